Background: an optimization exercise with open tools, aiming at a short achievable clock period and few clock cycles. Do not read the settings as production practice. Only simulation tests tie the RTL to the original design; equivalence was not proved. The runs stand in the order in which they began. Some may have run side by side, so a run need not build on the results above it, and the first need not be the original design. The series may have gaps, and a smaller design here may also do less where the tests do not look. No activity file was given, so power comes from the tool's default toggle rates.

## config.mk

```make
export PLATFORM = sky130hd
export DESIGN_NAME = cache_top
export DESIGN_NICKNAME = cache_top
export VERILOG_FILES = /design/flow/design.v
export SDC_FILE = /design/flow/constraint.sdc
export NUM_CORES = 4
export LEC_CHECK = 0
export CAP_MARGIN = 20
export CORE_MARGIN = 2
export CORE_UTILIZATION = 35
export SLEW_MARGIN = 20
```

## constraint.sdc

```tcl
create_clock -name core_clock -period 6.0 [get_ports {clk_i}]
set_input_delay 1.2000 -clock core_clock [delete_from_list [all_inputs] [get_ports {clk_i}]]
set_output_delay 1.2000 -clock core_clock [all_outputs]
set_load 0.01 [all_outputs]
```

## design.v

```verilog
`default_nettype none
package cache_pkg;
    localparam int XLEN = 32;
    localparam int OFFSET_BITS = 2;
    typedef logic [XLEN-1:0] word_t;
    typedef enum logic [2:0] {
        IDLE,
        LOOKUP,
        WRITEBACK,
        FILL,
        DONE
    } cache_state_e;
    typedef enum logic {
        WAY0 = 1'b0,
        WAY1 = 1'b1
    } way_e;
endpackage
`default_nettype wire
`default_nettype none
`default_nettype wire
`default_nettype none
`default_nettype wire
`timescale 1ns/1ps
`default_nettype none
module cache_top #(
    parameter int SET_BITS = 4
) (
    input  wire logic             clk_i,
    input  wire logic             rst_i,
    input  wire logic             read_i,
    input  wire logic             write_i,
    input  wire cache_pkg::word_t address_i,
    input  wire cache_pkg::word_t writedata_i,
    output cache_pkg::word_t      readdata_o,
    output logic                  stb_o,
    output logic                  busy_o,
    input  wire cache_pkg::word_t mem_readdata_i,
    input  wire logic             mem_ack_i,
    output cache_pkg::word_t      mem_address_o,
    output cache_pkg::word_t      mem_writedata_o,
    output logic                  mem_read_o,
    output logic                  mem_write_o
);
    localparam int SETS     = 1 << SET_BITS;
    localparam int OFF      = cache_pkg::OFFSET_BITS;
    localparam int TAG_BITS = cache_pkg::XLEN - SET_BITS - OFF;
    localparam int MQD      = 6;    
    localparam int RQD      = 8;    
    localparam int FDD      = 8;    
    localparam int MCW      = 3;    
    localparam int RCW      = 4;    
    localparam int FCW      = 4;    
    typedef logic [TAG_BITS-1:0] tag_t;
    typedef logic [31:0]         word_t;
    logic [SETS-1:0] valid0_q, valid1_q, dirty0_q, dirty1_q, pend0_q, pend1_q, lru_q;
    tag_t            tag0_q  [SETS];
    tag_t            tag1_q  [SETS];
    word_t           data0_q [SETS];
    word_t           data1_q [SETS];
    logic            s0_v_q, s1_v_q;
    logic            s0_rd_q, s1_rd_q;
    word_t           s0_addr_q, s1_addr_q;
    word_t           s0_wdata_q, s1_wdata_q;
    logic [SETS-1:0] s0_sdec_q, s1_sdec_q;
    logic            s0_eq0_q, s0_eq1_q, s1_eq0_q, s1_eq1_q;
    logic            busy_q;
    logic [MCW-1:0] mq_cnt_q;
    logic                     mq_w_q   [MQD];
    word_t                    mq_a_q   [MQD];
    word_t                    mq_d_q   [MQD];
    logic [SETS-1:0]          mq_sdec_q[MQD];
    logic                     mq_way_q [MQD];
    logic                     mem_read_q, mem_write_q;
    logic [RCW-1:0] rq_cnt_q;
    logic                     rq_wait_q[RQD];
    word_t                    rq_d_q   [RQD];
    logic [FCW-1:0] fd_cnt_q;
    word_t                    fd_q     [FDD];
    logic                     stb_q;
    word_t                    readdata_q;
    tag_t  s0_tag;
    logic  v0, v1, d0, d1, p0, p1, lru;
    tag_t  t0, t1;
    word_t dd0, dd1;
    logic  f_go, hit, hway, victim, way, wb, rmiss;
    tag_t  vtag;
    word_t ldata;
    assign s0_tag = s0_addr_q[cache_pkg::XLEN-1 -: TAG_BITS];
    always_comb begin
        v0 = |(valid0_q & s0_sdec_q);
        v1 = |(valid1_q & s0_sdec_q);
        d0 = |(dirty0_q & s0_sdec_q);
        d1 = |(dirty1_q & s0_sdec_q);
        p0 = |(pend0_q & s0_sdec_q);
        p1 = |(pend1_q & s0_sdec_q);
        lru = |(lru_q & s0_sdec_q);
        t0 = '0;
        t1 = '0;
        dd0 = '0;
        dd1 = '0;
        for (int s = 0; s < SETS; s++) begin
            t0  = t0  | (tag0_q[s]  & {TAG_BITS{s0_sdec_q[s]}});
            t1  = t1  | (tag1_q[s]  & {TAG_BITS{s0_sdec_q[s]}});
            dd0 = dd0 | (data0_q[s] & {32{s0_sdec_q[s]}});
            dd1 = dd1 | (data1_q[s] & {32{s0_sdec_q[s]}});
        end
    end
    assign f_go   = s0_v_q && !(p0 || p1) && (mq_cnt_q <= MQD - 2) && (rq_cnt_q < RQD);
    assign hit    = (s0_eq0_q && v0) || (s0_eq1_q && v1);
    assign hway   = s0_eq1_q && v1;
    assign victim = !v0 ? 1'b0 : (!v1 ? 1'b1 : lru);
    assign way    = hit ? hway : victim;
    assign wb     = !hit && (victim ? (v1 && d1) : (v0 && d0));
    assign rmiss  = !hit && s0_rd_q;
    assign vtag   = victim ? t1 : t0;
    assign ldata  = way ? dd1 : dd0;
    tag_t            in_tag, s1_tag;
    logic [SETS-1:0] in_sdec;
    logic            in_eq0, in_eq1;
    logic            accept;
    assign in_tag  = address_i[cache_pkg::XLEN-1 -: TAG_BITS];
    assign s1_tag  = s1_addr_q[cache_pkg::XLEN-1 -: TAG_BITS];
    assign accept  = !busy_q && (read_i || write_i);
    always_comb begin
        in_sdec = '0;
        in_sdec[address_i[OFF +: SET_BITS]] = 1'b1;
        in_eq0 = 1'b0;
        in_eq1 = 1'b0;
        for (int s = 0; s < SETS; s++) begin
            in_eq0 = in_eq0 | (in_sdec[s] && (tag0_q[s] == in_tag));
            in_eq1 = in_eq1 | (in_sdec[s] && (tag1_q[s] == in_tag));
        end
    end
    logic same_in, same_s1;
    logic upd_in, upd_s1;
    logic in_eq0_n, in_eq1_n, s1_eq0_n, s1_eq1_n;
    assign same_in  = (in_tag == s0_tag);
    assign same_s1  = (s1_tag == s0_tag);
    assign upd_in   = f_go && |(in_sdec & s0_sdec_q);
    assign upd_s1   = f_go && |(s1_sdec_q & s0_sdec_q);
    assign in_eq0_n = (upd_in && !way) ? same_in : in_eq0;
    assign in_eq1_n = (upd_in &&  way) ? same_in : in_eq1;
    assign s1_eq0_n = (upd_s1 && !way) ? same_s1 : s1_eq0_q;
    assign s1_eq1_n = (upd_s1 &&  way) ? same_s1 : s1_eq1_q;
    logic mq_pop, fill;
    assign mq_pop = (mq_cnt_q != 0) && mem_ack_i;
    assign fill   = mq_pop && !mq_w_q[0];
    logic  rq_avail, rq_pop, fd_pop;
    word_t rq_out;
    assign rq_avail = (rq_cnt_q != 0) && (!rq_wait_q[0] || (fd_cnt_q != 0) || fill);
    assign rq_pop   = rq_avail;
    assign fd_pop   = rq_pop && rq_wait_q[0];
    assign rq_out   = !rq_wait_q[0] ? rq_d_q[0] : ((fd_cnt_q != 0) ? fd_q[0] : mem_readdata_i);
    always_ff @(posedge clk_i) begin
        for (int s = 0; s < SETS; s++) begin
            if (f_go && s0_sdec_q[s] && !way) begin
                tag0_q[s] <= s0_tag;
                if (!s0_rd_q) data0_q[s] <= s0_wdata_q;
            end
            if (f_go && s0_sdec_q[s] && way) begin
                tag1_q[s] <= s0_tag;
                if (!s0_rd_q) data1_q[s] <= s0_wdata_q;
            end
            if (fill && mq_sdec_q[0][s] && !mq_way_q[0]) data0_q[s] <= mem_readdata_i;
            if (fill && mq_sdec_q[0][s] &&  mq_way_q[0]) data1_q[s] <= mem_readdata_i;
        end
        if (!f_go && s0_v_q) begin
            if (accept) begin
                s1_rd_q    <= read_i;
                s1_addr_q  <= address_i;
                s1_wdata_q <= writedata_i;
                s1_sdec_q  <= in_sdec;
                s1_eq0_q   <= in_eq0;
                s1_eq1_q   <= in_eq1;
            end
        end else if (s1_v_q) begin
            s0_rd_q    <= s1_rd_q;
            s0_addr_q  <= s1_addr_q;
            s0_wdata_q <= s1_wdata_q;
            s0_sdec_q  <= s1_sdec_q;
            s0_eq0_q   <= s1_eq0_n;
            s0_eq1_q   <= s1_eq1_n;
            s1_rd_q    <= read_i;
            s1_addr_q  <= address_i;
            s1_wdata_q <= writedata_i;
            s1_sdec_q  <= in_sdec;
            s1_eq0_q   <= in_eq0_n;
            s1_eq1_q   <= in_eq1_n;
        end else begin
            s0_rd_q    <= read_i;
            s0_addr_q  <= address_i;
            s0_wdata_q <= writedata_i;
            s0_sdec_q  <= in_sdec;
            s0_eq0_q   <= in_eq0_n;
            s0_eq1_q   <= in_eq1_n;
        end
        begin
            logic [MCW-1:0] base;
            for (int i = 0; i < MQD; i++) begin
                if (mq_pop && i + 1 < MQD) begin
                    mq_w_q[i]    <= mq_w_q[i+1];
                    mq_a_q[i]    <= mq_a_q[i+1];
                    mq_d_q[i]    <= mq_d_q[i+1];
                    mq_sdec_q[i] <= mq_sdec_q[i+1];
                    mq_way_q[i]  <= mq_way_q[i+1];
                end
            end
            base = mq_cnt_q - {{(MCW-1){1'b0}}, mq_pop};
            for (int i = 0; i < MQD; i++) begin
                if (f_go && wb && i == base) begin
                    mq_w_q[i]    <= 1'b1;
                    mq_a_q[i]    <= {vtag, s0_addr_q[OFF +: SET_BITS], {OFF{1'b0}}};
                    mq_d_q[i]    <= ldata;
                end else if (f_go && rmiss && (wb ? i == base + 1 : i == base)) begin
                    mq_w_q[i]    <= 1'b0;
                    mq_a_q[i]    <= s0_addr_q;
                    mq_sdec_q[i] <= s0_sdec_q;
                    mq_way_q[i]  <= way;
                end
            end
        end
        begin
            logic [RCW-1:0] rbase;
            logic [FCW-1:0] fbase;
            for (int i = 0; i + 1 < RQD; i++) begin
                if (rq_pop) begin
                    rq_wait_q[i] <= rq_wait_q[i+1];
                    rq_d_q[i]    <= rq_d_q[i+1];
                end
            end
            rbase = rq_cnt_q - {{(RCW-1){1'b0}}, rq_pop};
            for (int i = 0; i < RQD; i++) begin
                if (f_go && i == rbase) begin
                    rq_wait_q[i] <= rmiss;
                    rq_d_q[i]    <= ldata;
                end
            end
            for (int i = 0; i + 1 < FDD; i++) begin
                if (fd_pop && fd_cnt_q != 0) fd_q[i] <= fd_q[i+1];
            end
            fbase = fd_cnt_q - {{(FCW-1){1'b0}}, (fd_pop && fd_cnt_q != 0)};
            for (int i = 0; i < FDD; i++) begin
                if (fill && i == fbase) fd_q[i] <= mem_readdata_i;
            end
        end
        if (rq_pop) readdata_q <= rq_out;
        if (rst_i) begin
            valid0_q   <= '0;
            valid1_q   <= '0;
            dirty0_q   <= '0;
            dirty1_q   <= '0;
            pend0_q    <= '0;
            pend1_q    <= '0;
            lru_q      <= '0;
            s0_v_q     <= 1'b0;
            s1_v_q     <= 1'b0;
            busy_q     <= 1'b0;
            mq_cnt_q   <= '0;
            mem_read_q <= 1'b0;
            mem_write_q<= 1'b0;
            rq_cnt_q   <= '0;
            fd_cnt_q   <= '0;
            stb_q      <= 1'b0;
        end else begin
            for (int s = 0; s < SETS; s++) begin
                if (f_go && s0_sdec_q[s]) begin
                    if (!way) begin
                        valid0_q[s] <= 1'b1;
                        dirty0_q[s] <= s0_rd_q ? (hit && d0) : 1'b1;
                        pend0_q[s]  <= rmiss;
                    end else begin
                        valid1_q[s] <= 1'b1;
                        dirty1_q[s] <= s0_rd_q ? (hit && d1) : 1'b1;
                        pend1_q[s]  <= rmiss;
                    end
                    lru_q[s] <= !way;
                end
                if (fill && mq_sdec_q[0][s] && !mq_way_q[0]) pend0_q[s] <= 1'b0;
                if (fill && mq_sdec_q[0][s] &&  mq_way_q[0]) pend1_q[s] <= 1'b0;
            end
            begin
                logic [1:0] occ;
                occ = {1'b0, s0_v_q} + {1'b0, s1_v_q} + {1'b0, accept} - {1'b0, f_go};
                s0_v_q <= (occ != 0);
                s1_v_q <= (occ == 2);
                busy_q <= (occ == 2);
            end
            begin
                logic [MCW-1:0] n;
                logic                     w0;
                n = mq_cnt_q - {{(MCW-1){1'b0}}, mq_pop}
                    + {{(MCW-1){1'b0}}, (f_go && wb)}
                    + {{(MCW-1){1'b0}}, (f_go && rmiss)};
                mq_cnt_q <= n;
                if (mq_pop) w0 = (mq_cnt_q > 1) ? mq_w_q[1] : wb;
                else        w0 = (mq_cnt_q != 0) ? mq_w_q[0] : wb;
                mem_read_q  <= (n != 0) && !w0;
                mem_write_q <= (n != 0) &&  w0;
            end
            rq_cnt_q <= rq_cnt_q - {{(RCW-1){1'b0}}, rq_pop}
                        + {{(RCW-1){1'b0}}, f_go};
            fd_cnt_q <= fd_cnt_q - {{(FCW-1){1'b0}}, (fd_pop && fd_cnt_q != 0)}
                        + {{(FCW-1){1'b0}}, (fill && !(fd_pop && fd_cnt_q == 0))};
            stb_q <= rq_pop;
        end
    end
    assign busy_o          = busy_q;
    assign stb_o           = stb_q;
    assign readdata_o      = readdata_q;
    assign mem_read_o      = mem_read_q;
    assign mem_write_o     = mem_write_q;
    assign mem_address_o   = mq_a_q[0];
    assign mem_writedata_o = mq_d_q[0];
endmodule
`default_nettype wire
```

## run.sh

```bash
#!/bin/bash
# synth_recipe.tcl (not shown) runs the flow's synth.tcl, then flattens the netlist and writes it again
# the make line also repeats each setting of config.mk as NAME=value (left out here)
make -C /OpenROAD-flow-scripts/flow DESIGN_CONFIG=/design/flow/config.mk WORK_HOME=/design/flow/orfs CLKGATE_MAP_FILE= SYNTH_SCRIPT=/design/flow/synth_recipe.tcl finish
```

==> Flow_metrics.wiki, run 1 <==
{| class="wikitable"
! Metric !! Value
|-
| Result of the run || finished clean
|-
| Worst Reg-to-Reg Cells || 10
|-
| Share of cells above drive strength 1 || roughly a quarter
|-
| Placer congestion estimate || 0.996
|-
| Transition time at the pin with the least slew margin || 1290 ps
|-
| Total Die Area || 420000 µm²
|-
| Yosys warning total || 13
|-
| Fraction of registers with async set or reset after synthesis || 0%
|-
| Total wirelength of the detailed-routed design || 572 mm
|-
| Area of all sequential standard cells || 93600 µm²
|-
| Most frequent cells after synthesis || sky130_fd_sc_hd__edfxtp_1 (2963), sky130_fd_sc_hd__mux2_2 (1330), sky130_fd_sc_hd__nand2_1 (656)
|-
| Hold path startpoint || mq_w_q[5]$_SDFFE_PP1P_
|-
| Clock transition at the registers of the reported paths || 60 ps
|-
| Most frequently used cell type in the post-synthesis netlist || sky130_fd_sc_hd__edfxtp_1
|-
| Final Cycle Share || 87.7%
|-
| Data required, critical path || 6560 ps
|-
| Clock buffers created by TritonCTS || around 350
|-
| Reg2reg setup slack || between 700 and 800 ps
|-
| Setup bufs post-CTS || 0
|-
| Nature of the critical path endpoint || flop
|-
| Area contributors post-synth || sky130_fd_sc_hd__edfxtp_1 (61%), sky130_fd_sc_hd__mux2_2 (10%), sky130_fd_sc_hd__dfxtp_1 (3.2%), sky130_fd_sc_hd__a22oi_1 (3.1%), sky130_fd_sc_hd__xor2_1 (2.8%)
|-
| Cell Pwr Density || around 570 nW/µm²
|-
| WHS Path Cells || 2
|-
| Overall fraction of global-route tracks in use || 26.4%
|-
| Core Area || 413000 µm²
|-
| Length of routed met3 wiring || approximately 66 mm
|-
| EDFF count, synth || 2963
|-
| Total power || roughly 94000 µW
|-
| Fraction of post-synthesis cell area in the top cell type by area || between 60% and 70%
|-
| Arrival time of data at the critical path endpoint || 5820 ps
|-
| Netlist area before placement || 145000 µm²
|-
| Number of global-route vias before repair || 95500
|-
| Die height || 648 µm
|-
| Number of buffers between clock root and the deepest sink || 4
|-
| Pleak || 0.0556 µW
|-
| Routed length per instance || 35.2 µm
|-
| IO Count || 201
|-
| Area of the multi-input gates || between 40000 and 50000 µm²
|-
| Cell at the root of the clock tree || sky130_fd_sc_hd__clkbuf_16
|-
| Count of endpoints failing hold in the final timing report || 0
|-
| Number of standard cells after synthesis || 10500
|-
| Met1 layer wirelength in the final routing || ~230 mm
|-
| Distinct cell type count after synthesis || 85
|-
| Syn_nets || 10600
|-
| Dpl cells || roughly 16000
|-
| Seq/Total Area, Yosys || 64.5%
|-
| #FFs+latches synth || 3194
|-
| # port buffers || 200
|-
| Worst relative slew slack || 13.7%
|-
| Commonest register cell after synthesis || sky130_fd_sc_hd__edfxtp_1
|-
| Placement Rows || 236
|-
| Final min period || ~5300 ps
|-
| TritonCTS clock tree || done
|-
| Max Cap Viol || 0
|-
| Dpl hpwl || around 360 mm
|-
| Count of vias placed by the detailed router || approximately 100000
|-
| Global-route congestion overflow total || 0
|-
| Largest net degree at the start of global routing || 95
|-
| Starting density of the core || 35.2%
|-
| DR vias/cell || 6.11
|-
| Initial antenna violation count || 59
|-
| Worst Path Max Fanout || 94
|-
| RR Startpoint || s0_sdec_q[10]$_DFFE_PN_
|-
| Synth-to-Final Area Change || 14.6%
|-
| Max IR drop VDD || 0.000389 V
|-
| Dpl cell area || 155000 µm²
|-
| # H-tree levels || 5
|-
| Critical path startpoint category || flop
|-
| Critical R2R Capture || mq_d_q[4][14]$_DFFE_PP_
|-
| Total iterations of the first detailed-routing run || 8
|-
| Hold EP || mq_w_q[5]$_SDFFE_PP1P_
|-
| Hold Slack || 470 ps
|-
| Number of design rule violations left after detail routing || 0
|-
| Total of fill cells in the finished design || approximately 38000
|-
| Avg Synthesized Cell Area || 13.9 µm²
|-
| Clock Skews || 114 ps
|-
| Global-route wire length before repair || 783 mm
|-
| Leading area contributor after synthesis || sky130_fd_sc_hd__edfxtp_1
|-
| Nets || 10600
|-
| Setup Crit Path Kind || reg -> reg
|-
| Hold-fix buffers at CTS || 0
|-
| Final count of pins violating max slew || 0
|-
| Total setup violations reported at the end of the flow || 0
|-
| Total length of routed met2 wires || roughly 240 mm
|-
| Post-route setup TNS || 0 ps
|-
| Unrepaired setup endpoints after global routing || no
|-
| Finished Layout Cells || 16300
|-
| Post-route ant nets || 0
|-
| Clock latency of the later-clocked register in the worst-skew pair || slightly above 1000 ps
|-
| Type of the worst min-delay path || reg -> reg
|-
| Clock sink total || 3194
|-
| Post-cts repair resize count || 0
|-
| Iteration-0 DRC count of the detailed router || 15700
|-
| Max Clock Freq || 0.190 GHz
|-
| Top Metal Used || met5
|-
| Die X || 648 µm
|-
| Area of all placed cells without fillers || 166000 µm²
|}
## report_power, final
group | switching (µW) | internal [µW]
logic | 24200 | 10600
registers | 3480 | 34400
clock network | 9410 | 12300
## kinds of logic (layout without fill, tap and decap cells)
group,after synthesis,after routing,synth area share [%]
compound gates,1974,1974,9.56
fa+ha+maj,19,19,0.174
simple gates,1825,1825,6.01
buf+inv,1080,1395,3.06
xor+xnor,897,897,5.41
other cells,0,23,0
flops,3194,3194,64.5
mux,1477,1477,11.3
## per-stage QoR
step / util (%) / worst slack, ps
2_1_floorplan: - / 298
3_3_place_gp: 37.5 / 613
3_5_place_dp: 37.5 / 549
4_1_cts: 40.2 / 934
5_1_grt: 40.3 / 742
6_report: 40.3 / 736
## layer usage
layer  global-route usage [%]  up-vias
met5                        0        -
met4                     13.5       24
met3                     6.37     1446
met2                     39.0     6888
met1                     36.0    50900
li1                         -    40200
## worst max-delay path: stages, from the launching register on
cell and delay (ps):
sky130_fd_sc_hd__edfxtp_1 920, sky130_fd_sc_hd__buf_4 470, sky130_fd_sc_hd__buf_4 490, sky130_fd_sc_hd__a22o_1 200, sky130_fd_sc_hd__a221oi_1 60, sky130_fd_sc_hd__and4_1 370, sky130_fd_sc_hd__mux2i_4 470, sky130_fd_sc_hd__nand2_2 280
sky130_fd_sc_hd__or3_4 780, sky130_fd_sc_hd__nand2_1 190, sky130_fd_sc_hd__buf_4 410
## worst max-delay path by stage
stage,start,to,slack (ps),depth (start not counted)
global route,s0_sdec_q[10]$_DFFE_PN_,mq_d_q[4][25]$_DFFE_PP_,740,10
CTS,s0_sdec_q[10]$_DFFE_PN_,mq_d_q[4][25]$_DFFE_PP_,930,10
finish,s0_sdec_q[10]$_DFFE_PN_,mq_d_q[4][14]$_DFFE_PP_,740,10
floorplan,mem_ack_i,mq_a_q[2][10]$_DFFE_PP_,300,15
detailed placement,mem_ack_i,rq_d_q[4][16]$_DFFE_PP_,550,12
global placement,mem_ack_i,rq_d_q[6][1]$_DFFE_PP_,610,13
## cell type report
cell class	instances	area share, %
tap	5474	4.12
antenna	23	0.0346
multi-input combinational	6192	28.9
clock inverter	194	1.08
inverter	73	0.177
sequential	3194	56.2
clock buffer	453	5.72
timing repair buffer	675	3.68
## flip-flops by register name, indices dropped and copies added, names as in the netlist, 32 cells and up
| register | count |
|---|---|
| rq_d_q | 256 |
| tag0_q | 416 |
| mq_sdec_q | 96 |
| s0_wdata_q | 32 |
| mq_d_q | 192 |
| s1_wdata_q | 32 |
| data0_q | 512 |
| mq_a_q | 192 |
| readdata_q | 32 |
| s1_addr_q | 32 |
| data1_q | 512 |
| tag1_q | 416 |
| fd_q | 256 |
| s0_addr_q | 32 |
## cells in the final DEF (no fill, tap or decap), drive strengths merged, types with 6 or more instances in the layout
master | Yosys | final
edfxtp | 2963 | 2963
mux2 | 1334 | 1334
nand2 | 660 | 660
a22oi | 604 | 604
buf | 476 | 522
o21ai | 462 | 462
xor2 | 458 | 458
clkbuf | 531 | 453
xnor2 | 439 | 439
nor2 | 321 | 321
a221oi | 270 | 270
a22o | 269 | 269
nand3 | 237 | 237
dfxtp | 231 | 231
a21oi | 231 | 231
nand4 | 223 | 223
clkdlybuf4s50 | 0 | 153
clkinv | 2 | 149
mux2i | 143 | 143
nor4 | 127 | 127
nor3 | 99 | 99
inv | 71 | 87
and3 | 72 | 72
o31ai | 41 | 41
and2 | 26 | 26
bufinv | 0 | 24
diode | 0 | 23
a211oi | 21 | 21
or3 | 21 | 21
a41oi | 18 | 18
a21o | 18 | 18
ha | 17 | 17
nor2b | 9 | 9
or2 | 8 | 8
clkinvlp | 0 | 7
nand2b | 6 | 6
Testbench counts, summed over its fixed seeds: cycles 15,250.
==> run 2: changes to the inputs <==
==> design.v (replaced) <==
`default_nettype none
package cache_pkg;
    localparam int XLEN = 32;
    localparam int OFFSET_BITS = 2;
    typedef logic [XLEN-1:0] word_t;
    typedef enum logic [2:0] {
        IDLE,
        LOOKUP,
        WRITEBACK,
        FILL,
        DONE
    } cache_state_e;
    typedef enum logic {
        WAY0 = 1'b0,
        WAY1 = 1'b1
    } way_e;
endpackage
`default_nettype wire
`default_nettype none
`default_nettype wire
`default_nettype none
`default_nettype wire
`timescale 1ns/1ps
`default_nettype none
module cache_top #(
    parameter int SET_BITS = 4
) (
    input  wire logic             clk_i,
    input  wire logic             rst_i,
    input  wire logic             read_i,
    input  wire logic             write_i,
    input  wire cache_pkg::word_t address_i,
    input  wire cache_pkg::word_t writedata_i,
    output cache_pkg::word_t      readdata_o,
    output logic                  stb_o,
    output logic                  busy_o,
    input  wire cache_pkg::word_t mem_readdata_i,
    input  wire logic             mem_ack_i,
    output cache_pkg::word_t      mem_address_o,
    output cache_pkg::word_t      mem_writedata_o,
    output logic                  mem_read_o,
    output logic                  mem_write_o
);
    localparam int SETS     = 1 << SET_BITS;
    localparam int OFF      = cache_pkg::OFFSET_BITS;
    localparam int TAG_BITS = cache_pkg::XLEN - SET_BITS - OFF;
    localparam int MQD      = 16;   
    localparam int RQD      = 32;   
    localparam int IDW      = 4;    
    typedef logic [TAG_BITS-1:0] tag_t;
    typedef logic [31:0]         word_t;
    logic [SETS-1:0] valid0_q, valid1_q, dirty0_q, dirty1_q, pend0_q, pend1_q, lru_q;
    tag_t            tag0_q  [SETS];
    tag_t            tag1_q  [SETS];
    word_t           data0_q [SETS];
    word_t           data1_q [SETS];
    logic [IDW-1:0]  pid0_q  [SETS];
    logic [IDW-1:0]  pid1_q  [SETS];
    logic [IDW-1:0]  nid_q;
    logic            s1_v_q, s1_rd_q;
    word_t           s1_addr_q, s1_wdata_q;
    logic [SETS-1:0] s1_sdec_q, s1_eq0_q, s1_eq1_q;
    logic            s1_same_q;
    logic            busy_q;
    logic            s0_v_q, s0_rd_q;
    word_t           s0_addr_q, s0_wdata_q;
    logic [SETS-1:0] s0_sel0_q, s0_sel1_q;    
    logic            s0_hit_q, s0_way_q, s0_wb_q, s0_rmiss_q, s0_dnew_q;
    logic [MQD:0]             mq_t_q;     
    logic                     mq_ok_q;    
    logic                     mq_w_q   [MQD];
    word_t                    mq_a_q   [MQD];
    word_t                    mq_d_q   [MQD];
    logic [SET_BITS-1:0]      mq_set_q [MQD];
    logic                     mq_way_q [MQD];
    logic [IDW-1:0]           mq_id_q  [MQD];
    logic                     mem_read_q, mem_write_q;
    logic [RQD:0]             rq_t_q;     
    logic                     rq_ok_q;    
    logic                     rq_wait_q[RQD];
    logic [IDW-1:0]           rq_id_q  [RQD];
    word_t                    rq_d_q   [RQD];
    logic                     stb_q;
    word_t                    readdata_q;
    tag_t            s0_tag;
    logic [SET_BITS-1:0] s0_set;
    logic            f_go;
    tag_t            vtag;
    word_t           ldata;
    logic            hp;
    logic [IDW-1:0]  hpid;
    assign s0_tag = s0_addr_q[cache_pkg::XLEN-1 -: TAG_BITS];
    assign s0_set = s0_addr_q[OFF +: SET_BITS];
    assign f_go   = s0_v_q && mq_ok_q && rq_ok_q;
    always_comb begin
        vtag  = '0;
        ldata = '0;
        hp    = 1'b0;
        hpid  = '0;
        for (int s = 0; s < SETS; s++) begin
            vtag  = vtag  | (tag0_q[s]  & {TAG_BITS{s0_sel0_q[s]}}) | (tag1_q[s]  & {TAG_BITS{s0_sel1_q[s]}});
            ldata = ldata | (data0_q[s] & {32{s0_sel0_q[s]}})       | (data1_q[s] & {32{s0_sel1_q[s]}});
            hp    = hp    | (pend0_q[s] & s0_sel0_q[s])             | (pend1_q[s] & s0_sel1_q[s]);
            hpid  = hpid  | (pid0_q[s]  & {IDW{s0_sel0_q[s]}})      | (pid1_q[s]  & {IDW{s0_sel1_q[s]}});
        end
    end
    logic            accept, x_from_s1;
    logic            x_rd;
    word_t           x_addr;
    tag_t            in_tag;
    logic [SETS-1:0] in_sdec, in_eq0, in_eq1;
    logic            in_same;
    logic [SETS-1:0] x_sdec, x_eq0, x_eq1;
    logic            x_same;
    logic [SETS-1:0] sh_hit, sh_way, sh_wb, sh_hd;
    logic            x_hit, x_way, x_wb, x_hd, x_rmiss, x_dnew;
    assign accept    = !busy_q && (read_i || write_i);
    assign x_from_s1 = s1_v_q;
    assign in_tag    = address_i[cache_pkg::XLEN-1 -: TAG_BITS];
    assign in_same   = (in_tag == s0_tag);
    always_comb begin
        in_sdec = '0;
        in_sdec[address_i[OFF +: SET_BITS]] = 1'b1;
        for (int s = 0; s < SETS; s++) begin
            in_eq0[s] = (tag0_q[s] == in_tag);
            in_eq1[s] = (tag1_q[s] == in_tag);
        end
    end
    assign x_rd   = x_from_s1 ? s1_rd_q   : read_i;
    assign x_addr = x_from_s1 ? s1_addr_q : address_i;
    assign x_sdec = x_from_s1 ? s1_sdec_q : in_sdec;
    assign x_eq0  = x_from_s1 ? s1_eq0_q  : in_eq0;
    assign x_eq1  = x_from_s1 ? s1_eq1_q  : in_eq1;
    assign x_same = x_from_s1 ? s1_same_q : in_same;
    always_comb begin
        for (int s = 0; s < SETS; s++) begin
            logic fw0, fw1, e0, e1, v0, v1, d0, d1, l, h0, h1, vic;
            fw0 = f_go && s0_sel0_q[s];
            fw1 = f_go && s0_sel1_q[s];
            e0  = fw0 ? x_same : x_eq0[s];
            e1  = fw1 ? x_same : x_eq1[s];
            v0  = valid0_q[s] || fw0;
            v1  = valid1_q[s] || fw1;
            d0  = fw0 ? s0_dnew_q : dirty0_q[s];
            d1  = fw1 ? s0_dnew_q : dirty1_q[s];
            l   = (fw0 || fw1) ? fw0 : lru_q[s];
            h0  = e0 && v0;
            h1  = e1 && v1;
            vic = !v0 ? 1'b0 : (!v1 ? 1'b1 : l);
            sh_hit[s] = h0 || h1;
            sh_way[s] = (h0 || h1) ? h1 : vic;
            sh_wb[s]  = !(h0 || h1) && (vic ? (v1 && d1) : (v0 && d0));
            sh_hd[s]  = h1 ? d1 : d0;
        end
    end
    assign x_hit   = |(x_sdec & sh_hit);
    assign x_way   = |(x_sdec & sh_way);
    assign x_wb    = |(x_sdec & sh_wb);
    assign x_hd    = |(x_sdec & sh_hd);
    assign x_rmiss = !x_hit && x_rd;
    assign x_dnew  = x_rd ? (x_hit && x_hd) : 1'b1;
    logic mq_pop, fill;
    assign mq_pop = !mq_t_q[0] && mem_ack_i;
    assign fill   = mq_pop && !mq_w_q[0];
    logic [SETS-1:0] fill0, fill1;
    always_comb begin
        for (int s = 0; s < SETS; s++) begin
            fill0[s] = fill && (mq_set_q[0] == s) && !mq_way_q[0] && pend0_q[s] && (pid0_q[s] == mq_id_q[0]);
            fill1[s] = fill && (mq_set_q[0] == s) &&  mq_way_q[0] && pend1_q[s] && (pid1_q[s] == mq_id_q[0]);
        end
    end
    logic            rq_avail, rq_pop;
    word_t           rq_out;
    logic [RQD-1:0]  rq_cap;
    logic            r_wait, r_now;
    logic [IDW-1:0]  r_id;
    always_comb begin
        for (int i = 0; i < RQD; i++) rq_cap[i] = fill && rq_wait_q[i] && (rq_id_q[i] == mq_id_q[0]);
    end
    assign rq_avail = !rq_t_q[0] && (!rq_wait_q[0] || rq_cap[0]);
    assign rq_pop   = rq_avail;
    assign rq_out   = rq_wait_q[0] ? mem_readdata_i : rq_d_q[0];
    assign r_wait = s0_rd_q && (s0_rmiss_q || hp);
    assign r_id   = s0_rmiss_q ? nid_q : hpid;
    assign r_now  = s0_rd_q && !s0_rmiss_q && hp && fill && (hpid == mq_id_q[0]);
    logic [MQD:0] mq_p1, mq_p2;
    logic [RQD:0] rq_p;
    assign mq_p1 = mq_pop ? {1'b0, mq_t_q[MQD:1]} : mq_t_q;
    assign mq_p2 = {mq_p1[MQD-1:0], 1'b0};
    assign rq_p  = rq_pop ? {1'b0, rq_t_q[RQD:1]} : rq_t_q;
    always_ff @(posedge clk_i) begin
        for (int s = 0; s < SETS; s++) begin
            if (fill0[s]) data0_q[s] <= mem_readdata_i;
            if (fill1[s]) data1_q[s] <= mem_readdata_i;
            if (f_go && s0_sel0_q[s]) begin
                tag0_q[s] <= s0_tag;
                if (!s0_rd_q) data0_q[s] <= s0_wdata_q;
                if (s0_rmiss_q) pid0_q[s] <= nid_q;
            end
            if (f_go && s0_sel1_q[s]) begin
                tag1_q[s] <= s0_tag;
                if (!s0_rd_q) data1_q[s] <= s0_wdata_q;
                if (s0_rmiss_q) pid1_q[s] <= nid_q;
            end
        end
        if (!s0_v_q || f_go) begin
            s0_rd_q    <= x_rd;
            s0_addr_q  <= x_addr;
            s0_wdata_q <= x_from_s1 ? s1_wdata_q : writedata_i;
            s0_sel0_q  <= x_sdec & ~sh_way;
            s0_sel1_q  <= x_sdec & sh_way;
            s0_hit_q   <= x_hit;
            s0_way_q   <= x_way;
            s0_wb_q    <= x_wb;
            s0_rmiss_q <= x_rmiss;
            s0_dnew_q  <= x_dnew;
        end else if (accept) begin
            s1_rd_q    <= read_i;
            s1_addr_q  <= address_i;
            s1_wdata_q <= writedata_i;
            s1_sdec_q  <= in_sdec;
            s1_eq0_q   <= in_eq0;
            s1_eq1_q   <= in_eq1;
            s1_same_q  <= in_same;
        end
        begin
            for (int i = 0; i + 1 < MQD; i++) begin
                if (mq_pop) begin
                    mq_w_q[i]   <= mq_w_q[i+1];
                    mq_a_q[i]   <= mq_a_q[i+1];
                    mq_d_q[i]   <= mq_d_q[i+1];
                    mq_set_q[i] <= mq_set_q[i+1];
                    mq_way_q[i] <= mq_way_q[i+1];
                    mq_id_q[i]  <= mq_id_q[i+1];
                end
            end
            for (int i = 0; i < MQD; i++) begin
                if (f_go && s0_wb_q && mq_p1[i]) begin
                    mq_w_q[i]   <= 1'b1;
                    mq_a_q[i]   <= {vtag, s0_set, {OFF{1'b0}}};
                    mq_d_q[i]   <= ldata;
                end else if (f_go && s0_rmiss_q && (s0_wb_q ? mq_p2[i] : mq_p1[i])) begin
                    mq_w_q[i]   <= 1'b0;
                    mq_a_q[i]   <= s0_addr_q;
                    mq_set_q[i] <= s0_set;
                    mq_way_q[i] <= s0_way_q;
                    mq_id_q[i]  <= nid_q;
                end
            end
        end
        begin
            for (int i = 0; i < RQD; i++) begin
                if (rq_pop) begin
                    if (i + 1 < RQD) begin
                        rq_wait_q[i] <= rq_wait_q[i+1] && !rq_cap[i+1];
                        rq_id_q[i]   <= rq_id_q[i+1];
                        rq_d_q[i]    <= rq_cap[i+1] ? mem_readdata_i : rq_d_q[i+1];
                    end
                end else begin
                    rq_wait_q[i] <= rq_wait_q[i] && !rq_cap[i];
                    if (rq_cap[i]) rq_d_q[i] <= mem_readdata_i;
                end
            end
            for (int i = 0; i < RQD; i++) begin
                if (f_go && rq_p[i]) begin
                    rq_wait_q[i] <= r_wait && !r_now;
                    rq_d_q[i]    <= r_now ? mem_readdata_i : ldata;
                    rq_id_q[i]   <= r_id;
                end
            end
        end
        if (rq_pop) readdata_q <= rq_out;
        if (rst_i) begin
            valid0_q    <= '0;
            valid1_q    <= '0;
            dirty0_q    <= '0;
            dirty1_q    <= '0;
            pend0_q     <= '0;
            pend1_q     <= '0;
            lru_q       <= '0;
            s0_v_q      <= 1'b0;
            s1_v_q      <= 1'b0;
            busy_q      <= 1'b0;
            mq_t_q      <= {{MQD{1'b0}}, 1'b1};
            mq_ok_q     <= 1'b1;
            mem_read_q  <= 1'b0;
            mem_write_q <= 1'b0;
            rq_t_q      <= {{RQD{1'b0}}, 1'b1};
            rq_ok_q     <= 1'b1;
            stb_q       <= 1'b0;
        end else begin
            for (int s = 0; s < SETS; s++) begin
                if (fill0[s]) pend0_q[s] <= 1'b0;
                if (fill1[s]) pend1_q[s] <= 1'b0;
                if (f_go && s0_sel0_q[s]) begin
                    valid0_q[s] <= 1'b1;
                    dirty0_q[s] <= s0_dnew_q;
                    if (!s0_rd_q || s0_rmiss_q) pend0_q[s] <= s0_rmiss_q;
                end
                if (f_go && s0_sel1_q[s]) begin
                    valid1_q[s] <= 1'b1;
                    dirty1_q[s] <= s0_dnew_q;
                    if (!s0_rd_q || s0_rmiss_q) pend1_q[s] <= s0_rmiss_q;
                end
                if (f_go && (s0_sel0_q[s] || s0_sel1_q[s])) lru_q[s] <= s0_sel0_q[s];
            end
            if (f_go && s0_rmiss_q) nid_q <= nid_q + 1'b1;
            begin
                logic [1:0] occ;
                occ = {1'b0, s0_v_q} + {1'b0, s1_v_q} + {1'b0, accept} - {1'b0, f_go};
                s0_v_q <= (occ != 0);
                s1_v_q <= (occ == 2);
                busy_q <= (occ == 2);
            end
            begin
                logic [MQD:0] n;
                logic         w0;
                n = mq_p1;
                if (f_go && s0_wb_q)    n = {n[MQD-1:0], 1'b0};
                if (f_go && s0_rmiss_q) n = {n[MQD-1:0], 1'b0};
                mq_t_q  <= n;
                mq_ok_q <= !(n[MQD] || n[MQD-1]);
                if (mq_pop) w0 = !mq_t_q[1] ? mq_w_q[1] : s0_wb_q;
                else        w0 = !mq_t_q[0] ? mq_w_q[0] : s0_wb_q;
                mem_read_q  <= !n[0] && !w0;
                mem_write_q <= !n[0] &&  w0;
            end
            begin
                logic [RQD:0] n;
                n = f_go ? {rq_p[RQD-1:0], 1'b0} : rq_p;
                rq_t_q  <= n;
                rq_ok_q <= !n[RQD];
            end
            stb_q <= rq_pop;
        end
    end
    assign busy_o          = busy_q;
    assign stb_o           = stb_q;
    assign readdata_o      = readdata_q;
    assign mem_read_o      = mem_read_q;
    assign mem_write_o     = mem_write_q;
    assign mem_address_o   = mq_a_q[0];
    assign mem_writedata_o = mq_d_q[0];
endmodule
`default_nettype wire
--- a/config.mk
+++ b/config.mk
@@ -7,2 +7,3 @@
 export LEC_CHECK = 0
+export ABC_CLOCK_PERIOD_IN_PS = 2500
 export CAP_MARGIN = 20
@@ -10,2 +11,4 @@
 export CORE_UTILIZATION = 35
+export SETUP_SLACK_MARGIN = 3.0
 export SLEW_MARGIN = 20
+export TNS_END_PERCENT = 5
==> Flow_metrics.wiki, run 2 <==
{| class="wikitable"
! Metric !! Value
|-
| Result of the run || finished clean
|-
| Total wirelength of the detailed-routed design || 1030 mm (+80%)
|-
| Initial antenna violation count || 70 (+19%)
|-
| Max IR drop VDD || 0.000388 V (-0.13%)
|-
| Count of endpoints failing hold in the final timing report || 0 (unchanged)
|-
| Number of standard cells after synthesis || 21800 (+110%)
|-
| Seq/Total Area, Yosys || 54.7% (-9.7 points)
|-
| Hold path startpoint || address_i[18]
|-
| Transition time at the pin with the least slew margin || 1290 ps (-2.48 ps)
|-
| Worst relative slew slack || 13.9% (+0.17 points)
|-
| Total length of routed met2 wires || 436 mm (+78%)
|-
| Worst Reg-to-Reg Cells || 8 (-2)
|-
| Clock transition at the registers of the reported paths || 60 ps (about the same)
|-
| Type of the worst min-delay path || in -> reg
|-
| Number of buffers between clock root and the deepest sink || 4 (unchanged)
|-
| Global-route wire length before repair || 1390 mm (+77%)
|-
| Clock latency of the later-clocked register in the worst-skew pair || 1150 ps (+130 ps)
|-
| Total power || 136000 µW (+44%)
|-
| Count of vias placed by the detailed router || 189000 (+90%)
|-
| Synth-to-Final Area Change || 18.2%
|-
| Hold EP || s1_addr_q[18]$_DFFE_PP_
|-
| IO Count || 201 (unchanged)
|-
| Max Clock Freq || 0.252 GHz (+33%)
|-
| Total setup violations reported at the end of the flow || 0 (unchanged)
|-
| Area of the multi-input gates || 93700 µm² (+95%)
|-
| Largest register FFs || 1024
|-
| Worst Path Max Fanout || 17 (-82%)
|-
| Starting density of the core || 35.1% (-0.067 points)
|-
| Core Util, Final || 41.5% (+1.2 points)
|-
| Core Area || 623000 µm² (+51%)
|-
| Total iterations of the first detailed-routing run || 15 (+7)
|-
| Most frequent cells after synthesis || sky130_fd_sc_hd__nor2_1 (2914), sky130_fd_sc_hd__edfxtp_1 (2405), sky130_fd_sc_hd__dfxtp_1 (2367)
|-
| Die X || 794 µm (+23%)
|-
| Arrival time of data at the critical path endpoint || 4780 ps (-1040 ps)
|-
| Top Metal Used || met5
|-
| Setup slack of the critical path after layout || 2030 ps (+1290 ps)
|-
| Total of fill cells in the finished design || 59300 (+57%)
|-
| Post-route ant nets || 0 (unchanged)
|-
| Total Die Area || 631000 µm² (+50%)
|-
| Most frequently used cell type in the post-synthesis netlist || sky130_fd_sc_hd__nor2_1
|-
| Post-route setup TNS || 0 ps (unchanged)
|-
| Number of global-route vias before repair || 172000 (+80%)
|-
| Share of cells above drive strength 1 || 13.9% (-9.7 points)
|-
| Avg Synthesized Cell Area || 10.0 µm² (-28%)
|-
| Final Cycle Share || 66.2% (-22 points)
|-
| Data required, critical path || 6810 ps (+250 ps)
|-
| TritonCTS clock tree || done
|-
| Placement Rows || 290 (+23%)
|-
| #FFs+latches synth || 4772 (+49%)
|-
| Die height || 794 µm (+23%)
|-
| Critical path startpoint category || flop
|-
| EDFF count, synth || 2405 (-19%)
|-
| Cell Pwr Density || 526 nW/µm² (-7.2%)
|-
| Length of routed met3 wiring || 123 mm (+87%)
|-
| Critical R2R Capture || mq_a_q[3][23]$_DFFE_PP_
|-
| Setup Crit Path Kind || reg -> reg
|-
| Max Cap Viol || 0 (unchanged)
|-
| Hold-fix buffers at CTS || 0 (unchanged)
|-
| Nets || 21700 (+100%)
|-
| Distinct cell type count after synthesis || 84 (-1.2%)
|-
| WHS Path Cells || 1 (-1)
|-
| Dpl hpwl || 621 mm (+74%)
|-
| DR vias/cell || 6.21 (+1.6%)
|-
| Unrepaired setup endpoints after global routing || yes
|-
| Fraction of registers with async set or reset after synthesis || 0% (unchanged)
|-
| Area contributors post-synth || sky130_fd_sc_hd__edfxtp_1 (33%), sky130_fd_sc_hd__dfxtp_1 (22%), sky130_fd_sc_hd__mux2i_1 (5.9%), sky130_fd_sc_hd__nor2_1 (5.0%), sky130_fd_sc_hd__a21oi_1 (3.8%)
|-
| Area of all sequential standard cells || 120000 µm² (+28%)
|-
| Overall fraction of global-route tracks in use || 30.6% (+4.2 points)
|-
| Global-route congestion overflow total || 0 (unchanged)
|-
| Reg2reg setup slack || 2030 ps (+1290 ps)
|-
| Cell at the root of the clock tree || sky130_fd_sc_hd__clkbuf_16
|-
| Placement Setup Slack || -44.5 ps (-593 ps)
|-
| Final min period || 3970 ps (-1290 ps)
|-
| Largest net degree at the start of global routing || 154 (+62%)
|-
| Leading area contributor after synthesis || sky130_fd_sc_hd__edfxtp_1
|-
| Netlist area before placement || 218000 µm² (+50%)
|-
| Pleak || 0.0900 µW (+62%)
|-
| Iteration-0 DRC count of the detailed router || 31200 (+99%)
|-
| Clock buffers created by TritonCTS || 544 (+55%)
|-
| Fraction of post-synthesis cell area in the top cell type by area || 33.1% (-28 points)
|-
| RR Startpoint || s0_sel0_q[10]$_DFFE_PN_
|-
| Number of design rule violations left after detail routing || 0 (unchanged)
|-
| Syn_nets || 21900 (+110%)
|-
| Register containing the most flip-flops in the final layout || rq_d_q
|-
| Most common cell after layout, fill and taps aside || sky130_fd_sc_hd__nor2_1
|-
| Commonest register cell after synthesis || sky130_fd_sc_hd__edfxtp_1
|-
| Yosys warning total || 16 (+3)
|-
| Commonest cells after routing, fill and taps aside || sky130_fd_sc_hd__nor2_1 (2857), sky130_fd_sc_hd__edfxtp_1 (2405), sky130_fd_sc_hd__dfxtp_1 (2358)
|-
| Met1 layer wirelength in the final routing || 372 mm (+64%)
|-
| Placer congestion estimate || 1.05 (+5.0%)
|-
| Final count of pins violating max slew || 0 (unchanged)
|-
| Clock sink total || 4772 (+49%)
|-
| Hold Slack || 327 ps (-143 ps)
|-
| Clock Skews || 94.1 ps (-20.0 ps)
|-
| Routed length per instance || 34.0 µm (-3.4%)
|-
| Nature of the critical path endpoint || flop
|-
| # port buffers || 200 (unchanged)
|-
| # H-tree levels || 6 (+1)
|}
run 2: changes by cell type after synthesis, sizes merged, moves of 971 or more:
cell | before | now
mux2 | 1334 | 190
nor2 | 321 | 2946
a21oi | 231 | 1666
nand2 | 660 | 1972
dfxtp | 231 | 2367
o22ai | 4 | 975
mux2i | 143 | 1291
run 2: layer usage:
metal	GRT usage, %	vias up
met1	37.8	92400
li1	-	79200
met4	23.6	40
met5	0	-
met2	45.6	13600
met3	7.98	3482
run 2: logic make-up (layout without fill, tap and decap cells):
group | after synthesis | count (layout) | synth area share [%]
compound gates | 5737 | 5738 | 17.3
buf+inv | 2677 | 2851 | 5.08
fa+ha+maj | 8 | 8 | 0.0493
xor+xnor | 1122 | 1122 | 4.50
other cells | 0 | 39 | 0
flops | 4772 | 4772 | 54.7
simple gates | 5975 | 5994 | 11.4
mux | 1481 | 1537 | 6.95
run 2: critical path, stage by stage (launching register included):
cell                       delay [ps]
sky130_fd_sc_hd__edfxtp_1         440
sky130_fd_sc_hd__buf_6            250
sky130_fd_sc_hd__buf_12           240
sky130_fd_sc_hd__a22oi_1          760
sky130_fd_sc_hd__nand4_1          690
sky130_fd_sc_hd__or4_4            640
sky130_fd_sc_hd__buf_12           170
sky130_fd_sc_hd__a222oi_1         340
sky130_fd_sc_hd__inv_1             80
run 2: metrics by stage:
| stage | std cells | cell area [µm²] |
|---|---|---|
| 5_1_grt | 30300 | 258000 |
| 2_1_floorplan | 21800 | 219000 |
| 6_report | 30400 | 258000 |
| 3_3_place_gp | 28900 | 230000 |
| 4_1_cts | 30200 | 255000 |
| 3_5_place_dp | 28900 | 231000 |
run 2: how the worst max path moves through the flow:
stage | cells past startpoint | startpoint | slack, ps | end
2_1_floorplan | 6 | s0_v_q$_SDFF_PP0_ | -1890 | s1_addr_q[0]$_DFFE_PP_
3_3_place_gp | 12 | address_i[27] | -700 | s0_wb_q$_DFFE_PN_
3_5_place_dp | 12 | address_i[27] | -40 | s0_wb_q$_DFFE_PN_
4_1_cts | 12 | s0_sel0_q[11]$_DFFE_PN_ | 2170 | rq_d_q[0][29]$_DFFE_PP_
5_1_grt | 14 | s0_sel0_q[11]$_DFFE_PN_ | 2060 | rq_d_q[20][5]$_DFF_P_
6_report | 8 | s0_sel0_q[10]$_DFFE_PN_ | 2030 | mq_a_q[3][23]$_DFFE_PP_
run 2: layout make-up:
class                      instances  share of cell area, %
multi-input combinational      14400                   36.3
clock buffer                     785                   5.96
inverter                         472                  0.734
tap                             8322                   4.03
clock inverter                   182                  0.701
sequential                      4772                   46.3
timing repair buffer            1412                   5.89
antenna                           39                 0.0378
run 2: report_power, final:
| group | switching [µW] | internal [µW] | total (µW) |
|---|---|---|---|
| Combinational | 31900 | 16300 | 48200 |
| Clock | 14400 | 18800 | 33200 |
| Sequential | 7040 | 47300 | 54400 |
| Total | 53400 | 82400 | 136000 |
run 2: what timing repair did:
item,4_1_cts,5_1_grt
setup buffers,272,75
pin swaps,158,85
cloned,65,40
setup endpoints to repair,5797,3788
gates resized for setup,637,246
Testbench counts for the RTL of run 2, summed over its fixed seeds: cycles 12,434.
==> run 3: changes to the inputs <==
--- a/design.v
+++ b/design.v
@@ -84,2 +84,5 @@
     word_t                    readdata_q;
+    logic                     lf_v_q;
+    logic [IDW-1:0]           lf_id_q;
+    word_t                    lf_d_q;
     tag_t            s0_tag;
@@ -174,6 +177,10 @@
     logic [RQD-1:0]  rq_cap;
-    logic            r_wait, r_now;
+    logic            r_wait;
+    logic [RQD-1:0]  rq_capl;
     logic [IDW-1:0]  r_id;
     always_comb begin
-        for (int i = 0; i < RQD; i++) rq_cap[i] = fill && rq_wait_q[i] && (rq_id_q[i] == mq_id_q[0]);
+        for (int i = 0; i < RQD; i++) begin
+            rq_capl[i] = lf_v_q && rq_wait_q[i] && (rq_id_q[i] == lf_id_q);
+            rq_cap[i]  = (fill && rq_wait_q[i] && (rq_id_q[i] == mq_id_q[0])) || rq_capl[i];
+        end
     end
@@ -181,6 +188,5 @@
     assign rq_pop   = rq_avail;
-    assign rq_out   = rq_wait_q[0] ? mem_readdata_i : rq_d_q[0];
+    assign rq_out   = !rq_wait_q[0] ? rq_d_q[0] : (rq_capl[0] ? lf_d_q : mem_readdata_i);
     assign r_wait = s0_rd_q && (s0_rmiss_q || hp);
     assign r_id   = s0_rmiss_q ? nid_q : hpid;
-    assign r_now  = s0_rd_q && !s0_rmiss_q && hp && fill && (hpid == mq_id_q[0]);
     logic [MQD:0] mq_p1, mq_p2;
@@ -256,3 +262,3 @@
                         rq_id_q[i]   <= rq_id_q[i+1];
-                        rq_d_q[i]    <= rq_cap[i+1] ? mem_readdata_i : rq_d_q[i+1];
+                        rq_d_q[i]    <= !rq_cap[i+1] ? rq_d_q[i+1] : (rq_capl[i+1] ? lf_d_q : mem_readdata_i);
                     end
@@ -260,3 +266,3 @@
                     rq_wait_q[i] <= rq_wait_q[i] && !rq_cap[i];
-                    if (rq_cap[i]) rq_d_q[i] <= mem_readdata_i;
+                    if (rq_cap[i]) rq_d_q[i] <= rq_capl[i] ? lf_d_q : mem_readdata_i;
                 end
@@ -265,4 +271,4 @@
                 if (f_go && rq_p[i]) begin
-                    rq_wait_q[i] <= r_wait && !r_now;
-                    rq_d_q[i]    <= r_now ? mem_readdata_i : ldata;
+                    rq_wait_q[i] <= r_wait;
+                    rq_d_q[i]    <= ldata;
                     rq_id_q[i]   <= r_id;
@@ -272,2 +278,4 @@
         if (rq_pop) readdata_q <= rq_out;
+        lf_id_q <= mq_id_q[0];
+        lf_d_q  <= mem_readdata_i;
         if (rst_i) begin
@@ -290,3 +298,5 @@
             stb_q       <= 1'b0;
+            lf_v_q      <= 1'b0;
         end else begin
+            lf_v_q <= fill;
             for (int s = 0; s < SETS; s++) begin
==> Flow_metrics.wiki, run 3 <==
{| class="wikitable"
! Metric !! Value
|-
| Clock sink total || 4809 (+0.78%)
|-
| Clock transition at the registers of the reported paths || 60 ps (about the same)
|-
| Cell Pwr Density || 510 nW/µm² (-3.1%)
|-
| Hold Slack || 267 ps (-60.2 ps)
|-
| Overall fraction of global-route tracks in use || 29.6% (-0.96 points)
|-
| Distinct cell type count after synthesis || 89 (+6.0%)
|-
| Synth-to-Final Area Change || 18.0%
|-
| RR Startpoint || s0_sel0_q[11]$_DFFE_PN_
|-
| Cell at the root of the clock tree || sky130_fd_sc_hd__clkbuf_16
|-
| Fraction of post-synthesis cell area in the top cell type by area || 30.3% (-2.7 points)
|-
| Clock Skews || 122 ps (+27.5 ps)
|-
| Yosys warning total || 16 (unchanged)
|-
| Critical path depth || 7 (-1)
|-
| Sw frac || 39.7% (+0.38 points)
|-
| # H-tree levels || 6 (unchanged)
|-
| Type of the worst min-delay path || in -> reg
|-
| Largest register FFs || 1024 (unchanged)
|-
| Transition time at the pin with the least slew margin || 1300 ps (+12.1 ps)
|-
| Worst Path Buf+Inv || 3 (-1)
|-
| Commonest cells after routing, fill and taps aside || sky130_fd_sc_hd__mux2i_1 (3128), sky130_fd_sc_hd__nor2_1 (2755), sky130_fd_sc_hd__a21oi_1 (2576)
|-
| Core Area || 677000 µm² (+8.8%)
|-
| Dpl hpwl || 647 mm (+4.2%)
|-
| Setup Crit Path Kind || reg -> reg
|-
| Total setup violations reported at the end of the flow || 0 (unchanged)
|-
| Data required, critical path || 6860 ps (+50 ps)
|-
| Share of cells above drive strength 1 || 14.0% (+0.12 points)
|-
| Switch Pwr || 56900 µW (+6.4%)
|-
| Starting density of the core || 35.2% (+0.079 points)
|-
| Count of endpoints failing hold in the final timing report || 0 (unchanged)
|-
| Compound-gate portion of the synthesized area || 14.6% (-2.6 points)
|-
| Clock latency of the later-clocked register in the worst-skew pair || 1200 ps (+50 ps)
|-
| Total iterations of the first detailed-routing run || 15 (unchanged)
|-
| Placer congestion estimate || 1.09 (+4.2%)
|-
| Area contributors post-synth || sky130_fd_sc_hd__edfxtp_1 (30%), sky130_fd_sc_hd__dfxtp_1 (20%), sky130_fd_sc_hd__mux2i_1 (13%), sky130_fd_sc_hd__a21oi_1 (5.5%), sky130_fd_sc_hd__nor2_1 (4.4%)
|-
| Hold-fix buffers at CTS || 0 (unchanged)
|-
| Worst Path Max Fanout || 15 (-2)
|-
| Max Clock Freq || 0.250 GHz (-0.69%)
|-
| Pleak || 0.0984 µW (+9.4%)
|-
| Internal cell power || 86300 µW (+4.8%)
|-
| XOR/XNOR Fraction of Synth Area || 4.49% (about the same)
|-
| Register containing the most flip-flops in the final layout || rq_d_q
|-
| Total power || 143000 µW (+5.4%)
|-
| Power share of the combinational group || 38.6% (+3.1 points)
|-
| Global-route wire length before repair || 1470 mm (+6.2%)
|-
| Crit-path slowest cell || sky130_fd_sc_hd__nand4_1
|-
| Nature of the critical path endpoint || flop
|-
| Critical R2R Capture || mq_a_q[2][25]$_DFFE_PP_
|-
| Avg Synthesized Cell Area || 9.86 µm² (-1.7%)
|-
| Global-route congestion overflow total || 0 (unchanged)
|-
| Fraction of registers with async set or reset after synthesis || 0% (unchanged)
|-
| Final min period || 4000 ps (+27.6 ps)
|-
| Routed length per instance || 33.0 µm (-2.7%)
|-
| Largest net degree at the start of global routing || 134 (-13%)
|-
| Reg2reg setup slack || 2000 ps (-30 ps)
|-
| Max Cap Viol || 0 (unchanged)
|-
| Clock buffers created by TritonCTS || 545 (+0.18%)
|-
| # port buffers || 200 (unchanged)
|-
| Worst Reg-to-Reg Cells || 7 (-1)
|-
| Most frequently used cell type in the post-synthesis netlist || sky130_fd_sc_hd__mux2i_1
|-
| Unrepaired setup endpoints after global routing || yes
|-
| Arrival time of data at the critical path endpoint || 4850 ps (+70 ps)
|-
| Post-route ant nets || 0 (unchanged)
|-
| Crit-path cells || buf_6 > a22oi_2 > nand4_1 > or4_4 > buf_12 > a222oi_1 > inv_1
|-
| Placement Rows || 302 (+4.1%)
|-
| Die X || 829 µm (+4.4%)
|-
| Commonest register cell after synthesis || sky130_fd_sc_hd__edfxtp_1
|-
| TritonCTS clock tree || done
|-
| Post-synthesis simple-gate area fraction || 10.4% (-0.99 points)
|-
| Seq/Total Area, Yosys || 50.5% (-4.2 points)
|-
| Total of fill cells in the finished design || 64700 (+9.1%)
|-
| Worst setup startpoint || s0_sel0_q[11]$_DFFE_PN_
|-
| Count of vias placed by the detailed router || 204000 (+8.2%)
|-
| Proportion of synthesized area in mux cells || 14.4% (+7.4 points)
|-
| DR vias/cell || 6.09 (-1.9%)
|-
| Number of global-route vias before repair || 182000 (+6.0%)
|-
| IO Count || 201 (unchanged)
|-
| Part of the power in the clock network || 24.2% (-0.2 points)
|-
| Critical path destination || mq_a_q[2][25]$_DFFE_PP_
|-
| Initial antenna violation count || 109 (+56%)
|-
| Number of buffers between clock root and the deepest sink || 4 (unchanged)
|-
| Fraction of the mapped netlist area in adder cells || 0.0452% (-0.0041 points)
|-
| Number of design rule violations left after detail routing || 0 (unchanged)
|-
| Nets || 24000 (+11%)
|-
| Top cell family by delay on the critical path || simple AND/OR/NAND/NOR gates
|-
| Total Die Area || 687000 µm² (+8.9%)
|-
| Netlist area before placement || 238000 µm² (+9.0%)
|-
| Worst relative slew slack || 12.8% (-1.1 points)
|-
| Core Util, Final || 41.5% (about the same)
|-
| #FFs+latches synth || 4809 (+0.78%)
|-
| Syn_nets || 24300 (+11%)
|-
| Final count of pins violating max slew || 0 (unchanged)
|-
| Max IR drop VDD || 0.000566 V (+46%)
|-
| Combinational family with the most area after synthesis || compound AO/OA/AOI/OAI gates
|-
| Total wirelength of the detailed-routed design || 1110 mm (+7.3%)
|-
| Most frequent cells after synthesis || sky130_fd_sc_hd__mux2i_1 (3154), sky130_fd_sc_hd__nor2_1 (2792), sky130_fd_sc_hd__a21oi_1 (2603)
|-
| Number of standard cells after synthesis || 24100 (+11%)
|-
| EDFF count, synth || 2405 (unchanged)
|-
| Die height || 829 µm (+4.4%)
|-
| Most common cell after layout, fill and taps aside || sky130_fd_sc_hd__mux2i_1
|-
| Share of power burned in registers || 37.2% (-2.8 points)
|-
| Leading area contributor after synthesis || sky130_fd_sc_hd__edfxtp_1
|-
| CP max stage delay || 1020 ps (+260 ps)
|-
| Final Cycle Share || 66.6% (+0.46 points)
|-
| Critical path startpoint category || flop
|-
| Result of the run || finished clean
|-
| Iteration-0 DRC count of the detailed router || 34400 (+10%)
|}
## run 3: cell types whose count changed in the layout (fill, tap and decap cells not counted), moves of 85 or more
cell	change
sky130_fd_sc_hd__mux2i_1	+1865
sky130_fd_sc_hd__o22ai_1	-942
sky130_fd_sc_hd__a21oi_1	+932
sky130_fd_sc_hd__o31ai_1	-924
sky130_fd_sc_hd__o21ai_0	+849
sky130_fd_sc_hd__buf_4	+144
sky130_fd_sc_hd__diode_2	+132
sky130_fd_sc_hd__nand3_1	-118
sky130_fd_sc_hd__nor3_1	+113
sky130_fd_sc_hd__nor2_1	-102
sky130_fd_sc_hd__xnor2_1	+99
sky130_fd_sc_hd__a22oi_1	+94
sky130_fd_sc_hd__nand4_1	+85
## run 3: cell type report
cell class,count,area [µm²],share of cell area [%]
clock buffer,794,15800,5.61
timing repair inverter,5,88.8,0.0316
inverter,495,1940,0.692
antenna,171,428,0.152
tap,8968,11200,3.99
timing repair buffer,1712,19100,6.78
clock inverter,191,2180,0.777
sequential,4809,120000,42.9
multi-input combinational,16400,110000,39.1
## run 3: logic make-up (layout without fill, tap and decap cells)
logic type,count (synthesis),after routing
flip-flops,4809,4809
AO/OA/AOI/OAI,5818,5832
XOR/XNOR,1222,1222
adder cells (fa/ha/maj),8,8
AND/OR/NAND/NOR,5867,5900
multiplexers,3394,3394
buffers and inverters,3027,3197
other,0,171
## run 3: layer usage
metal / share of wire [%] / track usage (%) / up-vias
li1: - / - / 86400
met1: 38 / 38.2 / 99500
met2: 42 / 42.9 / 14800
met3: 12 / 8.54 / 3411
met4: 8.7 / 19.9 / 46
met5: 0.037 / 0.172 / -
## run 3: through the flow
| step | cell area (µm²) | TNS [ps] | instances | setup WS [ps] |
|---|---|---|---|---|
| after floorplan | 238000 | -247680 | 24100 | -2170 |
| after global placement | 249000 | 0 | 31700 | 22.1 |
| after detailed placement | 250000 | -4.27 | 31700 | -4.27 |
| after CTS | 274000 | 0 | 33000 | 2610 |
| after global routing | 281000 | 0 | 33400 | 2280 |
| final | 281000 | 0 | 33500 | 2000 |
## run 3: worst register-to-register path: cells and delay by family (launching register included)
| kind | cells | cell delay (ps) |
|---|---|---|
| AOI/OAI and AO/OA | 2 | 660 |
| buffers and inverters | 3 | 540 |
| DFF | 1 | 450 |
| and+or+nand+nor | 2 | 2030 |
## run 3: worst min-delay path by stage
stage	start	end	slack (ps)	cells past startpoint
5_1_grt	mem_readdata_i[27]	lf_d_q[27]$_DFF_P_	260	1
2_1_floorplan	mq_id_q[0][1]$_DFF_P_	lf_id_q[1]$_DFF_P_	360	0
6_report	mem_readdata_i[27]	lf_d_q[27]$_DFF_P_	270	1
3_3_place_gp	mq_w_q[15]$_SDFFE_PP1P_	mq_w_q[15]$_SDFFE_PP1P_	440	1
4_1_cts	mem_readdata_i[27]	lf_d_q[27]$_DFF_P_	260	1
3_5_place_dp	mq_w_q[15]$_SDFFE_PP1P_	mq_w_q[15]$_SDFFE_PP1P_	450	1
## run 3: power groups by stage
stage,sequential [µW],clock (µW),combinational [µW]
after global routing,54100,35900,57100
after floorplan,51800,0,29000
after CTS,53400,34700,49800
after global placement,54200,0,44600
final,53300,34600,55200
after detailed placement,54400,0,45500
## run 3: what timing repair did
item | in CTS | in global routing
pin swaps | 172 | 128
cloned | 50 | 81
setup buffers | 286 | 242
gates resized for setup | 776 | 447
endpoints found under the setup margin | 5710 | 3527
Testbench counts for the RTL of run 3, summed over its fixed seeds: cycles 12,434.
==> run 4: changes to the inputs <==
--- a/design.v
+++ b/design.v
@@ -49,2 +49,3 @@
     localparam int IDW      = 4;    
+    localparam int RCW      = 6;    
     typedef logic [TAG_BITS-1:0] tag_t;
@@ -67,3 +68,6 @@
     logic [SETS-1:0] s0_sel0_q, s0_sel1_q;    
-    logic            s0_hit_q, s0_way_q, s0_wb_q, s0_rmiss_q, s0_dnew_q;
+    logic [SETS-1:0] s0_hitv_q, s0_wbv_q;     
+    logic            s0_hit, s0_way, s0_wb, s0_rmiss, s0_dnew;
+    logic [TAG_BITS-1:0] s0_vtag_q;               
+    word_t           s0_vdata_q;
     logic [MQD:0]             mq_t_q;     
@@ -77,3 +81,6 @@
     logic                     mem_read_q, mem_write_q;
-    logic [RQD:0]             rq_t_q;     
+    word_t                    mem_a_q, mem_d_q;
+    word_t                    a0_n, d0_n;
+    logic [RQD-1:0]           rq_head_q, rq_tail_q, rq_vld_q;
+    logic [RCW-1:0]           rq_cnt_q;
     logic                     rq_ok_q;    
@@ -84,4 +91,3 @@
     word_t                    readdata_q;
-    logic                     lf_v_q;
-    logic [IDW-1:0]           lf_id_q;
+    logic [RQD-1:0]           lf_cap_q;   
     word_t                    lf_d_q;
@@ -90,3 +96,2 @@
     logic            f_go;
-    tag_t            vtag;
     word_t           ldata;
@@ -97,4 +102,8 @@
     assign f_go   = s0_v_q && mq_ok_q && rq_ok_q;
+    assign s0_hit   = |s0_hitv_q;
+    assign s0_wb    = |s0_wbv_q;
+    assign s0_way   = |s0_sel1_q;
+    assign s0_rmiss = s0_rd_q && !s0_hit;
+    assign s0_dnew  = s0_rd_q ? (s0_hit && |((dirty0_q & s0_sel0_q) | (dirty1_q & s0_sel1_q))) : 1'b1;
     always_comb begin
-        vtag  = '0;
         ldata = '0;
@@ -103,3 +112,2 @@
         for (int s = 0; s < SETS; s++) begin
-            vtag  = vtag  | (tag0_q[s]  & {TAG_BITS{s0_sel0_q[s]}}) | (tag1_q[s]  & {TAG_BITS{s0_sel1_q[s]}});
             ldata = ldata | (data0_q[s] & {32{s0_sel0_q[s]}})       | (data1_q[s] & {32{s0_sel1_q[s]}});
@@ -117,4 +125,5 @@
     logic            x_same;
-    logic [SETS-1:0] sh_hit, sh_way, sh_wb, sh_hd;
-    logic            x_hit, x_way, x_wb, x_hd, x_rmiss, x_dnew;
+    logic [SETS-1:0] sh_hit, sh_way, sh_wb, sh_vic;
+    tag_t            x_vtag;
+    word_t           x_vdata;
     assign accept    = !busy_q && (read_i || write_i);
@@ -146,4 +155,4 @@
             v1  = valid1_q[s] || fw1;
-            d0  = fw0 ? s0_dnew_q : dirty0_q[s];
-            d1  = fw1 ? s0_dnew_q : dirty1_q[s];
+            d0  = dirty0_q[s];
+            d1  = dirty1_q[s];
             l   = (fw0 || fw1) ? fw0 : lru_q[s];
@@ -155,11 +164,13 @@
             sh_wb[s]  = !(h0 || h1) && (vic ? (v1 && d1) : (v0 && d0));
-            sh_hd[s]  = h1 ? d1 : d0;
+            sh_vic[s] = vic;
+        end
+    end
+    always_comb begin
+        x_vtag  = '0;
+        x_vdata = '0;
+        for (int s = 0; s < SETS; s++) begin
+            x_vtag  = x_vtag  | ((sh_vic[s] ? tag1_q[s]  : tag0_q[s])  & {TAG_BITS{x_sdec[s]}});
+            x_vdata = x_vdata | ((sh_vic[s] ? data1_q[s] : data0_q[s]) & {32{x_sdec[s]}});
         end
     end
-    assign x_hit   = |(x_sdec & sh_hit);
-    assign x_way   = |(x_sdec & sh_way);
-    assign x_wb    = |(x_sdec & sh_wb);
-    assign x_hd    = |(x_sdec & sh_hd);
-    assign x_rmiss = !x_hit && x_rd;
-    assign x_dnew  = x_rd ? (x_hit && x_hd) : 1'b1;
     logic mq_pop, fill;
@@ -182,3 +193,3 @@
         for (int i = 0; i < RQD; i++) begin
-            rq_capl[i] = lf_v_q && rq_wait_q[i] && (rq_id_q[i] == lf_id_q);
+            rq_capl[i] = lf_cap_q[i];
             rq_cap[i]  = (fill && rq_wait_q[i] && (rq_id_q[i] == mq_id_q[0])) || rq_capl[i];
@@ -186,12 +197,29 @@
     end
-    assign rq_avail = !rq_t_q[0] && (!rq_wait_q[0] || rq_cap[0]);
+    logic  h_rdy;
+    word_t h_d;
+    always_comb begin
+        h_rdy  = 1'b0;
+        h_d    = '0;
+        for (int i = 0; i < RQD; i++) begin
+            h_rdy  = h_rdy  | (rq_head_q[i] & rq_vld_q[i] & !rq_wait_q[i]);
+            h_d    = h_d    | (rq_d_q[i] & {32{rq_head_q[i]}});
+        end
+    end
+    assign rq_avail = h_rdy;
     assign rq_pop   = rq_avail;
-    assign rq_out   = !rq_wait_q[0] ? rq_d_q[0] : (rq_capl[0] ? lf_d_q : mem_readdata_i);
-    assign r_wait = s0_rd_q && (s0_rmiss_q || hp);
-    assign r_id   = s0_rmiss_q ? nid_q : hpid;
+    assign rq_out   = h_d;
+    assign r_wait = s0_rd_q && (s0_rmiss || hp);
+    assign r_id   = s0_rmiss ? nid_q : hpid;
     logic [MQD:0] mq_p1, mq_p2;
-    logic [RQD:0] rq_p;
     assign mq_p1 = mq_pop ? {1'b0, mq_t_q[MQD:1]} : mq_t_q;
     assign mq_p2 = {mq_p1[MQD-1:0], 1'b0};
-    assign rq_p  = rq_pop ? {1'b0, rq_t_q[RQD:1]} : rq_t_q;
+    always_comb begin
+        if (mq_pop ? !mq_t_q[1] : !mq_t_q[0]) begin
+            a0_n = mq_pop ? mq_a_q[1] : mq_a_q[0];
+            d0_n = mq_pop ? mq_d_q[1] : mq_d_q[0];
+        end else begin
+            a0_n = s0_wb ? {s0_vtag_q, s0_set, {OFF{1'b0}}} : s0_addr_q;
+            d0_n = s0_vdata_q;
+        end
+    end
     always_ff @(posedge clk_i) begin
@@ -203,3 +231,3 @@
                 if (!s0_rd_q) data0_q[s] <= s0_wdata_q;
-                if (s0_rmiss_q) pid0_q[s] <= nid_q;
+                if (s0_rmiss) pid0_q[s] <= nid_q;
             end
@@ -208,3 +236,3 @@
                 if (!s0_rd_q) data1_q[s] <= s0_wdata_q;
-                if (s0_rmiss_q) pid1_q[s] <= nid_q;
+                if (s0_rmiss) pid1_q[s] <= nid_q;
             end
@@ -217,7 +245,6 @@
             s0_sel1_q  <= x_sdec & sh_way;
-            s0_hit_q   <= x_hit;
-            s0_way_q   <= x_way;
-            s0_wb_q    <= x_wb;
-            s0_rmiss_q <= x_rmiss;
-            s0_dnew_q  <= x_dnew;
+            s0_hitv_q  <= x_sdec & sh_hit;
+            s0_wbv_q   <= x_sdec & sh_wb;
+            s0_vtag_q  <= x_vtag;
+            s0_vdata_q <= x_vdata;
         end else if (accept) begin
@@ -243,7 +270,7 @@
             for (int i = 0; i < MQD; i++) begin
-                if (f_go && s0_wb_q && mq_p1[i]) begin
+                if (f_go && s0_wb && mq_p1[i]) begin
                     mq_w_q[i]   <= 1'b1;
-                    mq_a_q[i]   <= {vtag, s0_set, {OFF{1'b0}}};
-                    mq_d_q[i]   <= ldata;
-                end else if (f_go && s0_rmiss_q && (s0_wb_q ? mq_p2[i] : mq_p1[i])) begin
+                    mq_a_q[i]   <= {s0_vtag_q, s0_set, {OFF{1'b0}}};
+                    mq_d_q[i]   <= s0_vdata_q;
+                end else if (f_go && s0_rmiss && (s0_wb ? mq_p2[i] : mq_p1[i])) begin
                     mq_w_q[i]   <= 1'b0;
@@ -251,3 +278,3 @@
                     mq_set_q[i] <= s0_set;
-                    mq_way_q[i] <= s0_way_q;
+                    mq_way_q[i] <= s0_way;
                     mq_id_q[i]  <= nid_q;
@@ -258,15 +285,7 @@
             for (int i = 0; i < RQD; i++) begin
-                if (rq_pop) begin
-                    if (i + 1 < RQD) begin
-                        rq_wait_q[i] <= rq_wait_q[i+1] && !rq_cap[i+1];
-                        rq_id_q[i]   <= rq_id_q[i+1];
-                        rq_d_q[i]    <= !rq_cap[i+1] ? rq_d_q[i+1] : (rq_capl[i+1] ? lf_d_q : mem_readdata_i);
-                    end
-                end else begin
-                    rq_wait_q[i] <= rq_wait_q[i] && !rq_cap[i];
-                    if (rq_cap[i]) rq_d_q[i] <= rq_capl[i] ? lf_d_q : mem_readdata_i;
+                if (rq_cap[i]) begin
+                    rq_wait_q[i] <= 1'b0;
+                    rq_d_q[i]    <= rq_capl[i] ? lf_d_q : mem_readdata_i;
                 end
-            end
-            for (int i = 0; i < RQD; i++) begin
-                if (f_go && rq_p[i]) begin
+                if (f_go && rq_tail_q[i]) begin
                     rq_wait_q[i] <= r_wait;
@@ -277,4 +296,5 @@
         end
-        if (rq_pop) readdata_q <= rq_out;
-        lf_id_q <= mq_id_q[0];
+        readdata_q <= rq_out;
+        mem_a_q <= a0_n;
+        mem_d_q <= d0_n;
         lf_d_q  <= mem_readdata_i;
@@ -295,8 +315,12 @@
             mem_write_q <= 1'b0;
-            rq_t_q      <= {{RQD{1'b0}}, 1'b1};
+            rq_head_q   <= {{(RQD-1){1'b0}}, 1'b1};
+            rq_tail_q   <= {{(RQD-1){1'b0}}, 1'b1};
+            rq_vld_q    <= '0;
+            rq_cnt_q    <= '0;
             rq_ok_q     <= 1'b1;
             stb_q       <= 1'b0;
-            lf_v_q      <= 1'b0;
+            lf_cap_q    <= '0;
         end else begin
-            lf_v_q <= fill;
+            for (int i = 0; i < RQD; i++)
+                lf_cap_q[i] <= f_go && rq_tail_q[i] && r_wait && fill && (r_id == mq_id_q[0]);
             for (int s = 0; s < SETS; s++) begin
@@ -306,4 +330,4 @@
                     valid0_q[s] <= 1'b1;
-                    dirty0_q[s] <= s0_dnew_q;
-                    if (!s0_rd_q || s0_rmiss_q) pend0_q[s] <= s0_rmiss_q;
+                    dirty0_q[s] <= s0_dnew;
+                    if (!s0_rd_q || s0_rmiss) pend0_q[s] <= s0_rmiss;
                 end
@@ -311,4 +335,4 @@
                     valid1_q[s] <= 1'b1;
-                    dirty1_q[s] <= s0_dnew_q;
-                    if (!s0_rd_q || s0_rmiss_q) pend1_q[s] <= s0_rmiss_q;
+                    dirty1_q[s] <= s0_dnew;
+                    if (!s0_rd_q || s0_rmiss) pend1_q[s] <= s0_rmiss;
                 end
@@ -316,3 +340,3 @@
             end
-            if (f_go && s0_rmiss_q) nid_q <= nid_q + 1'b1;
+            if (f_go && s0_rmiss) nid_q <= nid_q + 1'b1;
             begin
@@ -328,8 +352,8 @@
                 n = mq_p1;
-                if (f_go && s0_wb_q)    n = {n[MQD-1:0], 1'b0};
-                if (f_go && s0_rmiss_q) n = {n[MQD-1:0], 1'b0};
+                if (f_go && s0_wb)    n = {n[MQD-1:0], 1'b0};
+                if (f_go && s0_rmiss) n = {n[MQD-1:0], 1'b0};
                 mq_t_q  <= n;
                 mq_ok_q <= !(n[MQD] || n[MQD-1]);
-                if (mq_pop) w0 = !mq_t_q[1] ? mq_w_q[1] : s0_wb_q;
-                else        w0 = !mq_t_q[0] ? mq_w_q[0] : s0_wb_q;
+                if (mq_pop) w0 = !mq_t_q[1] ? mq_w_q[1] : s0_wb;
+                else        w0 = !mq_t_q[0] ? mq_w_q[0] : s0_wb;
                 mem_read_q  <= !n[0] && !w0;
@@ -338,6 +362,12 @@
             begin
-                logic [RQD:0] n;
-                n = f_go ? {rq_p[RQD-1:0], 1'b0} : rq_p;
-                rq_t_q  <= n;
-                rq_ok_q <= !n[RQD];
+                logic [RCW-1:0] n;
+                n = rq_cnt_q + {{(RCW-1){1'b0}}, f_go} - {{(RCW-1){1'b0}}, rq_pop};
+                rq_cnt_q <= n;
+                rq_ok_q  <= (n < RQD);
+                if (f_go)   rq_tail_q <= {rq_tail_q[RQD-2:0], rq_tail_q[RQD-1]};
+                if (rq_pop) rq_head_q <= {rq_head_q[RQD-2:0], rq_head_q[RQD-1]};
+                for (int i = 0; i < RQD; i++) begin
+                    if (rq_pop && rq_head_q[i]) rq_vld_q[i] <= 1'b0;
+                    if (f_go && rq_tail_q[i])   rq_vld_q[i] <= 1'b1;
+                end
             end
@@ -351,4 +381,4 @@
     assign mem_write_o     = mem_write_q;
-    assign mem_address_o   = mq_a_q[0];
-    assign mem_writedata_o = mq_d_q[0];
+    assign mem_address_o   = mem_a_q;
+    assign mem_writedata_o = mem_d_q;
 endmodule
--- a/config.mk
+++ b/config.mk
@@ -9,2 +9,4 @@
 export CAP_MARGIN = 20
+export CELL_PAD_IN_SITES_DETAIL_PLACEMENT = 1
+export CELL_PAD_IN_SITES_GLOBAL_PLACEMENT = 2
 export CORE_MARGIN = 2
@@ -13,2 +15,2 @@
 export SLEW_MARGIN = 20
-export TNS_END_PERCENT = 5
+export TNS_END_PERCENT = 100
==> Flow_metrics.wiki, run 4 <==
{| class="wikitable"
! Metric !! Value
|-
| Max Cap Viol || 0 (unchanged)
|-
| Fraction of post-synthesis cell area in the top cell type by area || 40.9% (+11 points)
|-
| Dpl cell area || 263000 µm² (+5.4%)
|-
| Number of design rule violations left after detail routing || 0 (unchanged)
|-
| Count of endpoints failing hold in the final timing report || 0 (unchanged)
|-
| Die height || 847 µm (+2.2%)
|-
| Final Cycle Share || 52.7% (-14 points)
|-
| # H-tree levels || 6 (unchanged)
|-
| Post-route ant nets || 0 (unchanged)
|-
| Leading area contributor after synthesis || sky130_fd_sc_hd__edfxtp_1
|-
| Largest register FFs || 1024 (unchanged)
|-
| Total setup violations reported at the end of the flow || 0 (unchanged)
|-
| # port buffers || 200 (unchanged)
|-
| Total Die Area || 717000 µm² (+4.4%)
|-
| Distinct cell type count after synthesis || 90 (+1.1%)
|-
| Area of all placed cells without fillers || 295000 µm² (+5.1%)
|-
| Overall fraction of global-route tracks in use || 36.4% (+6.8 points)
|-
| Iteration-0 DRC count of the detailed router || 29400 (-15%)
|-
| TritonCTS clock tree || done
|-
| Most common cell after layout, fill and taps aside || sky130_fd_sc_hd__nand2_1
|-
| Count of vias placed by the detailed router || 209000 (+2.3%)
|-
| Worst Path Buf+Inv || 3 (unchanged)
|-
| Cell Pwr Density || 471 nW/µm² (-7.7%)
|-
| DR vias/cell || 6.20 (+1.8%)
|-
| #FFs+latches synth || 5055 (+5.1%)
|-
| Nets || 23700 (-1.4%)
|-
| Total iterations of the first detailed-routing run || 7 (-8)
|-
| Largest net degree at the start of global routing || 88 (-34%)
|-
| Fraction of registers with async set or reset after synthesis || 0% (unchanged)
|-
| Netlist area before placement || 249000 µm² (+4.4%)
|-
| Unrepaired setup endpoints after global routing || yes
|-
| WHS Path Cells || 1 (unchanged)
|-
| Reg2reg setup slack || 2840 ps (+840 ps)
|-
| Setup slack of the critical path after layout || 2840 ps (+836 ps)
|-
| Avg Synthesized Cell Area || 10.5 µm² (+6.1%)
|-
| Max IR drop VDD || 0.000328 V (-42%)
|-
| Register containing the most flip-flops in the final layout || rq_d_q
|-
| Number of buffers between clock root and the deepest sink || 4 (unchanged)
|-
| Area contributors post-synth || sky130_fd_sc_hd__edfxtp_1 (41%), sky130_fd_sc_hd__dfxtp_1 (13%), sky130_fd_sc_hd__mux2i_1 (9.1%), sky130_fd_sc_hd__nand2_1 (5.9%), sky130_fd_sc_hd__mux2_2 (5.2%)
|-
| Clock Skews || 60.0 ps (-61.5 ps)
|-
| Synth-to-Final Area Change || 18.8%
|-
| Syn_nets || 23900 (-1.6%)
|-
| Worst Reg-to-Reg Cells || 8 (+1)
|-
| Placement Setup Slack || 259 ps (+263 ps)
|-
| Critical path depth || 8 (+1)
|-
| CP max stage delay || 370 ps (-650 ps)
|-
| Cell at the root of the clock tree || sky130_fd_sc_hd__clkbuf_16
|-
| Core Area || 708000 µm² (+4.5%)
|-
| Result of the run || finished clean
|-
| Type of the worst min-delay path || in -> reg
|-
| Yosys warning total || 16 (unchanged)
|-
| Dpl hpwl || 787 mm (+22%)
|-
| Clock sink total || 5055 (+5.1%)
|-
| Data required, critical path || 6860 ps (about the same)
|-
| Worst Path Max Fanout || 37 (+22)
|-
| Starting density of the core || 35.1% (-0.050 points)
|-
| Global-route wire length before repair || 1810 mm (+23%)
|-
| Placement Rows || 309 (+2.3%)
|-
| Most frequently used cell type in the post-synthesis netlist || sky130_fd_sc_hd__nand2_1
|-
| Total wirelength of the detailed-routed design || 1380 mm (+25%)
|-
| Arrival time of data at the critical path endpoint || 4020 ps (-830 ps)
|-
| Top cell family by delay on the critical path || compound AO/OA/AOI/OAI gates
|-
| Commonest cells after routing, fill and taps aside || sky130_fd_sc_hd__nand2_1 (3819), sky130_fd_sc_hd__edfxtp_1 (3388), sky130_fd_sc_hd__mux2i_1 (2075)
|-
| Global-route congestion overflow total || 0 (unchanged)
|-
| Transition time at the pin with the least slew margin || 1230 ps (-70.4 ps)
|-
| Pleak || 0.109 µW (+10%)
|-
| Crit-path cells || buf_4 > buf_12 > a22o_1 > a221oi_1 > nand4_1 > nor3_4 > buf_12 > o21ai_1
|-
| Clock latency of the later-clocked register in the worst-skew pair || 1190 ps (about the same)
|-
| Share of cells above drive strength 1 || 18.6% (+4.6 points)
|-
| Setup Crit Path Kind || reg -> reg
|-
| Most frequent cells after synthesis || sky130_fd_sc_hd__nand2_1 (3930), sky130_fd_sc_hd__edfxtp_1 (3388), sky130_fd_sc_hd__mux2i_1 (2272)
|-
| Clock transition at the registers of the reported paths || 60 ps (about the same)
|-
| Nature of the critical path endpoint || flop
|-
| Placer congestion estimate || 0.921 (-16%)
|-
| Initial antenna violation count || 119 (+9.2%)
|-
| Critical path startpoint category || flop
|-
| Max Clock Freq || 0.316 GHz (+26%)
|-
| Total of fill cells in the finished design || 75200 (+16%)
|-
| Die X || 847 µm (+2.2%)
|-
| Commonest register cell after synthesis || sky130_fd_sc_hd__edfxtp_1
|-
| Number of global-route vias before repair || 198000 (+8.8%)
|-
| Crit-path slowest cell || sky130_fd_sc_hd__nor3_4
|-
| Routed length per instance || 41.0 µm (+24%)
|-
| EDFF count, synth || 3388 (+41%)
|-
| Clock buffers created by TritonCTS || 618 (+13%)
|-
| Seq/Total Area, Yosys || 54.3% (+3.8 points)
|-
| Critical path's most frequent cell || sky130_fd_sc_hd__buf_12
|-
| Worst relative slew slack || 17.8% (+4.9 points)
|-
| Final min period || 3160 ps (-836 ps)
|-
| IO Count || 201 (unchanged)
|-
| Final count of pins violating max slew || 0 (unchanged)
|-
| Number of standard cells after synthesis || 23800 (-1.6%)
|}
[run 4: changes by cell type after synthesis, moves of 882 or more]
cell                       previous run  this run
sky130_fd_sc_hd__nand2_1           1917      3930
sky130_fd_sc_hd__a21oi_1           2603      1348
sky130_fd_sc_hd__nor2_1            2792      1638
sky130_fd_sc_hd__edfxtp_1          2405      3388
sky130_fd_sc_hd__mux2_2             233      1148
sky130_fd_sc_hd__mux2i_1           3154      2272
[run 4: per-layer routing]
layer / wire (µm) / global-route usage [%]
met1: 566000 / 49.7
met2: 599000 / 55.4
met3: 132000 / 6.95
met4: 82700 / 17.6
met5: 377 / 0
[run 4: repair_timing]
| item | in CTS | in global routing |
|---|---|---|
| setup endpoints to repair | 5923 | 2745 |
| gates cloned | 51 | 57 |
| pin swaps | 108 | 110 |
| setup buffers | 289 | 170 |
| gates resized for setup | 1039 | 465 |
| hold buffers | 0 | 0 |
[run 4: cells by family (layout without fill, tap and decap cells)]
logic type / Yosys count / count (layout) / share of synthesized area (%)
other: 0 / 80 / 0
XOR/XNOR: 1124 / 1124 / 3.96
flip-flops: 5055 / 5055 / 54.3
buffers and inverters: 2557 / 2871 / 4.21
AO/OA/AOI/OAI: 4872 / 4877 / 11.9
AND/OR/NAND/NOR: 6712 / 6741 / 11.2
multiplexers: 3420 / 3420 / 14.3
adder cells (fa/ha/maj): 15 / 15 / 0.0815
[run 4: report_power, final]
part	total (µW)	internal (µW)	switching, µW
Clock	38300	21700	16600
Combinational	48800	15400	33400
Sequential	51900	46000	5960
[run 4: final cells by class]
type	count	area, µm²	share of cell area, %
multi-input cells	16200	109000	36.9
inverters	128	527	0.178
repair buffers	1601	18400	6.22
clock inverters	244	2300	0.780
diodes	80	200	0.0678
flip-flops and latches	5055	135000	45.9
repair inverters	3	41.3	0.0140
well taps	9485	11900	4.02
clock buffers	895	17700	5.99
[run 4: worst paths after layout]
path / startpoint / to
max: s0_sel1_q[14]$_DFFE_PN_ / rq_d_q[1][20]$_DFFE_PP_
min: mem_readdata_i[15] / lf_d_q[15]$_DFF_P_
max reg2reg: s0_sel1_q[14]$_DFFE_PN_ / rq_d_q[1][20]$_DFFE_PP_
min reg2reg: mq_id_q[1][1]$_DFF_P_ / mq_id_q[0][1]$_DFF_P_
[run 4: stage by stage]
step / TNS [ps] / utilization, % / total power (µW) / cells / hold WS, ps
5_1_grt: 0 / 41.7 / 142000 / 33600 / 117
4_1_cts: 0 / 41.0 / 135000 / 33400 / 47.4
2_1_floorplan: -384430 / - / 71800 / 23800 / 424
3_3_place_gp: 0 / 37.1 / 93400 / 31900 / 443
3_5_place_dp: 0 / 37.1 / 93800 / 31900 / 448
6_report: 0 / 41.7 / 139000 / 33700 / 133
Testbench counts for the RTL of run 4, summed over its fixed seeds: cycles 12,441.
==> run 5: changes to the inputs <==
--- a/design.v
+++ b/design.v
@@ -70,4 +70,6 @@
     logic            s0_hit, s0_way, s0_wb, s0_rmiss, s0_dnew;
-    logic [TAG_BITS-1:0] s0_vtag_q;               
-    word_t           s0_vdata_q;
+    tag_t            s0_t0_q, s0_t1_q;
+    word_t           s0_d0_q, s0_d1_q;
+    tag_t            vtag;
+    logic            s0_stale_q;    
     logic [MQD:0]             mq_t_q;     
@@ -101,3 +103,3 @@
     assign s0_set = s0_addr_q[OFF +: SET_BITS];
-    assign f_go   = s0_v_q && mq_ok_q && rq_ok_q;
+    assign f_go   = s0_v_q && !s0_stale_q && mq_ok_q && rq_ok_q;
     assign s0_hit   = |s0_hitv_q;
@@ -106,5 +108,6 @@
     assign s0_rmiss = s0_rd_q && !s0_hit;
+    assign ldata    = s0_way ? s0_d1_q : s0_d0_q;
+    assign vtag     = s0_way ? s0_t1_q : s0_t0_q;
     assign s0_dnew  = s0_rd_q ? (s0_hit && |((dirty0_q & s0_sel0_q) | (dirty1_q & s0_sel1_q))) : 1'b1;
     always_comb begin
-        ldata = '0;
         hp    = 1'b0;
@@ -112,3 +115,2 @@
         for (int s = 0; s < SETS; s++) begin
-            ldata = ldata | (data0_q[s] & {32{s0_sel0_q[s]}})       | (data1_q[s] & {32{s0_sel1_q[s]}});
             hp    = hp    | (pend0_q[s] & s0_sel0_q[s])             | (pend1_q[s] & s0_sel1_q[s]);
@@ -125,5 +127,3 @@
     logic            x_same;
-    logic [SETS-1:0] sh_hit, sh_way, sh_wb, sh_vic;
-    tag_t            x_vtag;
-    word_t           x_vdata;
+    logic [SETS-1:0] sh_hit, sh_way, sh_wb;
     assign accept    = !busy_q && (read_i || write_i);
@@ -164,11 +164,2 @@
             sh_wb[s]  = !(h0 || h1) && (vic ? (v1 && d1) : (v0 && d0));
-            sh_vic[s] = vic;
-        end
-    end
-    always_comb begin
-        x_vtag  = '0;
-        x_vdata = '0;
-        for (int s = 0; s < SETS; s++) begin
-            x_vtag  = x_vtag  | ((sh_vic[s] ? tag1_q[s]  : tag0_q[s])  & {TAG_BITS{x_sdec[s]}});
-            x_vdata = x_vdata | ((sh_vic[s] ? data1_q[s] : data0_q[s]) & {32{x_sdec[s]}});
         end
@@ -220,4 +211,34 @@
         end else begin
-            a0_n = s0_wb ? {s0_vtag_q, s0_set, {OFF{1'b0}}} : s0_addr_q;
-            d0_n = s0_vdata_q;
+            a0_n = s0_wb ? {vtag, s0_set, {OFF{1'b0}}} : s0_addr_q;
+            d0_n = ldata;
+        end
+    end
+    tag_t            tag0_n [SETS];
+    tag_t            tag1_n [SETS];
+    word_t           data0_n[SETS];
+    word_t           data1_n[SETS];
+    word_t           cdata0_n[SETS];
+    word_t           cdata1_n[SETS];
+    logic [SETS-1:0] c_sdec;      
+    tag_t            c_t0, c_t1;
+    word_t           c_d0, c_d1;
+    always_comb begin
+        for (int s = 0; s < SETS; s++) begin
+            tag0_n[s]  = (f_go && s0_sel0_q[s]) ? s0_tag : tag0_q[s];
+            tag1_n[s]  = (f_go && s0_sel1_q[s]) ? s0_tag : tag1_q[s];
+            data0_n[s] = (f_go && s0_sel0_q[s] && !s0_rd_q) ? s0_wdata_q : (fill0[s] ? mem_readdata_i : data0_q[s]);
+            data1_n[s] = (f_go && s0_sel1_q[s] && !s0_rd_q) ? s0_wdata_q : (fill1[s] ? mem_readdata_i : data1_q[s]);
+            cdata0_n[s] = (f_go && s0_sel0_q[s] && !s0_rd_q) ? s0_wdata_q : data0_q[s];
+            cdata1_n[s] = (f_go && s0_sel1_q[s] && !s0_rd_q) ? s0_wdata_q : data1_q[s];
+        end
+        c_sdec = (!s0_v_q || f_go) ? x_sdec : (s0_sel0_q | s0_sel1_q);
+        c_t0 = '0;
+        c_t1 = '0;
+        c_d0 = '0;
+        c_d1 = '0;
+        for (int s = 0; s < SETS; s++) begin
+            c_t0 = c_t0 | (tag0_n[s]  & {TAG_BITS{c_sdec[s]}});
+            c_t1 = c_t1 | (tag1_n[s]  & {TAG_BITS{c_sdec[s]}});
+            c_d0 = c_d0 | (cdata0_n[s] & {32{c_sdec[s]}});
+            c_d1 = c_d1 | (cdata1_n[s] & {32{c_sdec[s]}});
         end
@@ -226,15 +247,14 @@
         for (int s = 0; s < SETS; s++) begin
-            if (fill0[s]) data0_q[s] <= mem_readdata_i;
-            if (fill1[s]) data1_q[s] <= mem_readdata_i;
-            if (f_go && s0_sel0_q[s]) begin
-                tag0_q[s] <= s0_tag;
-                if (!s0_rd_q) data0_q[s] <= s0_wdata_q;
-                if (s0_rmiss) pid0_q[s] <= nid_q;
-            end
-            if (f_go && s0_sel1_q[s]) begin
-                tag1_q[s] <= s0_tag;
-                if (!s0_rd_q) data1_q[s] <= s0_wdata_q;
-                if (s0_rmiss) pid1_q[s] <= nid_q;
-            end
-        end
+            tag0_q[s]  <= tag0_n[s];
+            tag1_q[s]  <= tag1_n[s];
+            data0_q[s] <= data0_n[s];
+            data1_q[s] <= data1_n[s];
+            if (f_go && s0_sel0_q[s] && s0_rmiss) pid0_q[s] <= nid_q;
+            if (f_go && s0_sel1_q[s] && s0_rmiss) pid1_q[s] <= nid_q;
+        end
+        s0_t0_q <= c_t0;
+        s0_t1_q <= c_t1;
+        s0_d0_q <= c_d0;
+        s0_d1_q <= c_d1;
+        s0_stale_q <= fill && c_sdec[mq_set_q[0]];
         if (!s0_v_q || f_go) begin
@@ -247,4 +267,2 @@
             s0_wbv_q   <= x_sdec & sh_wb;
-            s0_vtag_q  <= x_vtag;
-            s0_vdata_q <= x_vdata;
         end else if (accept) begin
@@ -272,4 +290,4 @@
                     mq_w_q[i]   <= 1'b1;
-                    mq_a_q[i]   <= {s0_vtag_q, s0_set, {OFF{1'b0}}};
-                    mq_d_q[i]   <= s0_vdata_q;
+                    mq_a_q[i]   <= {vtag, s0_set, {OFF{1'b0}}};
+                    mq_d_q[i]   <= ldata;
                 end else if (f_go && s0_rmiss && (s0_wb ? mq_p2[i] : mq_p1[i])) begin
==> Flow_metrics.wiki, run 5 <==
{| class="wikitable"
! Metric !! Value
|-
| # port buffers || 200 (unchanged)
|-
| Critical path startpoint category || flop
|-
| RR Startpoint || s0_v_q$_SDFF_PP0_
|-
| Nature of the critical path endpoint || flop
|-
| Worst setup startpoint || s0_v_q$_SDFF_PP0_
|-
| Fraction of registers with async set or reset after synthesis || 0% (unchanged)
|-
| Dpl hpwl || 798 mm (+1.3%)
|-
| M1 GR Usage || 49.8% (about the same)
|-
| Cell at the root of the clock tree || sky130_fd_sc_hd__clkbuf_16
|-
| Clock sink total || 5114 (+1.2%)
|-
| Clock Skews || 62.2 ps (+2.19 ps)
|-
| WHS Path Cells || 1 (unchanged)
|-
| Global-route wire length before repair || 1770 mm (-2.1%)
|-
| Routed length per instance || 39.3 µm (-4.1%)
|-
| Setup Crit Path Kind || reg -> reg
|-
| Post-route setup TNS || 0 ps (unchanged)
|-
| Total of fill cells in the finished design || 75300 (+0.18%)
|-
| Transition time at the pin with the least slew margin || 1210 ps (-21.7 ps)
|-
| Total iterations of the first detailed-routing run || 6 (-1)
|-
| TritonCTS clock tree || done
|-
| Placer congestion estimate || 0.889 (-3.4%)
|-
| Area of the multi-input gates || 109000 µm² (about the same)
|-
| Syn_nets || 24200 (+1.5%)
|-
| Clock transition at the registers of the reported paths || 60 ps (about the same)
|-
| Met2 usage in global routing || 53.4% (-2.0 points)
|-
| # H-tree levels || 6 (unchanged)
|-
| Arrival time of data at the critical path endpoint || 4480 ps (+460 ps)
|-
| Type of the worst min-delay path || in -> reg
|-
| Most frequent cells after synthesis || sky130_fd_sc_hd__nand2_1 (5177), sky130_fd_sc_hd__edfxtp_1 (3522), sky130_fd_sc_hd__o21ai_0 (2659)
|-
| Die X || 845 µm (-0.18%)
|-
| Die height || 845 µm (-0.18%)
|-
| Yosys warning total || 22 (+6)
|-
| Initial antenna violation count || 137 (+15%)
|-
| Total Die Area || 714000 µm² (-0.36%)
|-
| Global-route congestion overflow total || 0 (unchanged)
|-
| Final min period || 3440 ps (+280 ps)
|-
| EDFF count, synth || 3522 (+4.0%)
|-
| Hold Slack || 455 ps (+322 ps)
|-
| Setup slack of the critical path after layout || 2560 ps (-280 ps)
|-
| Leading area contributor after synthesis || sky130_fd_sc_hd__edfxtp_1
|-
| Unrepaired setup endpoints after global routing || yes
|-
| Area of all placed cells without fillers || 306000 µm² (+3.7%)
|-
| Area contributors post-synth || sky130_fd_sc_hd__edfxtp_1 (43%), sky130_fd_sc_hd__dfxtp_1 (13%), sky130_fd_sc_hd__nand2_1 (7.8%), sky130_fd_sc_hd__mux2i_1 (6.4%), sky130_fd_sc_hd__o21ai_0 (5.4%)
|-
| Total wirelength of the detailed-routed design || 1360 mm (-1.6%)
|-
| Dpl cell area || 263000 µm² (about the same)
|-
| Iteration-0 DRC count of the detailed router || 26600 (-9.6%)
|-
| Share of cells above drive strength 1 || 21.3% (+2.7 points)
|-
| Max Clock Freq || 0.291 GHz (-8.1%)
|-
| Number of standard cells after synthesis || 24100 (+1.6%)
|-
| Commonest cells after routing, fill and taps aside || sky130_fd_sc_hd__nand2_1 (4945), sky130_fd_sc_hd__edfxtp_1 (3522), sky130_fd_sc_hd__o21ai_0 (2420)
|-
| Count of vias placed by the detailed router || 211000 (+1.1%)
|-
| Dpl cells || 32200 (+1.1%)
|-
| Synth-to-Final Area Change || 23.6%
|-
| Avg Synthesized Cell Area || 10.3 µm² (-1.9%)
|-
| Post-route ant nets || 0 (unchanged)
|-
| #FFs+latches synth || 5114 (+1.2%)
|-
| Number of design rule violations left after detail routing || 0 (unchanged)
|-
| Placement Rows || 309 (unchanged)
|-
| Placement Setup Slack || 594 ps (+335 ps)
|-
| IO Count || 201 (unchanged)
|-
| Max Cap Viol || 0 (unchanged)
|-
| Data required, critical path || 7040 ps (+180 ps)
|-
| Final Cycle Share || 57.3% (+4.7 points)
|-
| Worst Reg-to-Reg Cells || 11 (+3)
|-
| Max IR drop VDD || 0.000326 V (-0.57%)
|-
| Cell Pwr Density || 489 nW/µm² (+3.9%)
|-
| Number of global-route vias before repair || 200000 (+1.2%)
|-
| Clock buffers created by TritonCTS || 628 (+1.6%)
|-
| Nets || 24700 (+4.4%)
|-
| Hold path startpoint || address_i[20]
|-
| Finished Layout Cells || 34500 (+2.6%)
|-
| Area of all sequential standard cells || 138000 µm² (+1.8%)
|-
| Largest register FFs || 1024 (unchanged)
|-
| Worst relative slew slack || 16.9% (-0.86 points)
|-
| Final count of pins violating max slew || 0 (unchanged)
|-
| Worst Path Max Fanout || 31 (-16%)
|-
| Total setup violations reported at the end of the flow || 0 (unchanged)
|-
| Most used routing layer || met2
|-
| Distinct cell type count after synthesis || 89 (-1.1%)
|-
| Pleak || 0.110 µW (+1.1%)
|-
| Largest net degree at the start of global routing || 111 (+26%)
|-
| Seq/Total Area, Yosys || 55.6% (+1.2 points)
|-
| Count of endpoints failing hold in the final timing report || 0 (unchanged)
|-
| Number of buffers between clock root and the deepest sink || 4 (unchanged)
|-
| Register containing the most flip-flops in the final layout || rq_d_q
|-
| Result of the run || finished clean
|-
| DR vias/cell || 6.11 (-1.4%)
|-
| Met3 routing resource usage after global routing || 5.79% (-1.2 points)
|-
| Starting density of the core || 35.0% (-0.070 points)
|-
| Most frequently used cell type in the post-synthesis netlist || sky130_fd_sc_hd__nand2_1
|-
| Fraction of post-synthesis cell area in the top cell type by area || 42.7% (+1.8 points)
|-
| Clock latency of the later-clocked register in the worst-skew pair || 1180 ps (about the same)
|-
| Overall fraction of global-route tracks in use || 35.4% (-1.0 points)
|-
| Commonest register cell after synthesis || sky130_fd_sc_hd__edfxtp_1
|-
| Core Area || 707000 µm² (-0.16%)
|-
| Netlist area before placement || 248000 µm² (-0.36%)
|-
| Most common cell after layout, fill and taps aside || sky130_fd_sc_hd__nand2_1
|}
[run 5: cell count changes in the layout (fill, tap and decap cells not counted), moves of 116 or more]
cell	delta
sky130_fd_sc_hd__a21oi_1	-464
sky130_fd_sc_hd__o21ai_0	+939
sky130_fd_sc_hd__a221oi_1	-116
sky130_fd_sc_hd__a22oi_1	-117
sky130_fd_sc_hd__mux2_2	-209
sky130_fd_sc_hd__edfxtp_1	+134
sky130_fd_sc_hd__nand2_1	+1126
sky130_fd_sc_hd__nor2_1	-1039
sky130_fd_sc_hd__o21ai_1	+191
sky130_fd_sc_hd__a21boi_0	+296
sky130_fd_sc_hd__o22ai_1	-248
sky130_fd_sc_hd__mux2i_1	-562
sky130_fd_sc_hd__buf_4	+326
[run 5: power breakdown]
part           internal [µW]  switching, µW  leakage [µW]  total (µW)
Combinational          21700          40400        0.0548       62100
Sequential             45300           4220        0.0454       49500
Clock                  21500          16600       0.00969       38100
Total                  88500          61200         0.110      150000
[run 5: metal layers]
metal | wire, µm | vias up
li1 | - | 88000
met4 | 82800 | 22
met1 | 573000 | 110000
met2 | 585000 | 10900
met5 | 160 | -
met3 | 117000 | 2461
[run 5: repair_timing]
| item | in CTS | in global routing |
|---|---|---|
| hold buffers | 0 | 0 |
| setup buffers | 488 | 343 |
| gates cloned | 116 | 126 |
| endpoints found under the setup margin | 7830 | 3451 |
| resized for setup | 1526 | 1262 |
| pin swaps | 260 | 316 |
[run 5: final timing paths]
path | to | slack (ps)
setup / recovery | s0_t1_q[1]$_DFF_P_ | 2560
hold / removal | s1_addr_q[20]$_DFFE_PP_ | 460
setup reg to reg | s0_t1_q[1]$_DFF_P_ | 2560
hold reg to reg | lru_q[4]$_SDFFE_PP0P_ | 460
[run 5: layout make-up]
class	instances	area share, %
sequential	5114	45.0
timing repair inverter	12	0.0380
tap	9330	3.81
multi-input combinational	16500	35.6
clock buffer	906	5.77
clock inverter	248	0.694
antenna	73	0.0597
timing repair buffer	2228	8.69
inverter	173	0.336
[run 5: cell families (layout without fill, tap and decap cells)]
family	count (synthesis)	in the layout	share of synthesized area [%]
buffers and inverters	2627	3567	4.09
adders and majority gates	15	15	0.0818
other	0	73	0
and+or+nand+nor	7115	7185	12.1
DFF	5114	5114	55.6
xor gates and xnor gates	1125	1125	3.98
muxes	2567	2568	10.9
AOI/OAI and AO/OA	5561	5565	13.3
[run 5: worst max-delay path, stage by stage, from the launching register on]
cell and delay (ps):
sky130_fd_sc_hd__dfxtp_4 420, sky130_fd_sc_hd__nand4b_4 130, sky130_fd_sc_hd__buf_12 180, sky130_fd_sc_hd__buf_12 150, sky130_fd_sc_hd__clkinv_16 130, sky130_fd_sc_hd__buf_16 240
sky130_fd_sc_hd__nand2_2 210, sky130_fd_sc_hd__buf_8 330, sky130_fd_sc_hd__mux2_2 440, sky130_fd_sc_hd__a222oi_1 250, sky130_fd_sc_hd__nand4_1 230, sky130_fd_sc_hd__or4b_1 520
[run 5: metrics by stage]
step	utilization, %	total power (µW)
CTS	41.9	144000
global placement	37.2	96800
detailed placement	37.2	97300
global route	43.3	153000
finish	43.3	150000
floorplan	-	73400
Testbench counts for the RTL of run 5, summed over its fixed seeds: cycles 12,518.
==> run 6: changes to the inputs <==
==> design.v: back to that of run 4 <==
--- a/config.mk
+++ b/config.mk
@@ -13,3 +13,3 @@
 export CORE_UTILIZATION = 35
-export SETUP_SLACK_MARGIN = 3.0
+export SETUP_SLACK_MARGIN = 3.2
 export SLEW_MARGIN = 20
==> Flow_metrics.wiki, run 6 <==
{| class="wikitable"
! Metric !! Value
|-
| Clock transition at the registers of the reported paths || 60 ps (about the same)
|-
| # H-tree levels || 6 (unchanged)
|-
| Leading area contributor after synthesis || sky130_fd_sc_hd__edfxtp_1
|-
| # port buffers || 200 (unchanged)
|-
| Fraction of registers with async set or reset after synthesis || 0% (unchanged)
|-
| Synth-to-Final Area Change || 25.7%
|-
| Top cell family by delay on the critical path || buffers and inverters
|-
| Placement Rows || 309 (unchanged)
|-
| #FFs+latches synth || 5055 (-1.2%)
|-
| Power share of the combinational group || 37.8% (-3.7 points)
|-
| Data required, critical path || 6910 ps (-130 ps)
|-
| IO Count || 201 (unchanged)
|-
| Clock Skews || 75.3 ps (+13.1 ps)
|-
| Global-route congestion overflow total || 0 (unchanged)
|-
| Max Cap Viol || 0 (unchanged)
|-
| DR vias/cell || 6.33 (+3.5%)
|-
| Total Die Area || 717000 µm² (+0.36%)
|-
| Reg2reg setup slack || 2780 ps (+220 ps)
|-
| Share of power burned in registers || 35.8% (+2.7 points)
|-
| Clock latency of the later-clocked register in the worst-skew pair || 1190 ps (about the same)
|-
| Max Clock Freq || 0.310 GHz (+6.8%)
|-
| Core Util, Final || 44.2% (+0.83 points)
|-
| Worst Path Buf+Inv || 9 (+4)
|-
| Critical R2R Capture || s0_vtag_q[6]$_DFFE_PN_
|-
| Avg Synthesized Cell Area || 10.5 µm² (+1.9%)
|-
| Largest register FFs || 1024 (unchanged)
|-
| Number of standard cells after synthesis || 23800 (-1.5%)
|-
| Share of cells above drive strength 1 || 23.5% (+2.2 points)
|-
| TritonCTS clock tree || done
|-
| Count of vias placed by the detailed router || 218000 (+3.1%)
|-
| Crit-path slowest cell || sky130_fd_sc_hd__dfxtp_4
|-
| Sw frac || 40.5% (-0.34 points)
|-
| Critical path startpoint category || flop
|-
| Iteration-0 DRC count of the detailed router || 31700 (+19%)
|-
| Core Area || 708000 µm² (+0.16%)
|-
| Global-route wire length before repair || 1890 mm (+6.8%)
|-
| Cell Pwr Density || 467 nW/µm² (-4.5%)
|-
| Type of the worst min-delay path || in -> reg
|-
| Result of the run || finished clean
|-
| Hold path startpoint || mem_readdata_i[12]
|-
| CP max stage delay || 350 ps (-170 ps)
|-
| Part of the power in the clock network || 26.4% (+1.0 points)
|-
| Hold EP || lf_d_q[12]$_DFF_P_
|-
| Max IR drop VDD || 0.000314 V (-3.8%)
|-
| Total wirelength of the detailed-routed design || 1470 mm (+8.5%)
|-
| Placer congestion estimate || 0.926 (+4.1%)
|-
| Dpl hpwl || 793 mm (-0.55%)
|-
| Post-route ant nets || 0 (unchanged)
|-
| Fraction of post-synthesis cell area in the top cell type by area || 40.9% (-1.8 points)
|-
| Worst Path Max Fanout || 7 (-77%)
|-
| Most common cell after layout, fill and taps aside || sky130_fd_sc_hd__nand2_1
|-
| Crit-path cells || nand3_4 > buf_12 > buf_16 > clkinv_16 > nand2_8 > clkinvlp_4 > a21oi_4 > buf_12 > buf_16 > buf_4 > buf_4 > mux2i_4 > o22ai_1 > nor4_4 > buf_4 > nand3_1
|-
| Hold Slack || 312 ps (-143 ps)
|-
| Setup slack of the critical path after layout || 2780 ps (+219 ps)
|-
| Number of buffers between clock root and the deepest sink || 4 (unchanged)
|-
| Pleak || 0.115 µW (+4.6%)
|-
| Placement Setup Slack || -5.67 ps (-600 ps)
|-
| Unrepaired setup endpoints after global routing || yes
|-
| Count of endpoints failing hold in the final timing report || 0 (unchanged)
|-
| Routed length per instance || 42.8 µm (+8.9%)
|-
| WHS Path Cells || 1 (unchanged)
|-
| Switch Pwr || 59200 µW (-3.4%)
|-
| Number of design rule violations left after detail routing || 0 (unchanged)
|-
| Total setup violations reported at the end of the flow || 0 (unchanged)
|-
| EDFF count, synth || 3388 (-3.8%)
|-
| Number of global-route vias before repair || 204000 (+1.8%)
|-
| Total of fill cells in the finished design || 74100 (-1.6%)
|-
| Total iterations of the first detailed-routing run || 6 (unchanged)
|-
| Commonest register cell after synthesis || sky130_fd_sc_hd__edfxtp_1
|-
| RR Startpoint || rq_ok_q$_SDFF_PP1_
|-
| Final min period || 3220 ps (-219 ps)
|-
| Worst relative slew slack || 11.4% (-5.5 points)
|-
| Final Cycle Share || 53.7% (-3.7 points)
|-
| Area contributors post-synth || sky130_fd_sc_hd__edfxtp_1 (41%), sky130_fd_sc_hd__dfxtp_1 (13%), sky130_fd_sc_hd__mux2i_1 (9.1%), sky130_fd_sc_hd__nand2_1 (5.9%), sky130_fd_sc_hd__mux2_2 (5.2%)
|-
| Commonest cells after routing, fill and taps aside || sky130_fd_sc_hd__nand2_1 (3757), sky130_fd_sc_hd__edfxtp_1 (3388), sky130_fd_sc_hd__mux2i_1 (1968)
|-
| Most frequently used cell type in the post-synthesis netlist || sky130_fd_sc_hd__nand2_1
|-
| Clock sink total || 5055 (-1.2%)
|-
| Seq/Total Area, Yosys || 54.3% (-1.2 points)
|-
| Die X || 847 µm (+0.18%)
|-
| Syn_nets || 23900 (-1.5%)
|-
| Largest net degree at the start of global routing || 128 (+15%)
|-
| Setup Crit Path Kind || reg -> reg
|-
| Register containing the most flip-flops in the final layout || rq_d_q
|-
| Most frequent cells after synthesis || sky130_fd_sc_hd__nand2_1 (3930), sky130_fd_sc_hd__edfxtp_1 (3388), sky130_fd_sc_hd__mux2i_1 (2272)
|-
| Hold-fix buffers at CTS || 0 (unchanged)
|-
| Final count of pins violating max slew || 0 (unchanged)
|-
| Nature of the critical path endpoint || flop
|-
| Yosys warning total || 16 (-27%)
|-
| Arrival time of data at the critical path endpoint || 4130 ps (-350 ps)
|-
| Die height || 847 µm (+0.18%)
|-
| Starting density of the core || 35.1% (+0.070 points)
|-
| Clock buffers created by TritonCTS || 625 (-0.48%)
|-
| Distinct cell type count after synthesis || 90 (+1.1%)
|-
| Netlist area before placement || 249000 µm² (+0.36%)
|-
| Critical path's most frequent cell || sky130_fd_sc_hd__buf_4
|-
| Worst Reg-to-Reg Cells || 16 (+5)
|-
| Cell at the root of the clock tree || sky130_fd_sc_hd__clkbuf_16
|-
| Internal cell power || 86800 µW (-2.0%)
|-
| Initial antenna violation count || 126 (-8.0%)
|-
| Transition time at the pin with the least slew margin || 1330 ps (+117 ps)
|-
| Nets || 24400 (-1.3%)
|-
| Post-route setup TNS || 0 ps (unchanged)
|-
| Overall fraction of global-route tracks in use || 38.3% (+2.9 points)
|}
[run 6: kinds of logic after synthesis]
family | synth area share, %
adder cells (fa/ha/maj) | 0.0815
AO/OA/AOI/OAI | 11.9
buffers and inverters | 4.21
multiplexers | 14.3
flip-flops | 54.3
AND/OR/NAND/NOR | 11.2
XOR/XNOR | 3.96
[run 6: layout make-up]
| type | instances | area, µm² | share of cell area [%] |
|---|---|---|---|
| inverter | 128 | 638 | 0.204 |
| timing repair inverter | 7 | 108 | 0.0344 |
| tap | 9485 | 11900 | 3.80 |
| clock inverter | 260 | 2350 | 0.751 |
| multi-input combinational | 16200 | 115000 | 36.6 |
| sequential | 5055 | 135000 | 43.3 |
| clock buffer | 889 | 17700 | 5.67 |
| antenna | 115 | 288 | 0.0921 |
| timing repair buffer | 2237 | 29600 | 9.46 |
[run 6: timing repair]
item	4_1_cts	5_1_grt
cloned	183	119
setup buffers	594	364
pin swaps	304	309
endpoints found under the setup margin	6472	3161
gates resized for setup	2201	1404
[run 6: how the worst max path moves through the flow]
stage	to	cells after the start	from	slack [ps]
floorplan	s1_addr_q[0]$_DFFE_PP_	6	s0_v_q$_SDFF_PP0_	-3370
global placement	s0_vtag_q[19]$_DFFE_PN_	11	address_i[2]	90
detailed placement	s0_vtag_q[19]$_DFFE_PN_	11	address_i[2]	-6
CTS	s0_vtag_q[19]$_DFFE_PN_	14	rq_ok_q$_SDFF_PP1_	2840
global route	mq_a_q[3][22]$_DFFE_PP_	14	s0_hitv_q[12]$_DFFE_PN_	2790
finish	s0_vtag_q[6]$_DFFE_PN_	16	rq_ok_q$_SDFF_PP1_	2780
[run 6: power by group through the flow]
stage	Combinational [µW]	Sequential [µW]	Clock, µW
finish	55200	52300	38500
global route	55800	52800	39900
CTS	49000	51800	38700
detailed placement	41100	52700	0
global placement	40500	52600	0
floorplan	21600	50200	0
[run 6: metrics by stage]
| step | instances | area, µm² | power, µW |
|---|---|---|---|
| floorplan | 23800 | 249000 | 71800 |
| global placement | 31900 | 263000 | 93100 |
| detailed placement | 31900 | 263000 | 93700 |
| CTS | 33800 | 301000 | 139000 |
| global route | 34400 | 312000 | 148000 |
| finish | 34400 | 313000 | 146000 |
[run 6: routing by layer]
| layer | share of wire, % | GRT usage (%) | vias to the layer above | wire length [µm] |
|---|---|---|---|---|
| met5 | 0.023 | 0 | - | 335 |
| li1 | - | - | 87200 | - |
| met2 | 43 | 57.5 | 13900 | 631000 |
| met4 | 7.1 | 21.6 | 28 | 104000 |
| met1 | 40 | 51.3 | 113000 | 585000 |
| met3 | 10 | 7.93 | 3703 | 154000 |
Testbench counts for the RTL of run 6, summed over its fixed seeds: cycles 12,441.
==> run 7: changes to the inputs <==
--- a/config.mk
+++ b/config.mk
@@ -13,3 +13,3 @@
 export CORE_UTILIZATION = 35
-export SETUP_SLACK_MARGIN = 3.2
+export SETUP_SLACK_MARGIN = 2.8
 export SLEW_MARGIN = 20
==> Flow_metrics.wiki, run 7 <==
{| class="wikitable"
! Metric !! Value
|-
| Crit-path slowest cell || sky130_fd_sc_hd__buf_4
|-
| Result of the run || finished clean
|-
| Final Cycle Share || 55.9% (+2.2 points)
|-
| Post-route setup TNS || 0 ps (unchanged)
|-
| Worst relative slew slack || 17.2% (+5.8 points)
|-
| Starting density of the core || 35.1% (unchanged)
|-
| Pleak || 0.106 µW (-7.7%)
|-
| Iteration-0 DRC count of the detailed router || 27600 (-13%)
|-
| Commonest cells after routing, fill and taps aside || sky130_fd_sc_hd__nand2_1 (3824), sky130_fd_sc_hd__edfxtp_1 (3388), sky130_fd_sc_hd__mux2i_1 (2164)
|-
| Largest register FFs || 1024 (unchanged)
|-
| Avg Synthesized Cell Area || 10.5 µm² (unchanged)
|-
| Global-route congestion overflow total || 0 (unchanged)
|-
| Cell at the root of the clock tree || sky130_fd_sc_hd__clkbuf_16
|-
| Max Cap Viol || 0 (unchanged)
|-
| Number of buffers between clock root and the deepest sink || 4 (unchanged)
|-
| Cell Pwr Density || 470 nW/µm² (+0.74%)
|-
| Hold path startpoint || address_i[18]
|-
| Seq/Total Area, Yosys || 54.3% (unchanged)
|-
| Nets || 23400 (-4.1%)
|-
| Total Die Area || 717000 µm² (unchanged)
|-
| Most frequent cells after synthesis || sky130_fd_sc_hd__nand2_1 (3930), sky130_fd_sc_hd__edfxtp_1 (3388), sky130_fd_sc_hd__mux2i_1 (2272)
|-
| Sw frac || 40.3% (-0.24 points)
|-
| #FFs+latches synth || 5055 (unchanged)
|-
| Arrival time of data at the critical path endpoint || 4360 ps (+230 ps)
|-
| Critical R2R Capture || data0_q[3][15]$_DFF_P_
|-
| CP max stage delay || 540 ps (+190 ps)
|-
| Max IR drop VDD || 0.000337 V (+7.6%)
|-
| TritonCTS clock tree || done
|-
| Count of endpoints failing hold in the final timing report || 0 (unchanged)
|-
| Power share of the combinational group || 33.7% (-4.1 points)
|-
| Total setup violations reported at the end of the flow || 0 (unchanged)
|-
| Fraction of registers with async set or reset after synthesis || 0% (unchanged)
|-
| Internal cell power || 81100 µW (-6.6%)
|-
| Worst Path Buf+Inv || 4 (-5)
|-
| Clock transition at the registers of the reported paths || 70 ps (about the same)
|-
| Setup Crit Path Kind || reg -> reg
|-
| RR Startpoint || s0_sel0_q[3]$_DFFE_PN_
|-
| # H-tree levels || 6 (unchanged)
|-
| Part of the power in the clock network || 27.9% (+1.5 points)
|-
| Area contributors post-synth || sky130_fd_sc_hd__edfxtp_1 (41%), sky130_fd_sc_hd__dfxtp_1 (13%), sky130_fd_sc_hd__mux2i_1 (9.1%), sky130_fd_sc_hd__nand2_1 (5.9%), sky130_fd_sc_hd__mux2_2 (5.2%)
|-
| Nature of the critical path endpoint || flop
|-
| Crit-path cells || buf_6 > nand2_1 > inv_1 > buf_4 > nand2_8 > buf_4 > nor2_1 > a21oi_1
|-
| Largest net degree at the start of global routing || 87 (-32%)
|-
| Initial antenna violation count || 104 (-17%)
|-
| Leading area contributor after synthesis || sky130_fd_sc_hd__edfxtp_1
|-
| Dpl hpwl || 792 mm (-0.18%)
|-
| Register containing the most flip-flops in the final layout || rq_d_q
|-
| Finished Layout Cells || 33400 (-3.1%)
|-
| M1 GR Usage || 49.4% (-1.9 points)
|-
| Die X || 847 µm (unchanged)
|-
| Overall fraction of global-route tracks in use || 36.1% (-2.2 points)
|-
| Clock latency of the later-clocked register in the worst-skew pair || 1180 ps (about the same)
|-
| Unrepaired setup endpoints after global routing || yes
|-
| Routed length per instance || 40.6 µm (-5.2%)
|-
| Top cell family by delay on the critical path || buffers and inverters
|-
| Type of the worst min-delay path || in -> reg
|-
| Commonest register cell after synthesis || sky130_fd_sc_hd__edfxtp_1
|-
| # port buffers || 200 (unchanged)
|-
| Total wirelength of the detailed-routed design || 1350 mm (-8.1%)
|-
| Critical path's most frequent cell || sky130_fd_sc_hd__buf_4
|-
| Clock Skews || 95.7 ps (+20.4 ps)
|-
| Placer congestion estimate || 0.921 (-0.56%)
|-
| Core Area || 708000 µm² (unchanged)
|-
| Total iterations of the first detailed-routing run || 6 (unchanged)
|-
| Fraction of post-synthesis cell area in the top cell type by area || 40.9% (unchanged)
|-
| Max Clock Freq || 0.298 GHz (-4.0%)
|-
| Syn_nets || 23900 (unchanged)
|-
| Number of global-route vias before repair || 198000 (-3.2%)
|-
| Total of fill cells in the finished design || 75700 (+2.2%)
|-
| Met3 routing resource usage after global routing || 6.75% (-1.2 points)
|-
| Most frequently used cell type in the post-synthesis netlist || sky130_fd_sc_hd__nand2_1
|-
| Critical path startpoint category || flop
|-
| Worst Reg-to-Reg Cells || 8 (-8)
|-
| Number of design rule violations left after detail routing || 0 (unchanged)
|-
| Most used routing layer || met2
|-
| IO Count || 201 (unchanged)
|-
| Switch Pwr || 54700 µW (-7.5%)
|-
| Most common cell after layout, fill and taps aside || sky130_fd_sc_hd__nand2_1
|-
| WHS Path Cells || 1 (unchanged)
|-
| Post-route ant nets || 0 (unchanged)
|-
| Dpl cells || 31800 (-0.14%)
|-
| EDFF count, synth || 3388 (unchanged)
|-
| Clock sink total || 5055 (unchanged)
|-
| Hold EP || s1_addr_q[18]$_DFFE_PP_
|-
| Synth-to-Final Area Change || 16.1%
|-
| Yosys warning total || 16 (unchanged)
|-
| Distinct cell type count after synthesis || 90 (unchanged)
|-
| Die height || 847 µm (unchanged)
|-
| Final count of pins violating max slew || 0 (unchanged)
|-
| Global-route wire length before repair || 1790 mm (-4.9%)
|-
| Netlist area before placement || 249000 µm² (unchanged)
|-
| Data required, critical path || 7000 ps (+90 ps)
|-
| Share of cells above drive strength 1 || 16.4% (-7.1 points)
|-
| Reg2reg setup slack || 2640 ps (-130 ps)
|-
| Placement Rows || 309 (unchanged)
|-
| Count of vias placed by the detailed router || 207000 (-5.2%)
|-
| Number of standard cells after synthesis || 23800 (unchanged)
|-
| DR vias/cell || 6.19 (-2.2%)
|-
| Share of power burned in registers || 38.4% (+2.6 points)
|-
| Met2 usage in global routing || 55.0% (-2.5 points)
|-
| Worst Path Max Fanout || 42 (+35)
|-
| Final min period || 3360 ps (+135 ps)
|-
| Transition time at the pin with the least slew margin || 1240 ps (-86.6 ps)
|-
| Clock buffers created by TritonCTS || 621 (-0.64%)
|}
==> run 7: cell count changes in the layout (fill, tap and decap cells not counted), sizes merged, moves of 14 or more <==
cell / before / now
nand3: 242 / 213
clkinvlp: 26 / 11
dlygate4sd2: 0 / 99
clkbuf: 962 / 902
inv: 134 / 148
buf: 2097 / 1136
nand2: 3970 / 3939
diode: 115 / 66
bufbuf: 30 / 11
==> run 7: kinds of logic after synthesis <==
group / count (synthesis) / synth area share, %
flops: 5055 / 54.3
compound gates: 4872 / 11.9
buf+inv: 2557 / 4.21
fa+ha+maj: 15 / 0.0815
simple gates: 6712 / 11.2
mux: 3420 / 14.3
xor+xnor: 1124 / 3.96
==> run 7: worst max path at each step <==
stage / start / end / slack [ps] / cells after the start
2_1_floorplan: s0_v_q$_SDFF_PP0_ / s1_addr_q[0]$_DFFE_PP_ / -3370 / 6
3_3_place_gp: address_i[2] / s0_vtag_q[11]$_DFFE_PN_ / 270 / 10
3_5_place_dp: address_i[2] / s0_vtag_q[11]$_DFFE_PN_ / 140 / 10
4_1_cts: mq_ok_q$_SDFF_PP1_ / s0_vtag_q[2]$_DFFE_PN_ / 2570 / 10
5_1_grt: rq_wait_q[28]$_SDFFCE_PN0P_ / rq_ok_q$_SDFF_PP1_ / 2640 / 14
6_report: s0_sel0_q[3]$_DFFE_PN_ / data0_q[3][15]$_DFF_P_ / 2640 / 8
==> run 7: per-stage QoR <==
step	hold WS, ps	utilization [%]	power (µW)	cell area, µm²	setup slack [ps]
6_report	320	40.8	136000	289000	2640
5_1_grt	318	40.8	139000	289000	2640
4_1_cts	254	40.5	134000	287000	2570
3_5_place_dp	448	37.1	93900	262000	136
3_3_place_gp	443	37.0	93400	262000	265
2_1_floorplan	424	-	71700	249000	-3370
==> run 7: layout make-up <==
type | count | area (µm²) | area share, %
Tap cell | 9485 | 11900 | 4.11
Antenna cell | 66 | 165 | 0.0572
Sequential cell | 5055 | 135000 | 46.9
Timing Repair Buffer | 1303 | 13600 | 4.72
Inverter | 128 | 537 | 0.186
Clock inverter | 261 | 2260 | 0.782
Multi-Input combinational cell | 16200 | 107000 | 37.2
Clock buffer | 887 | 17500 | 6.07
==> run 7: what timing repair did <==
item	4_1_cts	5_1_grt
hold endpoints to repair	0	0
gates cloned	37	14
resized for setup	532	245
setup buffers	183	63
hold buffers	0	0
pin swaps	85	43
endpoints found under the setup margin	5833	1543
==> run 7: metal layers <==
layer	share of wire, %	vias up
met4	6.1	22
li1	-	84900
met5	0.010	-
met3	9.1	3076
met1	42	107000
met2	43	11900
==> run 7: power by group through the flow <==
stage                     registers (µW)  clock network, µW  logic [µW]
after floorplan                    50100                  0       21600
after global placement             52500                  0       40900
after detailed placement           52600                  0       41400
after CTS                          51800              38300       43500
after global routing               52600              39500       46900
final                              52100              37900       45800

-- re-timing with driven ports --
How much do the figures lean on ideal ports? The routed layouts below were timed once more, with nothing changed but the port constraints. Step 1, drivers: a clkbuf_16 drives clk_i and a buf_2 each remaining input, both assumed. Step 2 adds t to the input delays and takes it off the output delays; t is the mean of the earliest and latest rising clock arrival at the registers after step 1. Input paths then give back, and output paths get back, about the clock's delay inside the block. Slacks: ideal / step 1 / step 2; pairs: ideal / step 1.
run	shift t [ns]	setup WS [ns]	latest minus earliest clock arrival (ns)
run 1	1.071	0.736 / 0.736 / 0.317	0.114 / 0.114
run 2	1.249	2.031 / 2.031 / 1.001	0.094 / 0.095
run 3	1.248	2.003 / 2.003 / 1.224	0.139 / 0.139
run 4	1.314	2.839 / 2.779 / 1.465	0.064 / 0.064
run 5	1.293	2.560 / 2.560 / 1.584	0.064 / 0.064
run 6	1.313	2.779 / 2.779 / 1.607	0.084 / 0.084
run 7	1.288	2.644 / 2.644 / 1.450	0.096 / 0.096
After both steps setup and hold are still met in every run listed. For run 4, which loses most, drivers alone change the setup slack by -0.060 ns; drivers and shift together by -1.374 ns.
